Background: an optimization exercise with open tools, aiming at small area and few clock cycles. Do not read the settings as production practice. In this exercise RTL edits were held to simulation tests only and were not proved equivalent to the original. Runs are listed by start time; runs that overlapped did not see each other's results, and the first one shown may already differ from the original design. Some runs may be left out. An edit can pass the tests and still lose a function that they never use. No activity file was given, so power comes from the tool's default toggle rates.

## design.v

```verilog
module data_memory_param #(
  parameter int DATA_WIDTH = 32,
  parameter int ADDR_WIDTH = 7
) (
  input  logic                    clock,
  input  logic                    reset,
  input  logic                    mem_read,
  input  logic                    mem_write,
  input  logic [ADDR_WIDTH-1:0]   address,
  input  logic [DATA_WIDTH-1:0]   write_data,
  input  logic [DATA_WIDTH/8-1:0] byte_en,
  output logic [DATA_WIDTH-1:0]   read_data,
  output logic                    read_valid,
  output logic                    ready,
  output logic                    access_err,
  output logic                    parity_err
);
  localparam int NB    = DATA_WIDTH / 8;
  localparam int DEPTH = 1 << ADDR_WIDTH;
  typedef enum logic {S_INIT, S_IDLE} state_t;
  state_t                  state_q, state_d;
  logic [ADDR_WIDTH-1:0]   clr_q, clr_d;
  logic [DATA_WIDTH-1:0]   read_data_q, read_data_d;
  logic                    read_valid_q, read_valid_d;
  logic                    ready_q, ready_d;
  logic                    access_err_q, access_err_d;
  logic [DATA_WIDTH-1:0]   mem_q [DEPTH];
  logic                    mem_we;
  logic [ADDR_WIDTH-1:0]   mem_addr;
  logic [DATA_WIDTH-1:0]   mem_wdata;
  logic [NB-1:0]           mem_be;
  always_comb begin
    state_d      = state_q;
    clr_d        = clr_q;
    read_data_d  = read_data_q;
    read_valid_d = 1'b0;
    ready_d      = ready_q;
    access_err_d = 1'b0;
    mem_we       = 1'b0;
    mem_addr     = address;
    mem_wdata    = write_data;
    mem_be       = byte_en;
    case (state_q)
      S_INIT: begin
        mem_we       = 1'b1;
        mem_addr     = clr_q;
        mem_wdata    = '0;
        mem_be       = '1;
        access_err_d = mem_read | mem_write;
        clr_d        = clr_q + ADDR_WIDTH'(1);
        ready_d      = 1'b0;
        if (clr_q == '1) begin
          state_d = S_IDLE;
          ready_d = 1'b1;
        end
      end
      S_IDLE: begin
        ready_d = 1'b1;
        mem_we  = mem_write;
        if (mem_read && mem_write) begin
          access_err_d = 1'b1;
        end else if (mem_read) begin
          read_data_d  = mem_q[address];
          read_valid_d = 1'b1;
        end
      end
      default: begin
        state_d = S_INIT;
        clr_d   = '0;
        ready_d = 1'b0;
      end
    endcase
  end
  always_ff @(posedge clock or posedge reset) begin
    if (reset) begin
      state_q      <= S_INIT;
      clr_q        <= '0;
      read_data_q  <= '0;
      read_valid_q <= 1'b0;
      ready_q      <= 1'b0;
      access_err_q <= 1'b0;
    end else begin
      state_q      <= state_d;
      clr_q        <= clr_d;
      read_data_q  <= read_data_d;
      read_valid_q <= read_valid_d;
      ready_q      <= ready_d;
      access_err_q <= access_err_d;
    end
  end
  always_ff @(posedge clock) begin
    if (mem_we && !reset) begin
      for (int i = 0; i < NB; i++) begin
        if (mem_be[i]) begin
          mem_q[mem_addr][8*i +: 8] <= mem_wdata[8*i +: 8];
        end
      end
    end
  end
  assign read_data  = read_data_q;
  assign read_valid = read_valid_q;
  assign ready      = ready_q;
  assign access_err = access_err_q;
  assign parity_err = 1'b0;
endmodule
```

## run.sh

```bash
#!/bin/bash
# synth_recipe.tcl (not shown) runs the flow's synth.tcl, then flattens the netlist and writes it again
# the make line also repeats each setting of config.mk as NAME=value (left out here)
make -C /OpenROAD-flow-scripts/flow DESIGN_CONFIG=/design/flow/config.mk WORK_HOME=/design/flow/orfs CLKGATE_MAP_FILE= SYNTH_SCRIPT=/design/flow/synth_recipe.tcl finish
```

## config.mk

```make
export PLATFORM = sky130hd
export DESIGN_NAME = data_memory_param
export DESIGN_NICKNAME = data_memory_param
export VERILOG_FILES = /design/flow/design.v
export SDC_FILE = /design/flow/constraint.sdc
export NUM_CORES = 4
export LEC_CHECK = 0
export CAP_MARGIN = 20
export CORE_MARGIN = 2
export CORE_UTILIZATION = 40
export SLEW_MARGIN = 20
```

## constraint.sdc

```tcl
create_clock -name core_clock -period 3.2 [get_ports {clock}]
set_input_delay 0.6400 -clock core_clock [delete_from_list [all_inputs] [get_ports {clock}]]
set_output_delay 0.6400 -clock core_clock [all_outputs]
set_load 0.01 [all_outputs]
```

==> impl_metrics.csv, run 1 <==
group,metric,value,unit
status,status,"timing/DRC/antenna clean",
synthesis,synth_ff_type,"edfxtp_1",
cts,cts_inserted_buffers,413,
floorplan,dieArea,411000,um2
routing,wl,485000,um
power,p_comb_frac,0.036,
timing,min_period_over_period,0.976,
critical_path,cp-end-kind,"output port",
grt,grt_start_max_net_pins,88,
cts,cts-root-buf,"clkbuf_16",
synthesis,synthTopCellsByArea,"edfxtp_1 (76%), mux4_2 (8.0%), mux2i_1 (6.3%)",
routing,drtIter0Drc,10900,
critical_path,path_delay_family,"buffers and inverters",
routing,drt.antenna.violating_nets,0,
timing,worst_pin_slew,1.06,ns
synthesis,synth_edf_count,4096,
timing,finalSetupViolCount,0,
synthesis,synthArstFlopShare,0.0101,
routing,num_vias,89900,
power,p_clk_frac,0.437,
routing,vias_per_cell,5.74,
floorplan,rows,233,
cts,htreeDepth,5,
flow_run,cap_violations,0,
critical_path,crit_fanout,2,
synthesis,synth_top_area_frac,0.758,
synthesis,synthCells,8442,
grt,grt_usage,0.233,
placement,io_buffer_count,81,
floorplan,io_pins,83,
cts,cts_buffer_depth,4,
power,p_sw_frac,0.208,
power,p_total,111,mW
timing,clock_skew,0.0516,ns
final_layout,area_growth,20.2,%
floorplan,initial_core_util,0.402,
placement,hpwl,329000,um
critical_path,startpoint_type,"register",
routing,drc,0,
synthesis,ys_warn_count,1,
critical_path,cpPeakStageDelay,1.02,ns
synthesis,synth-seq-cells,4138,
floorplan,fp.coreArea,403000,um2
power,p_sw,23.2,mW
timing,period_needed,3.12,ns
routing,wl_per_cell,31.0,um
synthesis,synth_seq_area_share,0.765,
timing,rsz0062_at_grt,"no",
cts,clk_latency,0.99,ns
grt,grt_pass1_vias,90000,
critical_path,slowest_stage,"clkdlybuf4s50_1",
synthesis,synth_cell_types,69,
critical_path,worstSetupPathType,"register to output port",
final_layout,fin_cells,15700,
synthesis,synth.cell_area,162000,um2
cts,cts_tree,"built",
synthesis,synth_area_per_cell,19.2,um2
power,leakage,57.2,nW
power,p_int,88.2,mW
placement,dp_cells,14900,
critical_path,crit_buf_inv,1,
cts,clkTransAtPathRegs,0.06,ns
final_layout,drive_above_1_share,0.273,
grt,overflow,0,
synthesis,synth.most_common_cell,"edfxtp_1",
power,seq_power_share,0.526,
grt,antenna_found_initial,30,
power,vdd_drop_max,0.475,mV
critical_path,crit_chain,"clkdlybuf4s50_1",
critical_path,crit_arrival,2.48,ns
timing,fmax,320,MHz
final_layout,fin_util,0.484,
placement,place_congestion,0.894,
routing,firstDrtPassIters,8,
timing,slew_viol_final,0,
synthesis,netlist_top_cells_count,"edfxtp_1 (4096), mux2i_1 (1026), nor2_1 (659), mux4_2 (574), nand2_1 (303)",
timing,slew_headroom,0.287,
floorplan,die_w,641,um
synthesis,synth_area_leader_cell,"edfxtp_1",
power,power_density,571,nW/um2
critical_path,required,2.56,ns
floorplan,die_h,641,um
worst_hold_path,hold_class,"primary input to register",
cts,holdBufCountCts,0,
grt,grt_pass1_wl,679000,um
final_layout,num-nets-final,9949,
timing,finalHoldViolations,0,
cts,cts_sinks,4138,
## registers in the layout, summed over array words and instances (netlist names)
signal / count
mem_q: 4096
read_data_q: 32
clr_q: 7
access_err_q: 1
read_valid_q: 1
ready_q: 1
## cell families (layout without fill, tap and decap cells)
| family | count (synthesis) | count (layout) | share of synthesized area |
|---|---|---|---|
| adders and majority gates | 1 | 1 | 0.0000771 |
| DFF | 4138 | 4138 | 0.765 |
| xor gates and xnor gates | 6 | 6 | 0.000324 |
| buffers and inverters | 553 | 2362 | 0.0195 |
| AOI/OAI and AO/OA | 888 | 888 | 0.0393 |
| and+or+nand+nor | 1252 | 1252 | 0.0327 |
| other | 1 | 12 | 0.0000231 |
| muxes | 1603 | 1603 | 0.143 |
## layer usage
metal / up-vias / routed length (um) / global-route usage / part of all wire
met5: - / 98 / 0 / 0.00020
met4: 14 / 23900 / 0.102 / 0.049
met3: 816 / 39900 / 0.0373 / 0.082
met2: 4283 / 228000 / 0.372 / 0.47
met1: 47500 / 193000 / 0.316 / 0.40
li1: 37300 / - / - / -
## area by class of cell
class                   instances  area (um2)
diodes                         11        27.5
clock buffers                 504       10900
clock inverters               261        2690
fillers                     33000      208000
inverters                       7        37.5
multi-input cells            3751       35300
flip-flops and latches       4138      124000
well taps                    5405        6760
repair buffers               1590       15300
## worst paths after layout
path | from | to | slack, ns | cells after the start
worst max register to register | ready_q | read_data_q[26] | 0.26 | 8
worst min-delay path | address[2] | read_data_q[16] | 0.22 | 4
worst max-delay path | read_data_q[19] | read_data[19] | 0.08 | 1
max in group asynchronous | reset | read_data_q[29] | 2.25 | 3
min in group asynchronous | reset | clr_q[0] | 0.27 | 2
worst min register to register | clr_q[2] | clr_q[2] | 0.50 | 1
## placed cells by master (no fill, tap or decap), types with 22 or more instances in the layout
cell type | Yosys | layout
o221ai_1 | 68 | 68
and2_4 | 0 | 33
nor4_1 | 32 | 32
clkinv_2 | 0 | 75
a22oi_1 | 137 | 137
clkdlybuf4s50_1 | 0 | 75
clkbuf_1 | 200 | 77
a221o_1 | 28 | 28
nand3_1 | 34 | 34
buf_12 | 2 | 248
and2_1 | 56 | 22
o31ai_1 | 25 | 25
nor2_1 | 659 | 652
bufinv_16 | 0 | 48
nor3_1 | 88 | 88
a21oi_1 | 100 | 97
a31oi_1 | 31 | 31
mux2i_1 | 1026 | 1026
nand2_2 | 9 | 29
clkinv_1 | 0 | 94
o211ai_1 | 26 | 26
o22ai_1 | 205 | 205
a211oi_1 | 64 | 64
or3_1 | 22 | 22
dfrtp_1 | 42 | 38
a221oi_1 | 36 | 36
mux4_2 | 574 | 574
nand2_1 | 303 | 282
buf_4 | 89 | 1261
o21ai_0 | 34 | 32
clkbuf_16 | 0 | 419
edfxtp_1 | 4096 | 4096
## power groups by stage
stage / logic (mW) / clock network (mW) / registers, mW
floorplan: 2.04 / 0 / 59.8
detailed placement: 3.99 / 0 / 59.8
finish: 4.03 / 48.7 / 58.6
CTS: 4.00 / 49.3 / 58.6
global route: 4.13 / 51.4 / 58.6
global placement: 3.97 / 0 / 59.8
## timing repair
item	in CTS	in global routing
gates resized for setup	4	0
setup endpoints to repair	4	0
setup buffers	1	0
## through the flow
step           hold WS (ns)  worst slack (ns)  TNS (ns)  area, um2
2_1_floorplan         0.451            -0.221    -56.48     162000
3_3_place_gp          0.476            -0.559     -8.78     181000
3_5_place_dp          0.479            -0.564     -9.88     181000
4_1_cts               0.175            0.0117         0     195000
5_1_grt               0.254            0.0605         0     195000
6_report              0.220            0.0772         0     195000
Testbench counts, summed over its fixed seeds: cycles 15,998.
==> run 2: changes to the inputs <==
==> design.v (replaced) <==
module data_memory_param #(
  parameter int DATA_WIDTH = 32,
  parameter int ADDR_WIDTH = 7
) (
  input  logic                    clock,
  input  logic                    reset,
  input  logic                    mem_read,
  input  logic                    mem_write,
  input  logic [ADDR_WIDTH-1:0]   address,
  input  logic [DATA_WIDTH-1:0]   write_data,
  input  logic [DATA_WIDTH/8-1:0] byte_en,
  output logic [DATA_WIDTH-1:0]   read_data,
  output logic                    read_valid,
  output logic                    ready,
  output logic                    access_err,
  output logic                    parity_err
);
  localparam int NB    = DATA_WIDTH / 8;
  localparam int LG    = 3;                    
  localparam int NL    = 1 << LG;              
  localparam int RW    = ADDR_WIDTH - LG;      
  localparam int NR    = 1 << RW;              
  localparam int NE    = 6;                    
  localparam int DEPTH = NR * NL;
  logic [DEPTH*DATA_WIDTH-1:0] st;
  logic [LG-1:0]         phase_q;      
  logic                  init_q;       
  logic [LG-1:0]         icnt_q;
  logic                  ready_q;
  logic                  read_valid_q;
  logic                  access_err_q;
  logic [DATA_WIDTH-1:0] read_data_q;
  logic [NE-1:0]         ev_q;                   
  logic [ADDR_WIDTH-1:0] ea_q [NE];              
  logic [NB-1:0]         eb_q [NE];              
  logic [DATA_WIDTH-1:0] ed_q [NE];              
  logic rd_acc, wr_acc, wr_eff;
  assign rd_acc = ready_q & mem_read & ~mem_write;
  assign wr_acc = ready_q & mem_write;
  assign wr_eff = wr_acc & (|byte_en);
  logic [LG-1:0] s_ins;                  
  assign s_ins = ~phase_q;
  logic [NE-1:0] grant;
  always_comb begin
    logic found;
    found = 1'b0;
    grant = '0;
    for (int e = 0; e < NE; e++) begin
      if (!found && ev_q[e] && ea_q[e][LG-1:0] == s_ins) begin
        grant[e] = 1'b1;
        found    = 1'b1;
      end
    end
  end
  logic [RW-1:0]         bus_ring;
  logic [NB-1:0]         bus_be;
  logic [DATA_WIDTH-1:0] bus_data;
  always_comb begin
    bus_ring = '0;
    bus_be   = '0;
    bus_data = '0;
    for (int e = 0; e < NE; e++) begin
      bus_ring = bus_ring | ({RW{grant[e]}} & ea_q[e][ADDR_WIDTH-1:LG]);
      bus_be   = bus_be   | ({NB{grant[e]}} & eb_q[e]);
      bus_data = bus_data | ({DATA_WIDTH{grant[e]}} & ed_q[e]);
    end
  end
  always_ff @(posedge clock) begin
    for (int r = 0; r < NR; r++) begin
      for (int p = 1; p < NL; p++)
        st[(r*NL + p)*DATA_WIDTH +: DATA_WIDTH] <= st[(r*NL + p - 1)*DATA_WIDTH +: DATA_WIDTH];
      for (int b = 0; b < NB; b++) begin
        if (init_q)
          st[(r*NL)*DATA_WIDTH + 8*b +: 8] <= 8'h00;
        else if (bus_be[b] && bus_ring == RW'(r))
          st[(r*NL)*DATA_WIDTH + 8*b +: 8] <= bus_data[8*b +: 8];
        else
          st[(r*NL)*DATA_WIDTH + 8*b +: 8] <= st[(r*NL + NL - 1)*DATA_WIDTH + 8*b +: 8];
      end
    end
  end
  logic [NE-1:0] hit;      
  logic [NE-1:0] alloc;
  always_comb begin
    logic found;
    for (int e = 0; e < NE; e++)
      hit[e] = ev_q[e] & ~grant[e] & (ea_q[e] == address);
    alloc = '0;
    found = |hit;
    for (int e = 0; e < NE; e++) begin
      if (!found && (!ev_q[e] || grant[e])) begin
        alloc[e] = 1'b1;
        found    = 1'b1;
      end
    end
  end
  logic [NE-1:0] ev_d;
  logic [ADDR_WIDTH-1:0] ea_d [NE];
  always_comb begin
    for (int e = 0; e < NE; e++) begin
      ev_d[e] = (ev_q[e] & ~grant[e]) | (wr_eff & alloc[e]);
      ea_d[e] = (wr_eff & alloc[e]) ? address : ea_q[e];
    end
  end
  always_ff @(posedge clock) begin
    for (int e = 0; e < NE; e++) begin
      if (wr_eff && alloc[e]) begin
        ea_q[e] <= address;
        eb_q[e] <= byte_en;
      end else if (wr_eff && hit[e]) begin
        eb_q[e] <= eb_q[e] | byte_en;
      end
      for (int b = 0; b < NB; b++)
        if (wr_eff && (alloc[e] || hit[e]) && byte_en[b])
          ed_q[e][8*b +: 8] <= write_data[8*b +: 8];
    end
  end
  logic [LG-1:0]         rpos;
  logic [DATA_WIDTH-1:0] rword, rdata;
  assign rpos  = address[LG-1:0] + phase_q;
  logic [DEPTH-1:0] rsel;
  always_comb begin
    for (int i = 0; i < DEPTH; i++)
      rsel[i] = ({address[ADDR_WIDTH-1:LG], rpos} == ADDR_WIDTH'(i));
    rword = '0;
    for (int i = 0; i < DEPTH; i++)
      rword = rword | ({DATA_WIDTH{rsel[i]}} & st[i*DATA_WIDTH +: DATA_WIDTH]);
  end
  always_comb begin
    logic [NE-1:0] m;
    logic [NB-1:0] fb;
    logic [DATA_WIDTH-1:0] fd;
    fb = '0;
    fd = '0;
    for (int e = 0; e < NE; e++) begin
      m[e] = ev_q[e] & (ea_q[e] == address);
      fb = fb | ({NB{m[e]}} & eb_q[e]);
      fd = fd | ({DATA_WIDTH{m[e]}} & ed_q[e]);
    end
    for (int b = 0; b < NB; b++)
      rdata[8*b +: 8] = fb[b] ? fd[8*b +: 8] : rword[8*b +: 8];
  end
  logic [LG-1:0] s_ins_next;
  logic          room_next;
  assign s_ins_next = ~(phase_q + LG'(1));
  always_comb begin
    room_next = 1'b0;
    for (int e = 0; e < NE; e++)
      if (!ev_d[e] || ea_d[e][LG-1:0] == s_ins_next) room_next = 1'b1;
  end
  always_ff @(posedge clock or posedge reset) begin
    if (reset) begin
      phase_q      <= '0;
      init_q       <= 1'b1;
      icnt_q       <= '0;
      ready_q      <= 1'b0;
      read_valid_q <= 1'b0;
      access_err_q <= 1'b0;
      ev_q         <= '0;
    end else begin
      phase_q      <= phase_q + LG'(1);
      icnt_q       <= icnt_q + LG'(init_q);
      if (init_q && icnt_q == '1) init_q <= 1'b0;
      ready_q      <= (init_q ? (icnt_q == '1) : 1'b1) & room_next;
      read_valid_q <= rd_acc;
      access_err_q <= (mem_read | mem_write) & (~ready_q | (mem_read & mem_write));
      ev_q         <= ev_d;
    end
  end
  always_ff @(posedge clock) begin
    read_data_q <= rdata;
  end
  assign read_data  = read_data_q;
  assign read_valid = read_valid_q;
  assign ready      = ready_q;
  assign access_err = access_err_q;
  assign parity_err = 1'b0;
endmodule
==> impl_metrics.csv, run 2 <==
group,metric,value,unit
grt,grt_pass1_vias,101000,
critical_path,slowest_stage,"nor4_4",
final_layout,final_cell_mix,"dfxtp_1 (4128), buf_4 (1275), a22oi_1 (871)",
power,p_sw_frac,0.249,
status,status,"complete, but fails checks",
critical_path,cp-end-kind,"register",
timing,final.setup.tns,-400.51,ns
final_layout,final_common_cell,"dfxtp_1",
timing,setup_ws,-0.998,ns
final_layout,drive_above_1_share,0.284,
cts,clk_latency,1.06,ns
grt,grt_use_met1,0.583,
critical_path,rrSetupSlack,-1.0,ns
routing,num_vias,108000,
timing,slew_headroom,0.275,
timing,finalSetupViolCount,808,
grt,antenna_found_initial,94,
cts,holdBufCountCts,0,
status,failed_checks,"negative setup slack",
power,leakage,69.7,nW
critical_path,crit_chain,"ha_4 > inv_4 > fa_2 > buf_4 > xor3_2 > nand4b_1 > buf_6 > buf_4 > nor2_4 > buf_12 > a221oi_2 > nand4_1 > nor4_2 > nand4_1 > nor4_4 > buf_6 > a31oi_4",
synthesis,ys_warn_count,5,
synthesis,synth_ff_type,"dfxtp_1",
routing,drc,0,
critical_path,cp.depth,17,
timing,slew_viol_final,0,
synthesis,synth-seq-cells,4402,
timing,worst_pin_slew,1.08,ns
placement,place_congestion,1.07,
timing,rsz0062_at_grt,"yes",
critical_path,cpPeakStageDelay,0.58,ns
critical_path,crit_fanout,4,
critical_path,worstSetupPathType,"register to register",
power,power_density,722,nW/um2
routing,drtIter0Drc,20400,
placement,hpwl,557000,um
grt,global_route.usage.met2,0.648,
power,vdd_drop_max,0.591,mV
timing,clock_skew,0.0773,ns
critical_path,crit_arrival,5.05,ns
final_layout,reg_top3,"st (4096), ed_q (192), ea_q (42)",
synthesis,synth.cell_area,126000,um2
cts,cts_tree,"built",
critical_path,crit_end,"read_data_q[14]",
synthesis,synth_cell_types,85,
critical_path,r2r-start,"phase_q[0]",
critical_path,r2r-end,"read_data_q[14]",
timing,min_period_over_period,1.31,
grt,gr-usage-met3,0.190,
synthesis,synth_seq_area_share,0.722,
synthesis,synthTopCellsByArea,"dfxtp_1 (66%), edfxtp_1 (6.2%), a22oi_1 (5.5%)",
synthesis,synth_top_area_frac,0.657,
final_layout,fin_cells,16000,
critical_path,crit_start,"phase_q[0]",
worst_hold_path,hold_class,"primary input to async pin",
floorplan,fp.coreArea,312000,um2
grt,top_usage_layer,"met2",
timing,fmax,238,MHz
routing,wl,769000,um
floorplan,rows,205,
floorplan,die_h,565,um
final_layout,fill_cells,25800,
grt,grt_pass1_wl,981000,um
critical_path,required,4.05,ns
critical_path,startpoint_type,"register",
floorplan,dieArea,319000,um2
critical_path,rr_worst_depth,17,
cts,cts_sinks,4402,
final_layout,multiInputGateArea,36800,um2
placement,place_ws,-2.20,ns
placement,io_buffer_count,81,
timing,period_needed,4.20,ns
cts,cts_buffer_depth,4,
synthesis,synth_area_leader_cell,"dfxtp_1",
routing,firstDrtPassIters,9,
final_layout,num-nets-final,11500,
routing,drt.antenna.violating_nets,0,
synthesis,netlist_top_cells_count,"dfxtp_1 (4128), a22oi_1 (919), nor2_1 (696), a221oi_1 (561), a22o_1 (546)",
routing,wl_per_cell,48.0,um
critical_path,path_delay_family,"simple AND/OR/NAND/NOR gates",
final_layout,area_growth,36.5,%
synthesis,synthCells,9496,
final_layout,largest_reg_flops,4096,
floorplan,initial_core_util,0.403,
power,p_int,93.1,mW
power,p_comb_frac,0.064,
power,p_total,124,mW
floorplan,io_pins,83,
power,p_clk_frac,0.439,
grt,grt_start_max_net_pins,70,
floorplan,die_w,565,um
final_layout,seqCellArea,90800,um2
placement,dp_cells,14900,
synthesis,synthArstFlopShare,0.00363,
synthesis,synth_area_per_cell,13.2,um2
synthesis,synth.most_common_cell,"dfxtp_1",
grt,grt_usage,0.467,
cts,cts_inserted_buffers,434,
cts,clkTransAtPathRegs,0.06,ns
final_layout,max_flop_register,"st",
routing,vias_per_cell,6.71,
timing,finalHoldViolations,0,
synthesis,synth_edf_count,258,
power,seq_power_share,0.496,
grt,overflow,0,
critical_path,crit_buf_inv,6,
flow_run,cap_violations,0,
cts,htreeDepth,5,
power,p_sw,30.9,mW
cts,cts-root-buf,"clkbuf_16",
==> run 2: changes by cell type after synthesis, sizes merged, moves of 500 or more <==
cell,before,now
dfxtp,0,4128
a221oi,36,566
edfxtp,4096,258
mux4,574,0
a22o,21,546
mux2i,1026,526
a22oi,137,919
==> run 2: stage by stage <==
| step | utilization | cell area [um2] | hold WS [ns] |
|---|---|---|---|
| final | 0.550 | 172000 | 0.145 |
| after global routing | 0.549 | 172000 | 0.211 |
| after CTS | 0.542 | 169000 | 0.168 |
| after detailed placement | 0.482 | 150000 | 0.336 |
| after global placement | 0.481 | 150000 | 0.332 |
| after floorplan | - | 126000 | 0.324 |
==> run 2: how the worst min path moves through the flow <==
| stage | from | to | cells past startpoint |
|---|---|---|---|
| after floorplan | st[2488] | st[2520] | 0 |
| after global placement | st[3902] | st[3934] | 0 |
| after detailed placement | st[665] | st[697] | 0 |
| after CTS | reset | ev_q[2] | 2 |
| after global routing | reset | ready_q | 2 |
| final | reset | ev_q[2] | 2 |
==> run 2: per-layer routing <==
layer	wire (um)	vias up
met1	282000	53700
met5	521	-
met4	67900	56
met2	307000	10800
li1	-	39900
met3	112000	3127
==> run 2: area by class of cell <==
type                       instances  share of cell area
clock buffer                     613              0.0740
tap                             4140              0.0302
clock inverter                   191              0.0147
antenna                           82             0.00119
sequential                      4402               0.529
inverter                          16            0.000372
timing repair buffer            2071               0.137
multi-input combinational       4501               0.214
==> run 2: repair_timing <==
item,4_1_cts,5_1_grt
cloned,6,0
setup buffers,153,76
pin swaps,192,189
setup endpoints to repair,824,830
gates resized for setup,438,277
==> run 2: cells by family (layout without fill, tap and decap cells) <==
| kind of cell | after synthesis | count (layout) | share of synthesized area |
|---|---|---|---|
| XOR/XNOR | 75 | 76 | 0.00563 |
| AND/OR/NAND/NOR | 1608 | 1608 | 0.0617 |
| AO/OA/AOI/OAI | 2282 | 2282 | 0.150 |
| adder cells (fa/ha/maj) | 6 | 6 | 0.000637 |
| multiplexers | 528 | 528 | 0.0420 |
| buffers and inverters | 594 | 2891 | 0.0183 |
| flip-flops | 4402 | 4402 | 0.722 |
| other | 1 | 83 | 0.0000298 |
==> run 2: power groups by stage <==
stage	logic, mW	clock network (mW)	registers [mW]
floorplan	2.46	0	61.1
global placement	7.00	0	62.4
detailed placement	7.04	0	62.4
CTS	7.45	54.0	61.3
global route	7.98	56.3	61.6
finish	8.00	54.4	61.6
Testbench counts for the RTL of run 2, summed over its fixed seeds: cycles 16,052.
==> run 3: changes to the inputs <==
==> design.v (replaced) <==
module data_memory_param #(
  parameter int DATA_WIDTH = 32,
  parameter int ADDR_WIDTH = 7
) (
  input  logic                    clock,
  input  logic                    reset,
  input  logic                    mem_read,
  input  logic                    mem_write,
  input  logic [ADDR_WIDTH-1:0]   address,
  input  logic [DATA_WIDTH-1:0]   write_data,
  input  logic [DATA_WIDTH/8-1:0] byte_en,
  output logic [DATA_WIDTH-1:0]   read_data,
  output logic                    read_valid,
  output logic                    ready,
  output logic                    access_err,
  output logic                    parity_err
);
  localparam int NB    = DATA_WIDTH / 8;
  localparam int LG    = 3;                    
  localparam int NL    = 1 << LG;              
  localparam int RW    = ADDR_WIDTH - LG;      
  localparam int NR    = 1 << RW;              
  localparam int NE    = 6;                    
  localparam int DEPTH = NR * NL;
  logic [DEPTH*DATA_WIDTH-1:0] st;
  logic [LG-1:0]         phase_q;      
  logic                  init_q;       
  logic [LG-1:0]         icnt_q;
  logic                  ready_q;
  logic                  rd_q;
  logic                  read_valid_q;
  logic                  access_err_q;
  logic [DATA_WIDTH-1:0] read_data_q;
  logic [NE-1:0]         ev_q;                   
  logic [ADDR_WIDTH-1:0] ea_q [NE];              
  logic [NB-1:0]         eb_q [NE];              
  logic [DATA_WIDTH-1:0] ed_q [NE];              
  logic [NE-1:0]         grant_q;                
  logic [NR-1:0]         bring_q;                
  logic [NB-1:0]         bbe_q;                  
  logic [DATA_WIDTH-1:0] bdata_q;                
  logic rd_acc, wr_acc, wr_eff;
  assign rd_acc = ready_q & mem_read & ~mem_write;
  assign wr_acc = ready_q & mem_write;
  assign wr_eff = wr_acc & (|byte_en);
  logic [NB-1:0]         ins_en [NR];
  logic [DATA_WIDTH-1:0] ins_data;
  always_comb begin
    for (int r = 0; r < NR; r++)
      for (int b = 0; b < NB; b++)
        ins_en[r][b] = (bring_q[r] & bbe_q[b]) | init_q;
    ins_data = bdata_q & {DATA_WIDTH{~init_q}};
  end
  always_ff @(posedge clock) begin
    for (int r = 0; r < NR; r++) begin
      for (int p = 1; p < NL; p++)
        st[(r*NL + p)*DATA_WIDTH +: DATA_WIDTH] <= st[(r*NL + p - 1)*DATA_WIDTH +: DATA_WIDTH];
      for (int b = 0; b < NB; b++)
        st[(r*NL)*DATA_WIDTH + 8*b +: 8] <= ins_en[r][b] ? ins_data[8*b +: 8]
                                                         : st[(r*NL + NL - 1)*DATA_WIDTH + 8*b +: 8];
    end
  end
  logic [NE-1:0] hit;      
  logic [NE-1:0] alloc;
  always_comb begin
    logic found;
    for (int e = 0; e < NE; e++)
      hit[e] = ev_q[e] & ~grant_q[e] & (ea_q[e] == address);
    alloc = '0;
    found = |hit;
    for (int e = 0; e < NE; e++) begin
      if (!found && (!ev_q[e] || grant_q[e])) begin
        alloc[e] = 1'b1;
        found    = 1'b1;
      end
    end
  end
  logic [NE-1:0]         ev_d;
  logic [DATA_WIDTH-1:0] ed_m [NE];    
  logic [NB-1:0]         eb_m [NE];
  always_comb begin
    for (int e = 0; e < NE; e++) begin
      ev_d[e] = (ev_q[e] & ~grant_q[e]) | (wr_eff & alloc[e]);
      eb_m[e] = eb_q[e] | ({NB{wr_eff & hit[e]}} & byte_en);
      for (int b = 0; b < NB; b++)
        ed_m[e][8*b +: 8] = (wr_eff & hit[e] & byte_en[b]) ? write_data[8*b +: 8] : ed_q[e][8*b +: 8];
    end
  end
  always_ff @(posedge clock) begin
    for (int e = 0; e < NE; e++) begin
      if (wr_eff && alloc[e]) begin
        ea_q[e] <= address;
        eb_q[e] <= byte_en;
      end else if (wr_eff && hit[e]) begin
        eb_q[e] <= eb_m[e];
      end
      for (int b = 0; b < NB; b++)
        if (wr_eff && (alloc[e] || hit[e]) && byte_en[b])
          ed_q[e][8*b +: 8] <= write_data[8*b +: 8];
    end
  end
  logic [LG-1:0] s_ins_next;
  assign s_ins_next = ~(phase_q + LG'(1));
  logic [NE-1:0] grant_d;
  always_comb begin
    logic found;
    found   = 1'b0;
    grant_d = '0;
    for (int e = 0; e < NE; e++) begin
      if (!found && ev_q[e] && !grant_q[e] && ea_q[e][LG-1:0] == s_ins_next) begin
        grant_d[e] = 1'b1;
        found      = 1'b1;
      end
    end
  end
  logic [RW-1:0]         bring_d;
  logic [NB-1:0]         bbe_d;
  logic [DATA_WIDTH-1:0] bdata_d;
  always_comb begin
    bring_d = '0;
    bbe_d   = '0;
    bdata_d = '0;
    for (int e = 0; e < NE; e++) begin
      bring_d = bring_d | ({RW{grant_d[e]}} & ea_q[e][ADDR_WIDTH-1:LG]);
      bbe_d   = bbe_d   | ({NB{grant_d[e]}} & eb_m[e]);
      bdata_d = bdata_d | ({DATA_WIDTH{grant_d[e]}} & ed_m[e]);
    end
  end
  always_ff @(posedge clock) begin
    for (int r = 0; r < NR; r++) bring_q[r] <= (|grant_d) && bring_d == RW'(r);
    bbe_q   <= bbe_d;
    bdata_q <= bdata_d;
  end
  logic [ADDR_WIDTH-1:0] raddr_q;
  logic [NR-1:0]         rring_q;
  logic [NL-1:0]         rpos_q;
  logic [LG-1:0]         rpos_n;
  assign rpos_n = address[LG-1:0] + phase_q + LG'(1);
  always_ff @(posedge clock) begin
    raddr_q <= address;
    for (int r = 0; r < NR; r++) rring_q[r] <= (address[ADDR_WIDTH-1:LG] == RW'(r));
    for (int p = 0; p < NL; p++) rpos_q[p]  <= (rpos_n == LG'(p));
  end
  logic [DATA_WIDTH-1:0] rword, rdata;
  always_comb begin
    rword = '0;
    for (int r = 0; r < NR; r++)
      for (int p = 0; p < NL; p++)
        rword = rword | ({DATA_WIDTH{rring_q[r] & rpos_q[p]}} & st[(r*NL + p)*DATA_WIDTH +: DATA_WIDTH]);
  end
  always_comb begin
    logic [NE-1:0] m;
    logic [NB-1:0] fb;
    logic [DATA_WIDTH-1:0] fd;
    fb = '0;
    fd = '0;
    for (int e = 0; e < NE; e++) begin
      m[e] = ev_q[e] & (ea_q[e] == raddr_q);
      fb = fb | ({NB{m[e]}} & eb_q[e]);
      fd = fd | ({DATA_WIDTH{m[e]}} & ed_q[e]);
    end
    for (int b = 0; b < NB; b++)
      rdata[8*b +: 8] = fb[b] ? fd[8*b +: 8] : rword[8*b +: 8];
  end
  logic room_next;
  assign room_next = |(~ev_d | grant_d);
  always_ff @(posedge clock or posedge reset) begin
    if (reset) begin
      phase_q      <= '0;
      init_q       <= 1'b1;
      icnt_q       <= '0;
      ready_q      <= 1'b0;
      rd_q         <= 1'b0;
      read_valid_q <= 1'b0;
      access_err_q <= 1'b0;
      ev_q         <= '0;
      grant_q      <= '0;
    end else begin
      phase_q      <= phase_q + LG'(1);
      icnt_q       <= icnt_q + LG'(init_q);
      if (init_q && icnt_q == '1) init_q <= 1'b0;
      ready_q      <= (init_q ? (icnt_q == '1) : 1'b1) & room_next;
      rd_q         <= rd_acc;
      read_valid_q <= rd_q;
      access_err_q <= (mem_read | mem_write) & (~ready_q | (mem_read & mem_write));
      ev_q         <= ev_d;
      grant_q      <= grant_d;
    end
  end
  always_ff @(posedge clock) begin
    read_data_q <= rdata;
  end
  assign read_data  = read_data_q;
  assign read_valid = read_valid_q;
  assign ready      = ready_q;
  assign access_err = access_err_q;
  assign parity_err = 1'b0;
endmodule
==> impl_metrics.csv, run 3 <==
group,metric,value,unit
final_layout,area_growth,22.8,%
routing,firstDrtPassIters,13,
critical_path,crit_start,"rpos_q[0]",
placement,place_ws,-0.404,ns
critical_path,rrSetupSlack,-0.27,ns
synthesis,synth.cell_area,131000,um2
final_layout,drive_above_1_share,0.172,
timing,finalSetupViolCount,22,
grt,antenna_found_initial,124,
floorplan,dieArea,332000,um2
flow_run,cap_violations,1,
final_layout,seqCellArea,92700,um2
critical_path,r2r-end,"read_data_q[1]",
routing,drc,0,
final_layout,final_common_cell,"dfxtp_1",
timing,fmax,288,MHz
floorplan,rows,210,
grt,grt_usage,0.438,
worst_hold_path,hold_start,"st[2889]",
power,vdd_drop_max,0.550,mV
grt,grt_start_max_net_pins,80,
power,p_total,121,mW
critical_path,r2r-start,"rpos_q[0]",
timing,period_needed,3.47,ns
synthesis,synth_top_area_frac,0.643,
critical_path,crit_arrival,4.36,ns
synthesis,synth_ff_type,"dfxtp_1",
synthesis,synthCells,10500,
routing,wl,765000,um
final_layout,largest_reg_flops,4096,
critical_path,worstSetupPathType,"register to register",
timing,min_period_over_period,1.08,
floorplan,die_w,576,um
routing,wl_per_cell,47.3,um
placement,place_congestion,1.05,
synthesis,synth_area_per_cell,12.4,um2
power,leakage,61.7,nW
placement,hpwl,500000,um
floorplan,fp.coreArea,327000,um2
synthesis,synth_edf_count,258,
final_layout,fill_cells,28300,
cts,cts_sinks,4492,
routing,drtIter0Drc,26400,
cts,clk_latency,1.05,ns
routing,drt.antenna.violating_nets,0,
cts,cts_tree,"built",
timing,finalHoldViolations,0,
timing,slew_headroom,-0.0470,
final_layout,max_flop_register,"st",
timing,fin_hold_ws,0.282,ns
critical_path,required,4.09,ns
worst_hold_path,hold_depth,0,
final_layout,num-nets-final,11300,
floorplan,io_pins,83,
final_layout,reg_top3,"st (4096), ed_q (192), ea_q (42)",
worst_hold_path,hold_class,"register to register",
timing,slew_viol_final,15,
synthesis,synth_seq_area_share,0.707,
synthesis,ys_warn_count,7,
timing,worst_pin_slew,1.57,ns
timing,setup_ws,-0.270,ns
final_layout,fin_util,0.493,
power,power_density,750,nW/um2
synthesis,synth_area_leader_cell,"dfxtp_1",
routing,num_vias,117000,
critical_path,startpoint_type,"register",
synthesis,synth-seq-cells,4492,
synthesis,netlist_top_cells_count,"dfxtp_1 (4211), a22o_1 (798), a221oi_1 (773), clkbuf_1 (754), nand3_1 (642)",
grt,grt_pass1_wl,977000,um
synthesis,synth_cell_types,63,
critical_path,rr_worst_depth,8,
synthesis,synth.most_common_cell,"dfxtp_1",
status,status,"complete, but fails checks",
floorplan,die_h,576,um
timing,clock_skew,0.0875,ns
placement,io_buffer_count,81,
critical_path,cp-end-kind,"register",
routing,vias_per_cell,7.26,
cts,clkTransAtPathRegs,0.07,ns
grt,grt_pass1_vias,104000,
worst_hold_path,holdPathEnd,"st[2921]",
cts,cts_buffer_depth,4,
critical_path,crit_fanout,21,
floorplan,initial_core_util,0.401,
final_layout,multiInputGateArea,35500,um2
synthesis,synthTopCellsByArea,"dfxtp_1 (64%), edfxtp_1 (5.9%), a22o_1 (5.3%)",
cts,htreeDepth,5,
final_layout,final_cell_mix,"dfxtp_1 (4180), buf_4 (842), a22o_1 (798)",
status,failed_checks,"max-capacitance violations, max-slew violations, negative setup slack",
cts,cts-root-buf,"clkbuf_16",
timing,final.setup.tns,-2.05,ns
synthesis,synthArstFlopShare,0.00512,
cts,cts_inserted_buffers,430,
grt,overflow,0,
run 3: cell types whose count changed after synthesis, sizes merged, moves of 309 or more:
cell   change
a21oi    +517
nand2    +427
nand3    +469
mux2i    -334
a22oi    -309
nor2     -672
run 3: worst max-delay path, stage by stage, from the launching register on:
cell and delay [ns]:
dfxtp_1 0.78, and2_4 1.09, buf_4 0.33, a22oi_1 0.10, nand4_1 0.21, nor4_1 0.07
nand3_1 0.23, buf_12 0.20, o21a_1 0.24
run 3: final cells by class:
cell class                 instances  share of cell area
clock buffer                     598              0.0782
tap                             4346              0.0338
antenna                          189             0.00294
timing repair buffer            1159              0.0734
sequential                      4492               0.576
inverter                          41            0.000964
multi-input combinational       5158               0.220
clock inverter                   186              0.0145
run 3: worst max path at each step:
stage / to / slack (ns) / cells after the start
2_1_floorplan: ed_q[4][0] / 0.11 / 8
3_3_place_gp: ea_q[5][0] / -0.34 / 11
3_5_place_dp: ed_q[4][18] / -0.40 / 11
4_1_cts: read_data_q[17] / 0.04 / 9
5_1_grt: read_data_q[7] / -0.0004 / 8
6_report: read_data_q[1] / -0.27 / 8
run 3: power breakdown:
group / leakage (nW) / internal [mW] / switching [mW]
sequential: 36.6 / 58.3 / 2.52
combinational: 17.8 / 1.64 / 4.18
clock: 7.35 / 30.7 / 23.4
run 3: kinds of logic (layout without fill, tap and decap cells):
| group | count (synthesis) | after routing | share of synthesized area |
|---|---|---|---|
| AND/OR/NAND/NOR | 1978 | 1982 | 0.0755 |
| adder cells (fa/ha/maj) | 5 | 5 | 0.000535 |
| buffers and inverters | 892 | 1984 | 0.0260 |
| AO/OA/AOI/OAI | 2871 | 2871 | 0.169 |
| other | 1 | 190 | 0.0000286 |
| XOR/XNOR | 107 | 107 | 0.00780 |
| multiplexers | 192 | 192 | 0.0147 |
| flip-flops | 4492 | 4492 | 0.707 |
run 3: per-stage QoR:
stage	instances	area, um2
after floorplan	10500	131000
after global placement	15100	144000
after detailed placement	15100	144000
after CTS	15900	159000
after global routing	16000	161000
final	16200	161000
run 3: routing by layer:
metal / vias up / GRT usage / part of all wire
li1: 41200 / - / -
met3: 4780 / 0.244 / 0.18
met4: 58 / 0.346 / 0.10
met5: - / 0.00330 / 0.0010
met2: 14900 / 0.574 / 0.38
met1: 56500 / 0.522 / 0.34
run 3: what timing repair did:
action	4_1_cts	5_1_grt
endpoints found under the setup margin	1	21
endpoints found under the hold margin	1	0
setup buffers	0	93
hold buffers	1	0
gates cloned	0	4
pin swaps	0	18
gates resized for setup	1	12
Testbench counts for the RTL of run 3, summed over its fixed seeds: cycles 16,082.
==> run 4: changes to the inputs <==
--- a/design.v
+++ b/design.v
@@ -132,21 +132,38 @@
     bdata_q <= bdata_d;
   end
   logic [ADDR_WIDTH-1:0] raddr_q;
-  logic [NR-1:0]         rring_q;
-  logic [NL-1:0]         rpos_q;
   logic [LG-1:0]         rpos_n;
+  logic [DEPTH-1:0]      rsel;
   assign rpos_n = address[LG-1:0] + phase_q + LG'(1);
   always_ff @(posedge clock) begin
     raddr_q <= address;
-    for (int r = 0; r < NR; r++) rring_q[r] <= (address[ADDR_WIDTH-1:LG] == RW'(r));
-    for (int p = 0; p < NL; p++) rpos_q[p]  <= (rpos_n == LG'(p));
-  end
+    for (int i = 0; i < DEPTH; i++)
+      rsel[i] <= ({address[ADDR_WIDTH-1:LG], rpos_n} == ADDR_WIDTH'(i));
+  end
+  localparam int NG = (DEPTH + 2) / 3;
+  logic [3*NG-1:0]       rsel_x;
+  logic [DATA_WIDTH-1:0] gword_n [NG];     
   logic [DATA_WIDTH-1:0] rword, rdata;
   always_comb begin
+    rsel_x = '0;
+    rsel_x[DEPTH-1:0] = rsel;
+  end
+  for (genvar g = 0; g < NG; g++) begin : g_rd
+    for (genvar k = 0; k < DATA_WIDTH; k++) begin : g_bit
+      dmem_aoi222 u_aoi (
+        .a1(rsel_x[3*g]),
+        .b1(st[(3*g)*DATA_WIDTH + k]),
+        .a2(rsel_x[3*g + 1]),
+        .b2((3*g + 1 < DEPTH) ? st[((3*g + 1) % DEPTH)*DATA_WIDTH + k] : 1'b0),
+        .a3(rsel_x[3*g + 2]),
+        .b3((3*g + 2 < DEPTH) ? st[((3*g + 2) % DEPTH)*DATA_WIDTH + k] : 1'b0),
+        .y (gword_n[g][k])
+      );
+    end
+  end
+  always_comb begin
     rword = '0;
-    for (int r = 0; r < NR; r++)
-      for (int p = 0; p < NL; p++)
-        rword = rword | ({DATA_WIDTH{rring_q[r] & rpos_q[p]}} & st[(r*NL + p)*DATA_WIDTH +: DATA_WIDTH]);
+    for (int g = 0; g < NG; g++) rword = rword | ~gword_n[g];
   end
   always_comb begin
     logic [NE-1:0] m;
@@ -196,3 +213,14 @@
   assign access_err = access_err_q;
   assign parity_err = 1'b0;
 endmodule
+module dmem_aoi222 (
+  input  logic a1,
+  input  logic b1,
+  input  logic a2,
+  input  logic b2,
+  input  logic a3,
+  input  logic b3,
+  output logic y
+);
+  assign y = ~((a1 & b1) | (a2 & b2) | (a3 & b3));
+endmodule
--- a/config.mk
+++ b/config.mk
@@ -8,4 +8,9 @@
 export CAP_MARGIN = 20
 export CORE_MARGIN = 2
 export CORE_UTILIZATION = 40
+export CTS_BUF_LIST = sky130_fd_sc_hd__clkbuf_8
+export CTS_CLUSTER_DIAMETER = 40
+export CTS_CLUSTER_SIZE = 16
 export SLEW_MARGIN = 20
+export SYNTH_HIERARCHICAL = 1
+export SYNTH_MINIMUM_KEEP_SIZE = 0
==> impl_metrics.csv, run 4 <==
group,metric,value,unit
final_layout,drive_above_1_share,0.136,
synthesis,synth_area_leader_cell,"dfxtp_1",
critical_path,cp-end-kind,"register",
cts,htreeDepth,5,
floorplan,dieArea,323000,um2
timing,min_period_over_period,1.01,
status,status,"complete, but fails checks",
timing,finalHoldViolations,0,
timing,period_needed,3.23,ns
synthesis,synth_top_area_frac,0.678,
grt,grt_start_max_net_pins,108,
floorplan,fp.coreArea,318000,um2
routing,drtIter0Drc,17100,
timing,worst_pin_slew,1.29,ns
placement,placed_area,139000,um2
power,leakage,55.1,nW
critical_path,crit_buf_inv,2,
final_layout,max_flop_register,"st",
synthesis,synth_seq_area_share,0.743,
critical_path,slowest_stage,"nor4_1",
critical_path,crit_arrival,4.20,ns
timing,finalSetupViolCount,1,
grt,grt_pass1_wl,658000,um
critical_path,path_delay_family,"simple AND/OR/NAND/NOR gates",
routing,drc,0,
final_layout,num-nets-final,10400,
synthesis,netlist_top_cells_count,"dfxtp_1 (4315), a222oi_1 (1380), nand2_1 (623), nand3_1 (604), a21oi_1 (528)",
critical_path,crit_path_frequent_cell,"buf_4",
final_layout,largest_reg_flops,4096,
synthesis,ys_warn_count,20,
timing,final.setup.tns,-0.0291,ns
routing,wl,469000,um
power,power_density,732,nW/um2
critical_path,crit_chain,"buf_4 > a222oi_1 > nand4_1 > nor4_1 > buf_4 > nand3_1 > nor2_1 > a31oi_1",
floorplan,die_w,568,um
floorplan,initial_core_util,0.401,
grt,overflow,0,
placement,hpwl,295000,um
routing,num_vias,92200,
critical_path,required,4.17,ns
synthesis,synth-seq-cells,4596,
timing,slew_headroom,0.137,
synthesis,synthTopCellsByArea,"dfxtp_1 (68%), a222oi_1 (11%), edfxtp_1 (6.1%)",
routing,vias_per_cell,6.19,
critical_path,worstSetupPathType,"register to register",
cts,clk_latency,1.20,ns
synthesis,synth_area_per_cell,13.4,um2
placement,io_buffer_count,81,
synthesis,synth.most_common_cell,"dfxtp_1",
critical_path,crit_fanout,32,
synthesis,synth.cell_area,127000,um2
timing,rsz0062_at_grt,"no",
cts,clkTransAtPathRegs,0.08,ns
status,failed_checks,"negative setup slack",
timing,slew_viol_final,0,
placement,place_congestion,0.919,
synthesis,synthCells,9480,
final_layout,final_area,149000,um2
synthesis,synth_ff_type,"dfxtp_1",
synthesis,synth_cell_types,62,
floorplan,rows,207,
final_layout,reg_top3,"st (4096), ed_q (192), rsel (128)",
cts,cts_sinks,4596,
critical_path,cpPeakStageDelay,0.52,ns
timing,fmax,310,MHz
timing,setup_ws,-0.0291,ns
cts,cts_inserted_buffers,459,
cts,cts-root-buf,"clkbuf_8",
timing,clock_skew,0.101,ns
final_layout,final_common_cell,"dfxtp_1",
cts,cts_tree,"built",
grt,grt_pass1_vias,90100,
final_layout,final_cell_mix,"dfxtp_1 (4288), a222oi_1 (1380), nand2_1 (623)",
grt,grt_usage,0.278,
floorplan,io_pins,83,
grt,antenna_found_initial,22,
timing,fin_hold_ws,0.143,ns
floorplan,die_h,568,um
routing,wl_per_cell,31.4,um
routing,drt.antenna.violating_nets,0,
routing,firstDrtPassIters,13,
flow_run,cap_violations,0,
synthesis,synth_edf_count,258,
synthesis,synthArstFlopShare,0.00500,
worst_hold_path,hold_class,"primary input to register",
power,vdd_drop_max,0.407,mV
power,p_total,109,mW
cts,cts_buffer_depth,4,
placement,place_ws,-0.297,ns
critical_path,startpoint_type,"register",
final_layout,area_growth,17.3,%
## run 4: changes by cell type after synthesis, sizes merged, moves of 21 or more
cell    before   now
a221oi     774    30
a222oi       2  1380
a22o       798    50
a22oi      610    50
a31oi        2    36
and2       154    27
buf         96    48
clkbuf     755   300
dfxtp     4211  4315
nand3      643   604
nand4      318   357
nor2        45   197
nor3        61    40
o21a        32     0
## run 4: path summary, 6_finish.rpt
path,startpoint,depth (start not counted),end,slack [ns]
worst max-delay path,rsel[101],8,read_data_q[17],-0.03
worst min-delay path,mem_read,3,access_err_q,0.14
worst max register to register,rsel[101],8,read_data_q[17],-0.03
worst min register to register,st[3535],0,st[3567],0.29
max in group asynchronous,reset,4,init_q,2.42
min in group asynchronous,reset,4,read_valid_q,0.40
## run 4: Yosys stat by module, one instance, submodules excluded
module / cell area (um2) / cells inside
data_memory_param: 114000 / 8104
dmem_aoi222: 10.0 / 1
## run 4: worst reg2reg max path, cell delays in order (launching register included)
cell      delay (ns)
dfxtp_1         0.35
buf_4           0.32
a222oi_1        0.44
nand4_1         0.51
nor4_1          0.52
buf_4           0.26
nand3_1         0.25
nor2_1          0.26
a31oi_1         0.16
## run 4: cell families after synthesis
family | after synthesis | share of synthesized area
XOR/XNOR | 106 | 0.00774
other | 1 | 0.0000294
adder cells (fa/ha/maj) | 5 | 0.000550
AND/OR/NAND/NOR | 1996 | 0.0760
AO/OA/AOI/OAI | 2206 | 0.146
flip-flops | 4596 | 0.743
multiplexers | 192 | 0.0151
buffers and inverters | 378 | 0.0115
## run 4: what timing repair did
| item | 4_1_cts | 5_1_grt |
|---|---|---|
| gates resized for setup | 2 | 8 |
| endpoints found under the hold margin | 22 | 0 |
| setup buffers | 0 | 1 |
| endpoints found under the setup margin | 2 | 12 |
| pin swaps | 2 | 5 |
| hold buffers | 1 | 0 |
## run 4: cell type report
type | instances | area, um2
antenna | 6 | 15.0
clock buffer | 503 | 6920
clock inverter | 348 | 3820
fill | 28100 | 168000
inverter | 30 | 128
multi-input combinational | 4570 | 31600
sequential | 4596 | 94800
tap | 4180 | 5230
timing repair buffer | 666 | 6940
## run 4: per-layer routing
layer  part of all wire  vias up  global-route usage
met1               0.40    46000               0.371
met3               0.12     1096              0.0687
met4              0.066       10               0.160
li1                   -    39100                   -
met2               0.42     6019               0.409
met5            0.00020        -                   0
## run 4: where the power goes
| part | leakage [nW] | internal [mW] | total [mW] | switching [mW] |
|---|---|---|---|---|
| Sequential | 37.4 | 59.9 | 62.3 | 2.41 |
| Combinational | 12.2 | 1.59 | 5.72 | 4.12 |
| Clock | 5.45 | 18.8 | 41.4 | 22.6 |
## run 4: stage by stage
stage | util | cells
final | 0.471 | 14900
after global routing | 0.471 | 14900
after CTS | 0.470 | 14900
after detailed placement | 0.437 | 14000
after global placement | 0.437 | 14000
after floorplan | - | 9544
Testbench counts for the RTL of run 4, summed over its fixed seeds: cycles 16,082.
==> run 5: changes to the inputs <==
--- a/design.v
+++ b/design.v
@@ -36,7 +36,9 @@
   logic [NB-1:0]         eb_q [NE];              
   logic [DATA_WIDTH-1:0] ed_q [NE];              
   logic [NE-1:0]         grant_q;                
-  logic [NR-1:0]         bring_q;                
+  logic [RW-1:0]         bring_q;                
+  logic                  bvalid_q;               
+  logic [LG-1:0]         snext_q;                
   logic [NB-1:0]         bbe_q;                  
   logic [DATA_WIDTH-1:0] bdata_q;                
   logic rd_acc, wr_acc, wr_eff;
@@ -48,7 +50,7 @@
   always_comb begin
     for (int r = 0; r < NR; r++)
       for (int b = 0; b < NB; b++)
-        ins_en[r][b] = (bring_q[r] & bbe_q[b]) | init_q;
+        ins_en[r][b] = (bvalid_q & (bring_q == RW'(r)) & bbe_q[b]) | init_q;
     ins_data = bdata_q & {DATA_WIDTH{~init_q}};
   end
   always_ff @(posedge clock) begin
@@ -99,15 +101,13 @@
           ed_q[e][8*b +: 8] <= write_data[8*b +: 8];
     end
   end
-  logic [LG-1:0] s_ins_next;
-  assign s_ins_next = ~(phase_q + LG'(1));
   logic [NE-1:0] grant_d;
   always_comb begin
     logic found;
     found   = 1'b0;
     grant_d = '0;
     for (int e = 0; e < NE; e++) begin
-      if (!found && ev_q[e] && !grant_q[e] && ea_q[e][LG-1:0] == s_ins_next) begin
+      if (!found && ev_q[e] && !grant_q[e] && ea_q[e][LG-1:0] == snext_q) begin
         grant_d[e] = 1'b1;
         found      = 1'b1;
       end
@@ -127,7 +127,7 @@
     end
   end
   always_ff @(posedge clock) begin
-    for (int r = 0; r < NR; r++) bring_q[r] <= (|grant_d) && bring_d == RW'(r);
+    bring_q <= bring_d;
     bbe_q   <= bbe_d;
     bdata_q <= bdata_d;
   end
@@ -192,6 +192,8 @@
       access_err_q <= 1'b0;
       ev_q         <= '0;
       grant_q      <= '0;
+      bvalid_q     <= 1'b0;
+      snext_q      <= ~LG'(1);
     end else begin
       phase_q      <= phase_q + LG'(1);
       icnt_q       <= icnt_q + LG'(init_q);
@@ -202,6 +204,8 @@
       access_err_q <= (mem_read | mem_write) & (~ready_q | (mem_read & mem_write));
       ev_q         <= ev_d;
       grant_q      <= grant_d;
+      bvalid_q     <= |grant_d;
+      snext_q      <= ~(phase_q + LG'(2));
     end
   end
   always_ff @(posedge clock) begin
==> flow/run.sh (new file) <==
#!/bin/bash
# The standard layout (standard.sh), except that clock tree synthesis is
# told not to add dummy load cells. The other CTS arguments are the ones the
# standard flow derives from config.mk (cluster size 16, diameter 40 um,
# clkbuf_8 buffers). ORFS writes each step's log under orfs/logs; make's own
# output goes to standard.log.
set -e
export CTS_ARGS="-sink_clustering_enable -repair_clock_nets -sink_clustering_size 16 -sink_clustering_max_diameter 40 -buf_list sky130_fd_sc_hd__clkbuf_8 -dont_use_dummy_load"
bash standard.sh > standard.log 2>&1
==> standard.sh (new file) <==
#!/bin/bash
# synth_recipe.tcl (not shown) runs the flow's synth.tcl, then flattens the netlist and writes it again
# the make line also repeats each setting of config.mk as NAME=value (left out here)
make -C /OpenROAD-flow-scripts/flow DESIGN_CONFIG=/design/flow/config.mk WORK_HOME=/design/flow/orfs CLKGATE_MAP_FILE= SYNTH_SCRIPT=/design/flow/synth_recipe.tcl "${@:-finish}"
--- a/config.mk
+++ b/config.mk
@@ -11,6 +11,7 @@
 export CTS_BUF_LIST = sky130_fd_sc_hd__clkbuf_8
 export CTS_CLUSTER_DIAMETER = 40
 export CTS_CLUSTER_SIZE = 16
+export SETUP_SLACK_MARGIN = 0.2
 export SLEW_MARGIN = 20
 export SYNTH_HIERARCHICAL = 1
 export SYNTH_MINIMUM_KEEP_SIZE = 0
removed: run.sh
==> impl_metrics.csv, run 5 <==
group,metric,value,unit
final_layout,final_common_cell,"dfxtp_1",
critical_path,r2r-start,"rsel[12]",
synthesis,synth_edf_count,258,
synthesis,synth_top_area_frac,0.675,
cts,cts_buffer_depth,4,
power,leakage,52.7,nW
floorplan,fp.coreArea,318000,um2
synthesis,synth_ff_type,"dfxtp_1",
critical_path,crit_end,"read_data_q[18]",
placement,place_congestion,0.901,
timing,clock_skew,0.160,ns
power,p_int,73.5,mW
final_layout,final_cell_mix,"dfxtp_1 (4279), a222oi_1 (1376), nand2_1 (649)",
final_layout,reg_top3,"st (4096), ed_q (192), rsel (128)",
placement,hpwl,288000,um
cts,htreeDepth,5,
synthesis,synth_seq_area_share,0.741,
cts,clk_latency,1.18,ns
floorplan,io_pins,83,
synthesis,ys_warn_count,20,
routing,wl_per_cell,32.0,um
critical_path,required,4.10,ns
cts,cts_inserted_buffers,452,
final_layout,max_flop_register,"st",
synthesis,netlist_top_cells_count,"dfxtp_1 (4303), a222oi_1 (1376), nand2_1 (649), nand3_1 (599), a21oi_1 (522)",
timing,finalSetupViolCount,0,
critical_path,startpoint_type,"register",
placement,place_ws,-0.417,ns
synthesis,synth.cell_area,128000,um2
final_layout,largest_reg_flops,4096,
power,power_density,672,nW/um2
power,p_sw_frac,0.249,
timing,rsz0062_at_grt,"no",
floorplan,die_h,569,um
timing,period_needed,3.03,ns
worst_hold_path,hold_class,"primary input to register",
synthesis,muxShareOfSynthArea,0.0150,
critical_path,rrSetupSlack,0.17,ns
timing,finalHoldViolations,0,
critical_path,worstSetupPathType,"register to register",
floorplan,dieArea,323000,um2
critical_path,cp-end-kind,"register",
power,p_clk_frac,0.313,
floorplan,initial_core_util,0.402,
power,seq_power_share,0.619,
routing,wl,467000,um
routing,vias_per_cell,6.30,
synthesis,synthArstFlopShare,0.00588,
floorplan,rows,207,
timing,slew_headroom,0.177,
worst_hold_path,hold_start,"address[0]",
critical_path,r2r-end,"read_data_q[18]",
grt,overflow,0,
synthesis,synth_area_leader_cell,"dfxtp_1",
final_layout,num-nets-final,10400,
routing,drc,0,
grt,grt_pass1_wl,657000,um
synthesis,yosys.area_share.xor_xnor,0.00741,
synthesis,synth_compound_gate_area_share,0.145,
routing,num_vias,91700,
synthesis,yosys.area_share.adder,0.000628,
grt,grt_usage,0.277,
critical_path,crit_start,"rsel[12]",
timing,min_period_over_period,0.946,
synthesis,synthSimpleGateAreaFrac,0.0784,
final_layout,fin_cells,14600,
critical_path,rr_worst_depth,8,
synthesis,synth.most_common_cell,"dfxtp_1",
power,vdd_drop_max,0.375,mV
grt,grt_pass1_vias,90600,
grt,antenna_found_initial,30,
power,p_sw,24.3,mW
power,p_comb_frac,0.067,
routing,firstDrtPassIters,13,
placement,io_buffer_count,81,
synthesis,synth_comb_area_leader,"compound AO/OA/AOI/OAI gates",
timing,fmax,330,MHz
cts,cts_sinks,4588,
status,status,"timing/DRC/antenna clean",
synthesis,synth_cell_types,71,
final_layout,area_growth,14.1,%
placement,dp_cells,14100,
cts,clkTransAtPathRegs,0.08,ns
critical_path,crit_arrival,3.93,ns
synthesis,synth_area_per_cell,13.4,um2
synthesis,synthCells,9488,
grt,grt_start_max_net_pins,146,
final_layout,drive_above_1_share,0.116,
cts,cts_tree,"built",
routing,drtIter0Drc,16600,
timing,worst_pin_slew,1.23,ns
critical_path,crit_fanout,32,
timing,slew_viol_final,0,
routing,drt.antenna.violating_nets,0,
synthesis,synth-seq-cells,4588,
cts,cts-root-buf,"clkbuf_8",
timing,setup_ws,0.172,ns
synthesis,synthTopCellsByArea,"dfxtp_1 (68%), a222oi_1 (11%), edfxtp_1 (6.1%)",
flow_run,cap_violations,0,
floorplan,die_w,569,um
[run 5: cell count changes after synthesis, sizes merged, moves of 10 or more]
cell,change
o221ai,+33
dfxtp,-12
clkbuf,-11
a22oi,+20
mux2i,-32
o22ai,-71
mux2,+28
nand2,+27
xor2,+10
nor2,+36
[run 5: timing repair]
item | 4_1_cts | 5_1_grt
setup buffers | 0 | 0
endpoints found under the setup margin | 18 | 15
resized for setup | 16 | 13
hold endpoints to repair | 26 | 0
hold buffers | 2 | 0
pin swaps | 3 | 13
gates cloned | 0 | 0
[run 5: modules after synthesis, one instance, submodules excluded]
module / times used / cells
dmem_aoi222: 1376 / 1
data_memory_param: 1 / 8112
[run 5: final cells by class]
type,count,area (um2)
diodes,11,27.5
clock buffers,452,6220
fillers,28200,172000
inverters,24,90.1
multi-input cells,4602,32000
flip-flops and latches,4588,94600
well taps,4180,5230
repair buffers,714,7400
[run 5: stage by stage]
step                total power, mW  hold WS, ns  instance area [um2]  TNS, ns   util
floorplan                      63.8        0.330               128000        0      -
detailed placement             68.2        0.335               139000   -61.98  0.438
finish                         97.8        0.217               146000        0  0.458
global placement               68.2        0.331               139000   -55.50  0.438
CTS                            97.9        0.118               145000        0  0.458
global route                    101        0.189               146000        0  0.458
[run 5: power groups by stage]
stage | Combinational [mW] | Sequential, mW | Clock, mW
global route | 6.68 | 60.7 | 33.1
floorplan | 2.70 | 61.1 | 0
finish | 6.60 | 60.6 | 30.6
global placement | 6.36 | 61.8 | 0
detailed placement | 6.38 | 61.8 | 0
CTS | 6.40 | 60.5 | 31.0
[run 5: worst max-delay path, stage by stage (launching register included)]
cell      delay [ns]
dfxtp_1         0.32
buf_4           0.25
a222oi_1        0.48
nand4_1         0.46
nor4_1          0.37
buf_4           0.26
nand3_1         0.22
nor2_1          0.27
a31oi_1         0.16
[run 5: worst min-delay path by stage]
| stage | endpoint | slack, ns | depth (start not counted) |
|---|---|---|---|
| finish | raddr_q[0] | 0.22 | 2 |
| global route | ea_q[4][4] | 0.19 | 1 |
| CTS | raddr_q[0] | 0.12 | 2 |
| detailed placement | st[333] | 0.33 | 0 |
| global placement | st[3310] | 0.33 | 0 |
| floorplan | st[1000] | 0.33 | 0 |
[run 5: cells by family (layout without fill, tap and decap cells)]
| group | Yosys count | in the layout |
|---|---|---|
| AOI/OAI and AO/OA | 2176 | 2176 |
| xor gates and xnor gates | 107 | 107 |
| adders and majority gates | 6 | 6 |
| buffers and inverters | 362 | 1190 |
| DFF | 4588 | 4588 |
| muxes | 188 | 188 |
| other | 1 | 76 |
| and+or+nand+nor | 2060 | 2060 |
[run 5: layer usage]
metal	GRT usage	wire length [um]	up-vias
met2	0.412	198000	5975
met5	0	11	-
met3	0.0727	55100	1178
li1	-	-	38800
met1	0.363	182000	45800
met4	0.165	31300	2
Testbench counts for the RTL of run 5, summed over its fixed seeds: cycles 16,082.
==> run 6: changes to the inputs <==
--- a/design.v
+++ b/design.v
@@ -131,53 +131,59 @@
     bbe_q   <= bbe_d;
     bdata_q <= bdata_d;
   end
-  logic [ADDR_WIDTH-1:0] raddr_q;
+  logic [NE-1:0]         fm_q;      
+  logic [NB-1:0]         fb_q;      
   logic [LG-1:0]         rpos_n;
   logic [DEPTH-1:0]      rsel;
   assign rpos_n = address[LG-1:0] + phase_q + LG'(1);
   always_ff @(posedge clock) begin
-    raddr_q <= address;
+    for (int e = 0; e < NE; e++)
+      fm_q[e] <= ev_q[e] & ~grant_q[e] & (ea_q[e] == address);
+    fb_q <= '0;
+    for (int e = 0; e < NE; e++)
+      if (ev_q[e] && !grant_q[e] && ea_q[e] == address) fb_q <= eb_q[e];
     for (int i = 0; i < DEPTH; i++)
       rsel[i] <= ({address[ADDR_WIDTH-1:LG], rpos_n} == ADDR_WIDTH'(i));
   end
-  localparam int NG = (DEPTH + 2) / 3;
-  logic [3*NG-1:0]       rsel_x;
-  logic [DATA_WIDTH-1:0] gword_n [NG];     
+  localparam int NG = (DEPTH + 2) / 3;           
   logic [DATA_WIDTH-1:0] rword, rdata;
-  always_comb begin
-    rsel_x = '0;
-    rsel_x[DEPTH-1:0] = rsel;
-  end
-  for (genvar g = 0; g < NG; g++) begin : g_rd
-    for (genvar k = 0; k < DATA_WIDTH; k++) begin : g_bit
-      dmem_aoi222 u_aoi (
-        .a1(rsel_x[3*g]),
-        .b1(st[(3*g)*DATA_WIDTH + k]),
-        .a2(rsel_x[3*g + 1]),
-        .b2((3*g + 1 < DEPTH) ? st[((3*g + 1) % DEPTH)*DATA_WIDTH + k] : 1'b0),
-        .a3(rsel_x[3*g + 2]),
-        .b3((3*g + 2 < DEPTH) ? st[((3*g + 2) % DEPTH)*DATA_WIDTH + k] : 1'b0),
-        .y (gword_n[g][k])
-      );
-    end
-  end
-  always_comb begin
-    rword = '0;
-    for (int g = 0; g < NG; g++) rword = rword | ~gword_n[g];
-  end
-  always_comb begin
-    logic [NE-1:0] m;
-    logic [NB-1:0] fb;
+  for (genvar k = 0; k < DATA_WIDTH; k++) begin : g_bit
+    logic [NG-1:0] l1_n;
+    logic [10:0]   l2;
+    logic [3:0]    l3_n;
+    for (genvar g = 0; g < NG; g++) begin : g_l1
+      if (3*g + 2 < DEPTH) begin : g_3
+        dmem_aoi222 u (
+          .a1(rsel[3*g]),     .b1(st[(3*g)*DATA_WIDTH + k]),
+          .a2(rsel[3*g + 1]), .b2(st[(3*g + 1)*DATA_WIDTH + k]),
+          .a3(rsel[3*g + 2]), .b3(st[(3*g + 2)*DATA_WIDTH + k]),
+          .y (l1_n[g])
+        );
+      end else begin : g_2
+        dmem_aoi22 u (
+          .a1(rsel[3*g]),     .b1(st[(3*g)*DATA_WIDTH + k]),
+          .a2(rsel[3*g + 1]), .b2(st[(3*g + 1)*DATA_WIDTH + k]),
+          .y (l1_n[g])
+        );
+      end
+    end
+    for (genvar g = 0; g < 10; g++) begin : g_l2
+      dmem_nand4 u (.a(l1_n[4*g]), .b(l1_n[4*g + 1]), .c(l1_n[4*g + 2]), .d(l1_n[4*g + 3]), .y(l2[g]));
+    end
+    dmem_nand3 u_l2_last (.a(l1_n[40]), .b(l1_n[41]), .c(l1_n[42]), .y(l2[10]));
+    for (genvar g = 0; g < 3; g++) begin : g_l3
+      dmem_nor3 u (.a(l2[3*g]), .b(l2[3*g + 1]), .c(l2[3*g + 2]), .y(l3_n[g]));
+    end
+    dmem_nor2 u_l3_last (.a(l2[9]), .b(l2[10]), .y(l3_n[3]));
+    dmem_nand4 u_l4 (.a(l3_n[0]), .b(l3_n[1]), .c(l3_n[2]), .d(l3_n[3]), .y(rword[k]));
+  end
+  always_comb begin
     logic [DATA_WIDTH-1:0] fd;
-    fb = '0;
     fd = '0;
-    for (int e = 0; e < NE; e++) begin
-      m[e] = ev_q[e] & (ea_q[e] == raddr_q);
-      fb = fb | ({NB{m[e]}} & eb_q[e]);
-      fd = fd | ({DATA_WIDTH{m[e]}} & ed_q[e]);
-    end
+    for (int e = 0; e < NE; e++)
+      fd = fd | ({DATA_WIDTH{fm_q[e]}} & ed_q[e]);
     for (int b = 0; b < NB; b++)
-      rdata[8*b +: 8] = fb[b] ? fd[8*b +: 8] : rword[8*b +: 8];
+      rdata[8*b +: 8] = fb_q[b] ? fd[8*b +: 8] : rword[8*b +: 8];
   end
   logic room_next;
   assign room_next = |(~ev_d | grant_d);
@@ -218,13 +224,38 @@
   assign parity_err = 1'b0;
 endmodule
 module dmem_aoi222 (
-  input  logic a1,
-  input  logic b1,
-  input  logic a2,
-  input  logic b2,
-  input  logic a3,
-  input  logic b3,
+  input  logic a1, b1, a2, b2, a3, b3,
   output logic y
 );
   assign y = ~((a1 & b1) | (a2 & b2) | (a3 & b3));
 endmodule
+module dmem_aoi22 (
+  input  logic a1, b1, a2, b2,
+  output logic y
+);
+  assign y = ~((a1 & b1) | (a2 & b2));
+endmodule
+module dmem_nand4 (
+  input  logic a, b, c, d,
+  output logic y
+);
+  assign y = ~(a & b & c & d);
+endmodule
+module dmem_nand3 (
+  input  logic a, b, c,
+  output logic y
+);
+  assign y = ~(a & b & c);
+endmodule
+module dmem_nor3 (
+  input  logic a, b, c,
+  output logic y
+);
+  assign y = ~(a | b | c);
+endmodule
+module dmem_nor2 (
+  input  logic a, b,
+  output logic y
+);
+  assign y = ~(a | b);
+endmodule
==> impl_metrics.csv, run 6 <==
group,metric,value,unit
timing,finalHoldViolations,0,
critical_path,rr_worst_depth,9,
synthesis,synthArstFlopShare,0.00588,
timing,rsz0062_at_grt,"no",
timing,slew_headroom,0.193,
timing,clock_skew,0.144,ns
grt,grt_start_max_net_pins,57,
synthesis,synth_edf_count,258,
worst_hold_path,hold_depth,3,
floorplan,die_h,569,um
final_layout,drive_above_1_share,0.121,
critical_path,crit_arrival,3.88,ns
synthesis,synth_area_per_cell,13.5,um2
power,leakage,51.1,nW
synthesis,synth_cell_types,67,
floorplan,dieArea,324000,um2
power,p_total,97.9,mW
synthesis,synthTopCellsByArea,"dfxtp_1 (68%), a222oi_1 (11%), edfxtp_1 (6.1%)",
timing,finalSetupViolCount,0,
cts,cts_tree,"built",
power,p_sw,24.6,mW
cts,cts_inserted_buffers,439,
grt,overflow,0,
routing,firstDrtPassIters,14,
grt,grt_usage,0.267,
floorplan,initial_core_util,0.402,
synthesis,synth.cell_area,128000,um2
synthesis,synth.most_common_cell,"dfxtp_1",
cts,cts_setup_buffers,0,
critical_path,crit_fanout,32,
placement,hpwl,279000,um
routing,wl_per_cell,31.2,um
synthesis,synth-seq-cells,4591,
power,p_clk_frac,0.308,
final_layout,final_cell_mix,"dfxtp_1 (4267), a222oi_1 (1344), nand2_1 (620)",
routing,vias_per_cell,6.20,
floorplan,rows,207,
final_layout,num-nets-final,10200,
floorplan,die_w,569,um
synthesis,netlist_top_cells_count,"dfxtp_1 (4306), a222oi_1 (1344), nand2_1 (620), nand3_1 (559), a21oi_1 (535)",
status,status,"timing/DRC/antenna clean",
power,seq_power_share,0.639,
critical_path,startpoint_type,"register",
cts,clkTransAtPathRegs,0.08,ns
timing,slew_viol_final,0,
timing,fmax,327,MHz
synthesis,synth_ff_type,"dfxtp_1",
power,p_comb_frac,0.053,
cts,cts_sinks,4591,
critical_path,required,4.03,ns
worst_hold_path,hold_class,"primary input to register",
grt,antenna_found_initial,28,
timing,final.setup.tns,0,ns
synthesis,synth_top_area_frac,0.675,
power,vdd_drop_max,0.354,mV
final_layout,final_common_cell,"dfxtp_1",
timing,period_needed,3.06,ns
routing,drt.antenna.violating_nets,0,
placement,place_congestion,0.888,
flow_run,cap_violations,0,
synthesis,synth_seq_area_share,0.741,
grt,grt_pass1_wl,639000,um
cts,htreeDepth,5,
critical_path,worstSetupPathType,"register to register",
cts,cts_buffer_depth,4,
floorplan,fp.coreArea,318000,um2
timing,min_period_over_period,0.955,
critical_path,cp-end-kind,"register",
power,p_int,73.3,mW
grt,grt_pass1_vias,89100,
power,power_density,676,nW/um2
routing,drc,0,
timing,worst_pin_slew,1.21,ns
synthesis,ys_warn_count,13,
synthesis,synthCells,9455,
cts,clk_latency,1.18,ns
synthesis,synth_area_leader_cell,"dfxtp_1",
routing,drtIter0Drc,15400,
routing,wl,449000,um
floorplan,io_pins,83,
final_layout,reg_top3,"st (4096), ed_q (192), rsel (128)",
final_layout,area_growth,13.5,%
final_layout,largest_reg_flops,4096,
final_layout,max_flop_register,"st",
power,p_sw_frac,0.251,
placement,io_buffer_count,81,
cts,cts-root-buf,"clkbuf_8",
routing,num_vias,89200,
## run 6: cell count changes after synthesis, moves of 26 or more
cell and delta:
nor3_2 +93, o22ai_1 +70, nor4_1 -67, nand3_1 -40, xnor2_1 -36, mux2i_1 +33
o221ai_1 -33, a222oi_1 -32, a22oi_2 +32, nor3_1 -32, a31oi_1 -31, nand2_1 -29
mux2_2 -28, a22oi_1 +26
## run 6: Yosys stat by module, one instance, submodules excluded
module,cell area (um2),cells
dmem_aoi222,10.0,1
data_memory_param,110000,7567
dmem_nor2,3.75,1
dmem_nor3,10.0,1
dmem_nand4,6.26,1
dmem_nand3,5.00,1
dmem_aoi22,12.5,1
## run 6: metal layers
layer,up-vias,GRT usage,wire (um)
met3,928,0.0598,47100
li1,38300,-,-
met5,-,0,194
met4,28,0.125,22600
met1,44900,0.358,183000
met2,5095,0.407,196000
## run 6: timing repair
item | 4_1_cts | 5_1_grt
cloned | 0 | 0
resized for setup | 3 | 1
hold buffers | 1 | 0
pin swaps | 0 | 1
setup endpoints to repair | 3 | 2
endpoints found under the hold margin | 3 | 0
## run 6: final cells by class
class	count	area, um2
tap	4180	5230
inverter	30	113
timing repair buffer	630	7040
multi-input combinational	4502	31700
clock buffer	439	6040
sequential	4591	94700
antenna	13	32.5
fill	28200	173000
## run 6: through the flow
step / std cells / setup slack [ns] / cell area (um2) / utilization / hold WS (ns)
after CTS: 14400 / 0.209 / 145000 / 0.456 / 0.0569
final: 14400 / 0.143 / 145000 / 0.456 / 0.125
after floorplan: 9455 / 0.174 / 128000 / - / 0.330
after global routing: 14400 / 0.217 / 145000 / 0.456 / 0.161
after detailed placement: 13900 / -0.463 / 139000 / 0.437 / 0.335
after global placement: 13900 / -0.468 / 139000 / 0.437 / 0.331
## run 6: kinds of logic after synthesis
logic type / after synthesis / share of synthesized area
AOI/OAI and AO/OA: 2201 / 0.146
xor gates and xnor gates: 65 / 0.00446
adders and majority gates: 5 / 0.000549
buffers and inverters: 362 / 0.0111
DFF: 4591 / 0.741
muxes: 193 / 0.0151
other: 1 / 0.0000294
and+or+nand+nor: 2037 / 0.0814
## run 6: critical path, cell delays in order, from the launching register on
cell      delay [ns]
dfxtp_1         0.35
buf_12          0.19
a222oi_1        0.53
nand4_1         0.35
nor3_4          0.42
nand4_1         0.23
buf_4           0.23
nor2_1          0.12
buf_4           0.16
a41oi_1         0.10
## run 6: final timing paths
kind                       startpoint         endpoint  slack, ns
setup reg to reg            rsel[105]  read_data_q[31]       0.14
hold reg to reg               st[915]          st[947]       0.23
min in group asynchronous       reset             rd_q       0.29
hold / removal               mem_read     access_err_q       0.12
max in group asynchronous       reset           init_q       2.17
setup / recovery            rsel[105]  read_data_q[31]       0.14
## run 6: power groups by stage
stage	combinational [mW]	clock (mW)	sequential, mW
after detailed placement	5.03	0	63.8
after floorplan	2.66	0	61.5
after global routing	5.31	32.8	62.7
final	5.15	30.2	62.6
after global placement	5.00	0	63.7
after CTS	5.05	30.6	62.5
Testbench counts for the RTL of run 6, summed over its fixed seeds: cycles 16,082.
==> run 7: changes to the inputs <==
--- a/config.mk
+++ b/config.mk
@@ -7,7 +7,7 @@
 export LEC_CHECK = 0
 export CAP_MARGIN = 20
 export CORE_MARGIN = 2
-export CORE_UTILIZATION = 40
+export CORE_UTILIZATION = 52
 export CTS_BUF_LIST = sky130_fd_sc_hd__clkbuf_8
 export CTS_CLUSTER_DIAMETER = 40
 export CTS_CLUSTER_SIZE = 16
==> impl_metrics.csv, run 7 <==
group,metric,value,unit
synthesis,synth_cell_types,67,
final_layout,area_growth,13.1,%
floorplan,dieArea,249000,um2
floorplan,rows,181,
critical_path,r2r-end,"read_data_q[7]",
placement,io_buffer_count,81,
timing,final.setup.tns,0,ns
cts,clk_latency,1.18,ns
placement,placed_area,137000,um2
cts,cts_tree,"built",
power,p_comb_frac,0.052,
grt,grt_pass1_vias,88300,
grt,antenna_found_initial,26,
routing,wl,444000,um
synthesis,synthTopCellsByArea,"dfxtp_1 (68%), a222oi_1 (11%), edfxtp_1 (6.1%)",
power,leakage,51.6,nW
cts,clkTransAtPathRegs,0.08,ns
critical_path,cp-end-kind,"register",
timing,finalHoldViolations,0,
timing,slew_viol_final,0,
final_layout,reg_top3,"st (4096), ed_q (192), rsel (128)",
power,p_sw_frac,0.249,
synthesis,synth_top_area_frac,0.675,
final_layout,num-nets-final,10300,
timing,rsz0062_at_grt,"yes",
floorplan,initial_core_util,0.524,
status,status,"timing/DRC/antenna clean",
placement,place_congestion,0.894,
synthesis,synthCells,9455,
power,p_sw,24.8,mW
critical_path,required,4.09,ns
critical_path,r2r-start,"rsel[36]",
synthesis,ys_warn_count,13,
grt,overflow,0,
routing,num_vias,89900,
power,vdd_drop_max,0.421,mV
worst_hold_path,hold_class,"primary input to register",
critical_path,worstSetupPathType,"register to register",
critical_path,startpoint_type,"register",
synthesis,synth_ff_type,"dfxtp_1",
cts,cts-root-buf,"clkbuf_8",
timing,slew_headroom,0.111,
power,power_density,690,nW/um2
routing,drtIter0Drc,16100,
routing,drc,0,
final_layout,largest_reg_flops,4096,
routing,wl_per_cell,32.9,um
flow_run,cap_violations,0,
critical_path,crit_end,"read_data_q[7]",
critical_path,crit_start,"rsel[36]",
synthesis,synth_area_leader_cell,"dfxtp_1",
floorplan,die_h,499,um
routing,vias_per_cell,6.66,
final_layout,multiInputGateArea,31800,um2
final_layout,final_area,144000,um2
synthesis,synth_edf_count,258,
timing,clock_skew,0.131,ns
grt,grt_start_max_net_pins,110,
grt,grt_usage,0.343,
timing,min_period_over_period,0.945,
floorplan,fp.coreArea,244000,um2
synthesis,synth.cell_area,128000,um2
timing,period_needed,3.02,ns
synthesis,netlist_top_cells_count,"dfxtp_1 (4306), a222oi_1 (1344), nand2_1 (620), nand3_1 (559), a21oi_1 (535)",
final_layout,final_common_cell,"dfxtp_1",
synthesis,synth_seq_area_share,0.741,
cts,cts_buffer_depth,4,
synthesis,synth_area_per_cell,13.5,um2
cts,htreeDepth,5,
power,p_clk_frac,0.319,
power,seq_power_share,0.629,
placement,place_ws,-0.483,ns
synthesis,synth.most_common_cell,"dfxtp_1",
critical_path,rrSetupSlack,0.18,ns
final_layout,drive_above_1_share,0.129,
timing,finalSetupViolCount,0,
placement,hpwl,274000,um
critical_path,crit_arrival,3.91,ns
floorplan,io_pins,83,
synthesis,synth-seq-cells,4591,
final_layout,fill_cells,19500,
timing,worst_pin_slew,1.33,ns
final_layout,final_cell_mix,"dfxtp_1 (4262), a222oi_1 (1344), nand2_1 (620)",
cts,cts_sinks,4591,
grt,grt_pass1_wl,628000,um
synthesis,synthArstFlopShare,0.00588,
cts,cts_inserted_buffers,491,
timing,fmax,331,MHz
routing,firstDrtPassIters,14,
final_layout,max_flop_register,"st",
critical_path,rr_worst_depth,9,
power,p_int,74.8,mW
timing,setup_ws,0.177,ns
routing,drt.antenna.violating_nets,0,
floorplan,die_w,499,um
final_layout,seqCellArea,94700,um2
power,p_total,99.6,mW
critical_path,crit_fanout,32,
## run 7: worst min path at each step
stage	start	end	slack, ns	cells after the start
final	mem_read	access_err_q	0.16	3
after global routing	mem_read	rd_q	0.13	2
after CTS	mem_read	access_err_q	0.07	3
after detailed placement	st[312]	st[344]	0.33	0
after global placement	st[2210]	st[2242]	0.33	0
after floorplan	st[968]	st[1000]	0.33	0
## run 7: final cells by class
class | count | share of cell area
diodes | 19 | 0.000329
clock buffers | 491 | 0.0468
inverters | 30 | 0.000780
multi-input cells | 4502 | 0.220
flip-flops and latches | 4591 | 0.656
well taps | 3202 | 0.0278
repair buffers | 651 | 0.0478
## run 7: routing by layer
| metal | track usage | part of all wire |
|---|---|---|
| met5 | 0 | 0.00055 |
| met3 | 0.0724 | 0.10 |
| met1 | 0.464 | 0.40 |
| met4 | 0.161 | 0.050 |
| met2 | 0.527 | 0.44 |
## run 7: logic make-up (layout without fill, tap and decap cells)
logic type / after synthesis / after routing / share of synthesized area
flops: 4591 / 4591 / 0.741
compound gates: 2201 / 2201 / 0.146
simple gates: 2037 / 2037 / 0.0814
buf+inv: 362 / 1172 / 0.0111
mux: 193 / 193 / 0.0151
xor+xnor: 65 / 65 / 0.00446
fa+ha+maj: 5 / 5 / 0.000549
other cells: 1 / 20 / 0.0000294
## run 7: through the flow
stage / hold slack [ns] / util / std cells
3_5_place_dp: 0.335 / 0.564 / 13000
2_1_floorplan: 0.330 / - / 9455
5_1_grt: 0.129 / 0.592 / 13500
3_3_place_gp: 0.331 / 0.564 / 13000
6_report: 0.155 / 0.592 / 13500
4_1_cts: 0.0669 / 0.592 / 13500
## run 7: repair_timing
action | CTS | global route
hold endpoints to repair | 25 | 0
cloned | 0 | 1
setup buffers | 0 | 2
resized for setup | 5 | 17
setup endpoints to repair | 3 | 62
pin swaps | 6 | 13
hold buffers | 1 | 0
## run 7: critical path, stage by stage (launching register included)
cell and delay, ns:
dfxtp_1 0.34, buf_12 0.18, a222oi_1 0.50, nand4_1 0.44, nor3_4 0.53, nand4_1 0.19, buf_4 0.23, nor2_1 0.11
buf_4 0.14, a41oi_1 0.12
## run 7: per-module statistics from Yosys, one instance, submodules excluded
module             copies in the design  cell area [um2]
data_memory_param                     1           110000
dmem_nand4                          352             6.26
dmem_nand3                           32             5.00
dmem_aoi22                           32             12.5
dmem_nor3                            96             10.0
dmem_aoi222                        1344             10.0
dmem_nor2                            32             3.75
## run 7: power groups by stage
stage | Clock (mW) | Sequential [mW] | Combinational, mW
floorplan | 0 | 61.5 | 2.66
global placement | 0 | 63.8 | 4.97
detailed placement | 0 | 63.8 | 5.01
CTS | 32.1 | 62.5 | 5.03
global route | 34.3 | 62.7 | 5.29
finish | 31.8 | 62.6 | 5.15
==> run 8: changes to the inputs <==
--- a/design.v
+++ b/design.v
@@ -36,22 +36,31 @@
   logic [NB-1:0]         eb_q [NE];              
   logic [DATA_WIDTH-1:0] ed_q [NE];              
   logic [NE-1:0]         grant_q;                
-  logic [RW-1:0]         bring_q;                
-  logic                  bvalid_q;               
   logic [LG-1:0]         snext_q;                
-  logic [NB-1:0]         bbe_q;                  
-  logic [DATA_WIDTH-1:0] bdata_q;                
   logic rd_acc, wr_acc, wr_eff;
   assign rd_acc = ready_q & mem_read & ~mem_write;
   assign wr_acc = ready_q & mem_write;
   assign wr_eff = wr_acc & (|byte_en);
+  logic [RW-1:0]         bring;
+  logic [NB-1:0]         bbe;
+  logic [DATA_WIDTH-1:0] bdata;
+  always_comb begin
+    bring = '0;
+    bbe   = '0;
+    bdata = '0;
+    for (int e = 0; e < NE; e++) begin
+      bring = bring | ({RW{grant_q[e]}} & ea_q[e][ADDR_WIDTH-1:LG]);
+      bbe   = bbe   | ({NB{grant_q[e]}} & eb_q[e]);
+      bdata = bdata | ({DATA_WIDTH{grant_q[e]}} & ed_q[e]);
+    end
+  end
   logic [NB-1:0]         ins_en [NR];
   logic [DATA_WIDTH-1:0] ins_data;
   always_comb begin
     for (int r = 0; r < NR; r++)
       for (int b = 0; b < NB; b++)
-        ins_en[r][b] = (bvalid_q & (bring_q == RW'(r)) & bbe_q[b]) | init_q;
-    ins_data = bdata_q & {DATA_WIDTH{~init_q}};
+        ins_en[r][b] = ((bring == RW'(r)) & bbe[b]) | init_q;
+    ins_data = bdata & {DATA_WIDTH{~init_q}};
   end
   always_ff @(posedge clock) begin
     for (int r = 0; r < NR; r++) begin
@@ -78,14 +87,11 @@
     end
   end
   logic [NE-1:0]         ev_d;
-  logic [DATA_WIDTH-1:0] ed_m [NE];    
-  logic [NB-1:0]         eb_m [NE];
+  logic [NB-1:0]         eb_m [NE];    
   always_comb begin
     for (int e = 0; e < NE; e++) begin
       ev_d[e] = (ev_q[e] & ~grant_q[e]) | (wr_eff & alloc[e]);
       eb_m[e] = eb_q[e] | ({NB{wr_eff & hit[e]}} & byte_en);
-      for (int b = 0; b < NB; b++)
-        ed_m[e][8*b +: 8] = (wr_eff & hit[e] & byte_en[b]) ? write_data[8*b +: 8] : ed_q[e][8*b +: 8];
     end
   end
   always_ff @(posedge clock) begin
@@ -113,37 +119,26 @@
       end
     end
   end
-  logic [RW-1:0]         bring_d;
-  logic [NB-1:0]         bbe_d;
-  logic [DATA_WIDTH-1:0] bdata_d;
-  always_comb begin
-    bring_d = '0;
-    bbe_d   = '0;
-    bdata_d = '0;
-    for (int e = 0; e < NE; e++) begin
-      bring_d = bring_d | ({RW{grant_d[e]}} & ea_q[e][ADDR_WIDTH-1:LG]);
-      bbe_d   = bbe_d   | ({NB{grant_d[e]}} & eb_m[e]);
-      bdata_d = bdata_d | ({DATA_WIDTH{grant_d[e]}} & ed_m[e]);
-    end
-  end
-  always_ff @(posedge clock) begin
-    bring_q <= bring_d;
-    bbe_q   <= bbe_d;
-    bdata_q <= bdata_d;
-  end
   logic [NE-1:0]         fm_q;      
   logic [NB-1:0]         fb_q;      
+  logic [NR-1:0]         rring_q;
+  logic [NL-1:0]         rpos_q;
   logic [LG-1:0]         rpos_n;
   logic [DEPTH-1:0]      rsel;
   assign rpos_n = address[LG-1:0] + phase_q + LG'(1);
   always_ff @(posedge clock) begin
+    for (int r = 0; r < NR; r++) rring_q[r] <= (address[ADDR_WIDTH-1:LG] == RW'(r));
+    for (int p = 0; p < NL; p++) rpos_q[p]  <= (rpos_n == LG'(p));
     for (int e = 0; e < NE; e++)
       fm_q[e] <= ev_q[e] & ~grant_q[e] & (ea_q[e] == address);
     fb_q <= '0;
     for (int e = 0; e < NE; e++)
       if (ev_q[e] && !grant_q[e] && ea_q[e] == address) fb_q <= eb_q[e];
-    for (int i = 0; i < DEPTH; i++)
-      rsel[i] <= ({address[ADDR_WIDTH-1:LG], rpos_n} == ADDR_WIDTH'(i));
+  end
+  always_comb begin
+    for (int r = 0; r < NR; r++)
+      for (int p = 0; p < NL; p++)
+        rsel[r*NL + p] = rring_q[r] & rpos_q[p];
   end
   localparam int NG = (DEPTH + 2) / 3;           
   logic [DATA_WIDTH-1:0] rword, rdata;
@@ -198,7 +193,6 @@
       access_err_q <= 1'b0;
       ev_q         <= '0;
       grant_q      <= '0;
-      bvalid_q     <= 1'b0;
       snext_q      <= ~LG'(1);
     end else begin
       phase_q      <= phase_q + LG'(1);
@@ -210,7 +204,6 @@
       access_err_q <= (mem_read | mem_write) & (~ready_q | (mem_read & mem_write));
       ev_q         <= ev_d;
       grant_q      <= grant_d;
-      bvalid_q     <= |grant_d;
       snext_q      <= ~(phase_q + LG'(2));
     end
   end
==> flow/run.sh (replaced) <==
#!/bin/bash
# The standard layout (standard.sh), except that clock tree synthesis is
# told not to add dummy load cells. The other CTS arguments are the ones the
# standard flow derives from config.mk (cluster size 16, diameter 55 um,
# clkbuf_8 buffers). ORFS writes each step's log under orfs/logs; make's own
# output goes to standard.log.
set -e
export CTS_ARGS="-sink_clustering_enable -repair_clock_nets -sink_clustering_size 16 -sink_clustering_max_diameter 55 -buf_list sky130_fd_sc_hd__clkbuf_8 -dont_use_dummy_load"
bash standard.sh > standard.log 2>&1
--- a/config.mk
+++ b/config.mk
@@ -7,11 +7,11 @@
 export LEC_CHECK = 0
 export CAP_MARGIN = 20
 export CORE_MARGIN = 2
-export CORE_UTILIZATION = 52
+export CORE_UTILIZATION = 40
 export CTS_BUF_LIST = sky130_fd_sc_hd__clkbuf_8
-export CTS_CLUSTER_DIAMETER = 40
+export CTS_CLUSTER_DIAMETER = 55
 export CTS_CLUSTER_SIZE = 16
-export SETUP_SLACK_MARGIN = 0.2
+export SETUP_SLACK_MARGIN = 0.15
 export SLEW_MARGIN = 20
 export SYNTH_HIERARCHICAL = 1
 export SYNTH_MINIMUM_KEEP_SIZE = 0
==> impl_metrics.csv, run 8 <==
group,metric,value,unit
power,p_int,69.5,mW
cts,cts_inserted_buffers,337,
timing,fmax,328,MHz
floorplan,fp.coreArea,300000,um2
floorplan,rows,201,
grt,grt_pass1_wl,572000,um
power,power_density,677,nW/um2
flow_run,cap_violations,0,
synthesis,synthTopCellsByArea,"dfxtp_1 (69%), a222oi_1 (11%), edfxtp_1 (6.4%)",
final_layout,largest_reg_flops,4096,
timing,worst_pin_slew,1.08,ns
final_layout,reg_top3,"st (4096), ed_q (192), ea_q (42)",
floorplan,die_h,553,um
synthesis,synth.cell_area,121000,um2
final_layout,final_cell_mix,"dfxtp_1 (4160), a222oi_1 (1344), nand3_1 (587)",
synthesis,synthSimpleGateAreaFrac,0.0698,
routing,wl_per_cell,30.6,um
power,leakage,47.8,nW
grt,grt_start_max_net_pins,157,
cts,cts-root-buf,"clkbuf_8",
critical_path,crit_fanout,28,
timing,slew_viol_final,0,
synthesis,synth_seq_area_share,0.761,
cts,cts_sinks,4446,
critical_path,rr_worst_depth,10,
routing,drc,0,
placement,dp_cells,12700,
synthesis,synth_top_area_frac,0.691,
synthesis,synthCells,8460,
synthesis,synth_compound_gate_area_share,0.155,
final_layout,area_growth,12.3,%
synthesis,ys_warn_count,12,
routing,vias_per_cell,6.22,
timing,final.setup.tns,0,ns
floorplan,dieArea,306000,um2
floorplan,initial_core_util,0.402,
final_layout,max_flop_register,"st",
timing,finalHoldViolations,0,
worst_hold_path,hold_class,"register to register",
synthesis,synth_area_per_cell,14.3,um2
timing,period_needed,3.05,ns
synthesis,yosys.area_share.adder,0.000581,
synthesis,netlist_top_cells_count,"dfxtp_1 (4162), a222oi_1 (1344), nand3_1 (588), o21ai_0 (515), nand4_1 (363)",
timing,fin_hold_ws,0.262,ns
synthesis,muxShareOfSynthArea,0.000249,
grt,grt_usage,0.251,
placement,place_congestion,0.874,
final_layout,drive_above_1_share,0.108,
final_layout,final_common_cell,"dfxtp_1",
cts,clkTransAtPathRegs,0.10,ns
power,p_comb_frac,0.058,
routing,num_vias,81300,
routing,wl,401000,um
final_layout,fin_cells,13100,
synthesis,synth_ff_type,"dfxtp_1",
synthesis,synthArstFlopShare,0.00585,
timing,setup_ws,0.154,ns
final_layout,num-nets-final,9162,
final_layout,seqCellArea,91700,um2
final_layout,fill_cells,26500,
grt,grt_pass1_vias,81400,
timing,clock_skew,0.113,ns
power,vdd_drop_max,0.390,mV
timing,finalSetupViolCount,0,
routing,drtIter0Drc,14900,
cts,htreeDepth,5,
synthesis,synth-seq-cells,4446,
final_layout,multiInputGateArea,27900,um2
timing,rsz0062_at_grt,"yes",
synthesis,synth_cell_types,56,
power,p_clk_frac,0.286,
critical_path,crit_arrival,3.87,ns
power,p_sw_frac,0.241,
placement,io_buffer_count,81,
timing,slew_headroom,0.283,
critical_path,r2r-end,"read_data_q[19]",
critical_path,r2r-start,"rpos_q[4]",
synthesis,synth_area_leader_cell,"dfxtp_1",
grt,antenna_found_initial,25,
timing,min_period_over_period,0.952,
cts,cts_tree,"built",
routing,firstDrtPassIters,12,
floorplan,io_pins,83,
synthesis,synth_comb_area_leader,"compound AO/OA/AOI/OAI gates",
critical_path,rrSetupSlack,0.15,ns
worst_hold_path,hold_depth,0,
grt,overflow,0,
worst_hold_path,holdPathEnd,"st[2388]",
synthesis,synth_edf_count,258,
routing,drt.antenna.violating_nets,0,
critical_path,required,4.03,ns
synthesis,yosys.area_share.xor_xnor,0.00479,
critical_path,cp-end-kind,"register",
placement,hpwl,249000,um
synthesis,synth.most_common_cell,"dfxtp_1",
critical_path,startpoint_type,"register",
worst_hold_path,hold_start,"st[2356]",
critical_path,worstSetupPathType,"register to register",
status,status,"timing/DRC/antenna clean",
cts,cts_buffer_depth,4,
final_layout,fin_util,0.452,
floorplan,die_w,553,um
power,p_sw,22.1,mW
placement,place_ws,-0.529,ns
power,seq_power_share,0.657,
cts,clk_latency,1.05,ns
run 8: changes by cell type after synthesis, moves of 29 or more:
cell | previous run | this run
o21ai_0 | 14 | 515
and2_1 | 17 | 152
nor2_1 | 240 | 113
nand2_1 | 620 | 112
nand3_1 | 559 | 588
or3_1 | 40 | 1
a22oi_1 | 96 | 216
mux2i_1 | 193 | 3
dfxtp_1 | 4306 | 4162
o22ai_1 | 102 | 1
a21oi_1 | 535 | 0
clkbuf_1 | 289 | 193
run 8: how the worst max path moves through the flow:
stage                     startpoint         endpoint  depth (start not counted)
after global placement    address[4]       eb_q[3][3]                         13
after floorplan           address[0]       ed_q[2][0]                          9
after CTS                  rpos_q[0]   read_data_q[3]                         10
final                      rpos_q[4]  read_data_q[19]                         10
after global routing       rpos_q[1]  read_data_q[28]                         11
after detailed placement  address[6]      ed_q[5][28]                         10
run 8: cells by family (layout without fill, tap and decap cells):
logic type,after synthesis,count (layout)
compound gates,2184,2184
xor+xnor,66,66
fa+ha+maj,5,5
buf+inv,264,912
flops,4446,4446
mux,3,3
other cells,1,10
simple gates,1491,1491
run 8: per-module statistics from Yosys, one instance, submodules excluded:
module	flip-flops and latches	copies in the design	cell area [um2]
data_memory_param	4446	1	103000
dmem_aoi22	0	32	12.5
dmem_aoi222	0	1344	10.0
dmem_nor3	0	96	10.0
dmem_nand4	0	352	6.26
dmem_nand3	0	32	5.00
dmem_nor2	0	32	3.75
run 8: per-stage QoR:
stage	power, mW	instance area (um2)
2_1_floorplan	62.7	121000
3_3_place_gp	66.4	131000
3_5_place_dp	66.6	131000
4_1_cts	92.0	135000
5_1_grt	94.5	135000
6_report	91.7	135000
run 8: critical path, stage by stage, from the launching register on:
cell	delay, ns
dfxtp_1	0.38
buf_4	0.20
and2_1	0.15
buf_4	0.31
a222oi_1	0.33
nand4_1	0.41
nor3_2	0.43
nand4_1	0.26
buf_4	0.23
nor2_1	0.10
a41oi_1	0.08
run 8: layout make-up:
class | count | share of cell area
sequential | 4446 | 0.677
inverter | 25 | 0.000767
clock buffer | 337 | 0.0342
tap | 3958 | 0.0366
timing repair buffer | 550 | 0.0448
multi-input combinational | 3750 | 0.206
antenna | 9 | 0.000166
run 8: layer usage:
metal	global-route usage	wire length (um)	vias up
met5	0	107	-
met4	0.118	20400	18
met3	0.0619	44500	904
li1	-	-	35000
met1	0.334	160000	40700
met2	0.385	175000	4708
run 8: power groups by stage:
stage | Sequential, mW | Clock, mW | Combinational (mW)
2_1_floorplan | 60.8 | 0 | 1.81
3_3_place_gp | 61.3 | 0 | 5.12
3_5_place_dp | 61.4 | 0 | 5.14
4_1_cts | 60.2 | 26.6 | 5.16
5_1_grt | 60.5 | 28.6 | 5.39
6_report | 60.2 | 26.2 | 5.28
run 8: repair_timing:
action | CTS | global route
hold buffers | 1 | 0
pin swaps | 2 | 19
endpoints found under the setup margin | 2 | 54
endpoints found under the hold margin | 20 | 0
cloned | 0 | 2
resized for setup | 1 | 22
setup buffers | 0 | 1
Testbench counts for the RTL of run 8, summed over its fixed seeds: cycles 16,082.
==> run 9: changes to the inputs <==
--- a/design.v
+++ b/design.v
@@ -172,13 +172,18 @@
     dmem_nor2 u_l3_last (.a(l2[9]), .b(l2[10]), .y(l3_n[3]));
     dmem_nand4 u_l4 (.a(l3_n[0]), .b(l3_n[1]), .c(l3_n[2]), .d(l3_n[3]), .y(rword[k]));
   end
-  always_comb begin
-    logic [DATA_WIDTH-1:0] fd;
-    fd = '0;
-    for (int e = 0; e < NE; e++)
-      fd = fd | ({DATA_WIDTH{fm_q[e]}} & ed_q[e]);
-    for (int b = 0; b < NB; b++)
-      rdata[8*b +: 8] = fb_q[b] ? fd[8*b +: 8] : rword[8*b +: 8];
+  logic [DATA_WIDTH-1:0] fwd, keep;
+  always_comb begin
+    fwd = '0;
+    for (int e = 0; e < NE; e++)
+      fwd = fwd | ({DATA_WIDTH{fm_q[e]}} & ed_q[e]);
+    for (int b = 0; b < NB; b++) begin
+      keep[8*b +: 8] = {8{~fb_q[b]}};
+      fwd[8*b +: 8]  = fwd[8*b +: 8] & {8{fb_q[b]}};
+    end
+  end
+  for (genvar k = 0; k < DATA_WIDTH; k++) begin : g_merge
+    dmem_a21o u (.a1(rword[k]), .a2(keep[k]), .b1(fwd[k]), .x(rdata[k]));
   end
   logic room_next;
   assign room_next = |(~ev_d | grant_d);
@@ -246,6 +251,12 @@
 );
   assign y = ~(a | b | c);
 endmodule
+module dmem_a21o (
+  input  logic a1, a2, b1,
+  output logic x
+);
+  assign x = (a1 & a2) | b1;
+endmodule
 module dmem_nor2 (
   input  logic a, b,
   output logic y
==> impl_metrics.csv, run 9 <==
group,metric,value,unit
critical_path,required,4.05,ns
placement,dp_cells,12900,
critical_path,path_delay_family,"buffers and inverters",
synthesis,synth_top_area_frac,0.691,
critical_path,crit_path_frequent_cell,"buf_4",
final_layout,fill_cells,26600,
worst_hold_path,hold_class,"register to register",
cts,clk_latency,1.04,ns
final_layout,final_cell_mix,"dfxtp_1 (4156), a222oi_1 (1344), nand3_1 (582)",
synthesis,ys_warn_count,12,
synthesis,netlist_top_cells_count,"dfxtp_1 (4162), a222oi_1 (1344), nand3_1 (582), o21ai_0 (515), nand4_1 (362)",
final_layout,final_area,137000,um2
placement,hpwl,251000,um
final_layout,num-nets-final,9283,
timing,worst_pin_slew,1.03,ns
synthesis,synth.cell_area,121000,um2
timing,finalHoldViolations,0,
final_layout,max_flop_register,"st",
routing,vias_per_cell,6.20,
timing,fmax,325,MHz
floorplan,fp.coreArea,300000,um2
grt,grt_start_max_net_pins,107,
final_layout,fin_util,0.456,
cts,cts_sinks,4446,
cts,clkTransAtPathRegs,0.10,ns
critical_path,r2r-start,"rpos_q[5]",
timing,finalSetupViolCount,0,
cts,htreeDepth,5,
synthesis,synthTopCellsByArea,"dfxtp_1 (69%), a222oi_1 (11%), edfxtp_1 (6.4%)",
synthesis,synth_ff_type,"dfxtp_1",
worst_hold_path,hold_start,"st[2461]",
synthesis,synth_seq_area_share,0.761,
final_layout,largest_reg_flops,4096,
routing,num_vias,82000,
grt,grt_pass1_vias,81000,
timing,slew_headroom,0.313,
power,vdd_drop_max,0.337,mV
final_layout,seqCellArea,91700,um2
synthesis,synth-seq-cells,4446,
grt,global_route.usage.met2,0.382,
grt,antenna_found_initial,46,
final_layout,fin_cells,13200,
timing,clock_skew,0.166,ns
critical_path,startpoint_type,"register",
cts,cts-root-buf,"clkbuf_8",
grt,grt_use_met1,0.337,
synthesis,synth_cell_types,55,
power,power_density,675,nW/um2
synthesis,synthCells,8443,
timing,rsz0062_at_grt,"no",
critical_path,worstSetupPathType,"register to register",
grt,grt_usage,0.251,
grt,top_usage_layer,"met2",
placement,placed_area,132000,um2
critical_path,crit_buf_inv,4,
power,p_total,92.3,mW
timing,period_needed,3.08,ns
status,status,"timing/DRC/antenna clean",
floorplan,die_w,553,um
routing,drtIter0Drc,14600,
routing,drt.antenna.violating_nets,0,
cts,cts_inserted_buffers,335,
cts,cts_buffer_depth,4,
timing,min_period_over_period,0.963,
timing,slew_viol_final,0,
power,leakage,48.9,nW
final_layout,area_growth,13.4,%
routing,wl,400000,um
grt,grt_pass1_wl,571000,um
critical_path,cp-end-kind,"register",
critical_path,crit_arrival,3.93,ns
synthesis,synth.most_common_cell,"dfxtp_1",
synthesis,synth_area_leader_cell,"dfxtp_1",
floorplan,dieArea,306000,um2
final_layout,reg_top3,"st (4096), ed_q (192), ea_q (42)",
critical_path,crit_start,"rpos_q[5]",
critical_path,slowest_stage,"dfxtp_2",
final_layout,final_common_cell,"dfxtp_1",
flow_run,cap_violations,0,
synthesis,synthArstFlopShare,0.00585,
routing,drc,0,
final_layout,drive_above_1_share,0.119,
floorplan,rows,201,
critical_path,crit_fanout,29,
grt,gr-usage-met3,0.0536,
floorplan,initial_core_util,0.402,
critical_path,crit_chain,"buf_4 > and2_1 > buf_4 > buf_4 > a222oi_1 > nand4_1 > nor3_2 > buf_4 > nand4_1 > a21o_1",
floorplan,io_pins,83,
grt,overflow,0,
final_layout,multiInputGateArea,27900,um2
placement,place_congestion,0.894,
critical_path,cpPeakStageDelay,0.50,ns
cts,cts_tree,"built",
floorplan,die_h,553,um
synthesis,synth_area_per_cell,14.3,um2
routing,wl_per_cell,30.3,um
routing,firstDrtPassIters,11,
placement,io_buffer_count,81,
synthesis,synth_edf_count,258,
run 9: cell count changes in the layout (fill, tap and decap cells not counted), moves of 15 or more:
| cell | change |
|---|---|
| and2_1 | +26 |
| a22o_1 | -15 |
| a41oi_1 | -32 |
| buf_4 | +108 |
| nor2_1 | -38 |
| and2_4 | -19 |
| a21o_1 | +39 |
| a31oi_1 | +34 |
| buf_12 | +20 |
| diode_2 | +26 |
run 9: area by class of cell:
cell class                      count  area share
Antenna cell                       35    0.000641
Clock buffer                      335      0.0337
Timing Repair Buffer              678      0.0531
Tap cell                         3958      0.0362
Multi-Input combinational cell   3747       0.204
Inverter                           23    0.000687
Sequential cell                  4446       0.671
run 9: modules after synthesis (local to each module, per instance):
module | copies in the design | flip-flops and latches | area [um2] | cells
data_memory_param | 1 | 4446 | 103000 | 6523
dmem_aoi22 | 32 | 0 | 12.5 | 1
dmem_aoi222 | 1344 | 0 | 10.0 | 1
dmem_nor3 | 96 | 0 | 10.0 | 1
dmem_a21o | 32 | 0 | 7.51 | 1
dmem_nand4 | 352 | 0 | 6.26 | 1
dmem_nand3 | 32 | 0 | 5.00 | 1
dmem_nor2 | 32 | 0 | 3.75 | 1
run 9: what timing repair did:
item / CTS / global route
hold buffers: 1 / 0
resized for setup: 15 / 13
setup endpoints to repair: 201 / 68
pin swaps: 3 / 6
setup buffers: 0 / 0
hold endpoints to repair: 10 / 0
run 9: power by group:
| part | internal (mW) | total (mW) | leakage, nW | switching, mW |
|---|---|---|---|---|
| logic | 1.57 | 5.59 | 10.3 | 4.02 |
| registers | 58.9 | 60.5 | 36.2 | 1.64 |
| clock network | 9.41 | 26.2 | 2.41 | 16.8 |
| total | 69.9 | 92.3 | 48.9 | 22.4 |
run 9: cell families (layout without fill, tap and decap cells):
family / Yosys count / count (layout) / synth area share
AOI/OAI and AO/OA: 2225 / 2225 / 0.157
DFF: 4446 / 4446 / 0.761
adders and majority gates: 7 / 7 / 0.000747
other: 1 / 36 / 0.0000311
and+or+nand+nor: 1448 / 1448 / 0.0686
buffers and inverters: 250 / 1036 / 0.00814
xor gates and xnor gates: 66 / 66 / 0.00480
run 9: layer usage:
| layer | vias to the layer above | routed length, um |
|---|---|---|
| met2 | 4778 | 174000 |
| met3 | 830 | 41600 |
| met1 | 41100 | 163000 |
| li1 | 35300 | - |
| met4 | 6 | 21800 |
| met5 | - | 44 |
run 9: per-stage QoR:
stage	hold WS (ns)	worst slack (ns)	setup TNS (ns)
2_1_floorplan	0.330	0.172	0
3_3_place_gp	0.332	-0.439	-55.33
3_5_place_dp	0.335	-0.464	-65.03
4_1_cts	0.200	0.184	0
5_1_grt	0.263	0.148	0
6_report	0.255	0.119	0
run 9: path summary, 6_finish.rpt:
| check | endpoint | slack, ns | depth (start not counted) |
|---|---|---|---|
| hold reg to reg | st[2493] | 0.26 | 0 |
| setup reg to reg | read_data_q[24] | 0.12 | 10 |
| setup / recovery | read_data_q[24] | 0.12 | 10 |
| hold / removal | st[2493] | 0.26 | 0 |
| min in group asynchronous | ev_q[5] | 0.58 | 4 |
| max in group asynchronous | snext_q[0] | 2.27 | 4 |
Testbench counts for the RTL of run 9, summed over its fixed seeds: cycles 16,082.
==> run 10: changes to the inputs <==
--- a/design.v
+++ b/design.v
@@ -172,18 +172,13 @@
     dmem_nor2 u_l3_last (.a(l2[9]), .b(l2[10]), .y(l3_n[3]));
     dmem_nand4 u_l4 (.a(l3_n[0]), .b(l3_n[1]), .c(l3_n[2]), .d(l3_n[3]), .y(rword[k]));
   end
-  logic [DATA_WIDTH-1:0] fwd, keep;
-  always_comb begin
-    fwd = '0;
-    for (int e = 0; e < NE; e++)
-      fwd = fwd | ({DATA_WIDTH{fm_q[e]}} & ed_q[e]);
-    for (int b = 0; b < NB; b++) begin
-      keep[8*b +: 8] = {8{~fb_q[b]}};
-      fwd[8*b +: 8]  = fwd[8*b +: 8] & {8{fb_q[b]}};
-    end
-  end
-  for (genvar k = 0; k < DATA_WIDTH; k++) begin : g_merge
-    dmem_a21o u (.a1(rword[k]), .a2(keep[k]), .b1(fwd[k]), .x(rdata[k]));
+  always_comb begin
+    logic [DATA_WIDTH-1:0] fd;
+    fd = '0;
+    for (int e = 0; e < NE; e++)
+      fd = fd | ({DATA_WIDTH{fm_q[e]}} & ed_q[e]);
+    for (int b = 0; b < NB; b++)
+      rdata[8*b +: 8] = fb_q[b] ? fd[8*b +: 8] : rword[8*b +: 8];
   end
   logic room_next;
   assign room_next = |(~ev_d | grant_d);
@@ -251,12 +246,6 @@
 );
   assign y = ~(a | b | c);
 endmodule
-module dmem_a21o (
-  input  logic a1, a2, b1,
-  output logic x
-);
-  assign x = (a1 & a2) | b1;
-endmodule
 module dmem_nor2 (
   input  logic a, b,
   output logic y
==> flow/run.sh (replaced) <==
#!/bin/bash
# The standard layout (standard.sh), except that clock tree synthesis is
# told not to add dummy load cells. The other CTS arguments are the ones the
# standard flow derives from config.mk (cluster size 16, diameter 70 um,
# clkbuf_8 buffers). ORFS writes each step's log under orfs/logs; make's own
# output goes to standard.log.
set -e
export CTS_ARGS="-sink_clustering_enable -repair_clock_nets -sink_clustering_size 16 -sink_clustering_max_diameter 70 -buf_list sky130_fd_sc_hd__clkbuf_8 -dont_use_dummy_load"
bash standard.sh > standard.log 2>&1
--- a/config.mk
+++ b/config.mk
@@ -9,9 +9,9 @@
 export CORE_MARGIN = 2
 export CORE_UTILIZATION = 40
 export CTS_BUF_LIST = sky130_fd_sc_hd__clkbuf_8
-export CTS_CLUSTER_DIAMETER = 55
+export CTS_CLUSTER_DIAMETER = 70
 export CTS_CLUSTER_SIZE = 16
-export SETUP_SLACK_MARGIN = 0.15
+export SETUP_SLACK_MARGIN = 0.1
 export SLEW_MARGIN = 20
 export SYNTH_HIERARCHICAL = 1
 export SYNTH_MINIMUM_KEEP_SIZE = 0
==> impl_metrics.csv, run 10 <==
group,metric,value,unit
flow_run,cap_violations,0,
routing,wl,401000,um
routing,drt.antenna.violating_nets,0,
final_layout,reg_top3,"st (4096), ed_q (192), ea_q (42)",
cts,cts_inserted_buffers,322,
grt,grt_pass1_wl,574000,um
synthesis,synth_edf_count,258,
critical_path,crit_arrival,4.00,ns
critical_path,rrSetupSlack,0.10,ns
final_layout,final_cell_mix,"dfxtp_1 (4157), a222oi_1 (1344), nand3_1 (588)",
final_layout,fin_util,0.452,
final_layout,final_common_cell,"dfxtp_1",
routing,wl_per_cell,30.6,um
grt,overflow,0,
floorplan,fp.coreArea,300000,um2
synthesis,synth.most_common_cell,"dfxtp_1",
timing,slew_headroom,0.286,
routing,firstDrtPassIters,14,
final_layout,fill_cells,26600,
timing,clock_skew,0.137,ns
floorplan,initial_core_util,0.402,
timing,rsz0062_at_grt,"yes",
timing,finalSetupViolCount,0,
routing,vias_per_cell,6.24,
final_layout,seqCellArea,91700,um2
floorplan,io_pins,83,
critical_path,worstSetupPathType,"register to register",
timing,final.setup.tns,0,ns
worst_hold_path,holdPathEnd,"access_err_q",
final_layout,largest_reg_flops,4096,
placement,hpwl,254000,um
timing,finalHoldViolations,0,
cts,cts_tree,"built",
timing,worst_pin_slew,1.07,ns
final_layout,drive_above_1_share,0.111,
timing,min_period_over_period,0.968,
critical_path,cp-end-kind,"register",
critical_path,startpoint_type,"register",
floorplan,die_w,553,um
power,p_sw,22.1,mW
critical_path,rr_worst_depth,9,
cts,clkTransAtPathRegs,0.10,ns
power,p_clk_frac,0.282,
floorplan,rows,201,
floorplan,die_h,553,um
grt,grt_start_max_net_pins,105,
placement,placed_area,131000,um2
final_layout,num-nets-final,9193,
synthesis,synth_cell_types,56,
synthesis,ys_warn_count,12,
grt,grt_pass1_vias,82100,
synthesis,synthCells,8460,
power,p_sw_frac,0.242,
power,seq_power_share,0.660,
worst_hold_path,hold_class,"primary input to register",
power,p_comb_frac,0.058,
synthesis,synth.cell_area,121000,um2
power,vdd_drop_max,0.385,mV
critical_path,r2r-end,"read_data_q[19]",
final_layout,area_growth,12.3,%
placement,place_congestion,0.905,
routing,drc,0,
final_layout,final_area,135000,um2
cts,clk_latency,1.06,ns
timing,period_needed,3.10,ns
routing,num_vias,81800,
synthesis,synth_area_leader_cell,"dfxtp_1",
routing,drtIter0Drc,14600,
cts,cts-root-buf,"clkbuf_8",
critical_path,r2r-start,"rpos_q[5]",
cts,htreeDepth,5,
critical_path,required,4.10,ns
timing,fmax,323,MHz
power,leakage,47.9,nW
cts,cts_sinks,4446,
timing,slew_viol_final,0,
worst_hold_path,hold_depth,3,
synthesis,synth_seq_area_share,0.761,
cts,cts_buffer_depth,4,
synthesis,synth_top_area_frac,0.691,
power,p_int,69.2,mW
synthesis,synthArstFlopShare,0.00585,
final_layout,max_flop_register,"st",
synthesis,synth-seq-cells,4446,
synthesis,synth_area_per_cell,14.3,um2
final_layout,multiInputGateArea,27900,um2
synthesis,synth_ff_type,"dfxtp_1",
grt,antenna_found_initial,39,
grt,grt_usage,0.252,
worst_hold_path,hold_start,"mem_read",
status,status,"timing/DRC/antenna clean",
critical_path,crit_fanout,18,
floorplan,dieArea,306000,um2
power,power_density,674,nW/um2
synthesis,synthTopCellsByArea,"dfxtp_1 (69%), a222oi_1 (11%), edfxtp_1 (6.4%)",
synthesis,netlist_top_cells_count,"dfxtp_1 (4162), a222oi_1 (1344), nand3_1 (588), o21ai_0 (515), nand4_1 (363)",
placement,io_buffer_count,81,
==> run 10: cell count changes in the layout (fill, tap and decap cells not counted), sizes merged, moves of 8 or more <==
cell,delta
a41oi,+32
a21oi,-8
clkbuf,-13
nor2,+34
a22o,+15
xor2,+12
diode,-21
a21o,-39
buf,-82
a31oi,-34
xnor2,-12
==> run 10: how the worst max path moves through the flow <==
stage	from	endpoint	slack, ns	cells past startpoint
6_report	rpos_q[5]	read_data_q[19]	0.10	9
3_3_place_gp	address[3]	ed_q[5][7]	-0.48	11
2_1_floorplan	address[1]	ed_q[1][0]	0.09	12
4_1_cts	grant_q[4]	ed_q[5][1]	0.15	8
5_1_grt	grant_q[1]	st[790]	0.05	8
3_5_place_dp	address[6]	ed_q[2][24]	-0.50	10
==> run 10: timing repair <==
item / CTS / global route
hold buffers: 1 / 0
gates resized for setup: 7 / 6
cloned: 0 / 0
setup buffers: 0 / 0
pin swaps: 1 / 1
setup endpoints to repair: 30 / 41
endpoints found under the hold margin: 15 / 0
==> run 10: power by group through the flow <==
stage	registers (mW)	clock network [mW]	logic [mW]
floorplan	60.8	0	1.80
global placement	61.3	0	5.14
detailed placement	61.4	0	5.17
CTS	60.2	26.1	5.18
global route	60.5	28.0	5.37
finish	60.2	25.7	5.28
==> run 10: logic make-up after synthesis <==
group | Yosys count | synth area share
AOI/OAI and AO/OA | 2184 | 0.155
xor gates and xnor gates | 66 | 0.00479
other | 1 | 0.0000311
and+or+nand+nor | 1491 | 0.0698
muxes | 3 | 0.000249
buffers and inverters | 264 | 0.00854
DFF | 4446 | 0.761
adders and majority gates | 5 | 0.000581
==> run 10: final cells by class <==
| class | instances | share of cell area |
|---|---|---|
| inverters | 25 | 0.000749 |
| flip-flops and latches | 4446 | 0.678 |
| diodes | 14 | 0.000259 |
| multi-input cells | 3750 | 0.206 |
| well taps | 3958 | 0.0366 |
| repair buffers | 596 | 0.0463 |
| clock buffers | 322 | 0.0327 |
==> run 10: critical path, cell delays in order, from the launching register on <==
cell	delay (ns)
dfxtp_2	0.45
and2_1	0.56
buf_12	0.35
a222oi_1	0.36
nand4_1	0.25
nor2_1	0.39
nand4_1	0.23
buf_4	0.23
nor2_1	0.10
a41oi_1	0.06
==> run 10: routing by layer <==
layer  vias up  GRT usage  routed length (um)
met5         -          0                 115
met4        18      0.132               22300
met2      4655      0.383              176000
li1      35100          -                   -
met3       852     0.0533               42100
met1     41200      0.336              161000
==> run 10: Yosys stat by module, one instance, submodules excluded <==
module	cells	flops+latches
data_memory_param	6572	4446
dmem_aoi22	1	0
dmem_aoi222	1	0
dmem_nand3	1	0
dmem_nand4	1	0
dmem_nor2	1	0
dmem_nor3	1	0
==> run 10: per-stage QoR <==
step           worst slack (ns)  total power, mW  hold slack (ns)  std cells
5_1_grt                  0.0522             93.9            0.282      13100
4_1_cts                   0.145             91.5            0.203      13100
3_3_place_gp             -0.484             66.5            0.332      12800
2_1_floorplan            0.0915             62.6            0.330       8460
6_report                  0.102             91.2            0.269      13100
3_5_place_dp             -0.497             66.6            0.335      12800
Testbench counts for the RTL of run 10, summed over its fixed seeds: cycles 16,082.

[afterwards: timing with drivers on the ports]
In the flow no input, the clock included, has a driving cell. The finished layouts below were timed again as built, in two steps. Step 1 assumes that a clkbuf_16 drives the clock port and a buf_2 every other input. Step 2, shift: input delay + t, output delay - t, t = (earliest + latest rising clock arrival at the registers) / 2. This alone moves slack from input paths to output paths. Slacks: ideal / step 1 / step 2; pairs: ideal / step 1.
run	t (ns)	setup WS [ns]	worst setup path after step 2	worst data-port slew with drivers (ns)
run 1	1.066	0.077 / -0.027 / -0.663	input to register	0.12
run 2	1.130	-0.998 / -0.998 / -1.995	input to register	0.16
run 3	1.121	-0.270 / -0.270 / -0.474	input to register	0.13
run 4	1.232	-0.029 / -0.029 / -0.293	input to register	0.12
run 5	1.185	0.172 / 0.172 / -0.491	input to register	0.07
run 6	1.189	0.143 / 0.143 / -0.498	input to register	0.11
run 7	1.201	0.177 / 0.177 / -0.485	input to register	0.13
run 8	1.080	0.154 / 0.154 / -0.565	input to register	0.15
run 9	1.071	0.119 / 0.119 / -0.447	input to register	0.29
run 10	1.107	0.102 / 0.102 / -0.518	input to register	0.20
Met with ideal ports but missed after step 2: setup timing in 7 of these runs. For run 2, which loses most, drivers alone change the setup slack by 0.000 ns; drivers and shift together by -0.997 ns.
